Context: an optimization exercise on an open-source flow, tuned for a short achievable clock period and few clock cycles. The choices shown serve that exercise and are no tape-out recipe. In this exercise RTL edits were held to simulation tests only and were not proved equivalent to the original. The runs stand in the order in which they began. Some may have run side by side, so a run need not build on the results above it, and the first need not be the original design. The series may have gaps, and a smaller design here may also do less where the tests do not look. No activity file was given, so power comes from the tool's default toggle rates.

**design/flow/design.v**
```verilog
package tiny_cpu_pkg;
  localparam int data_w        = 8;     
  localparam int mem_depth     = 256;   
  localparam int reg_count     = 4;
  localparam int reg_addr_bits = $clog2(reg_count);
  localparam logic [reg_addr_bits-1:0] link_reg = 2'd3;   
  localparam logic [1:0] wb_alu     = 2'd0;
  localparam logic [1:0] wb_operand = 2'd1;
  localparam logic [1:0] wb_mem     = 2'd2;
  localparam logic [1:0] wb_link    = 2'd3;
  typedef enum logic [3:0] {
    op_add  = 4'h0,
    op_sub  = 4'h1,
    op_and  = 4'h2,
    op_or   = 4'h3,
    op_xor  = 4'h4,
    op_shl  = 4'h5,
    op_mov  = 4'h6,
    op_li   = 4'h7,
    op_lw   = 4'h8,
    op_sw   = 4'h9,
    op_beq  = 4'hA,
    op_bne  = 4'hB,
    op_j    = 4'hC,
    op_jal  = 4'hD,
    op_jr   = 4'hE,
    op_halt = 4'hF
  } opcode_t;
  typedef enum logic [1:0] {
    fetch   = 2'd0,
    operand = 2'd1,
    exec    = 2'd2,
    mem     = 2'd3
  } cpu_state_t;
  typedef enum logic [1:0] {
    pc_seq = 2'd0,
    pc_rel = 2'd1,
    pc_abs = 2'd2,
    pc_reg = 2'd3
  } pc_sel_t;
  typedef struct packed {
    logic [data_w-1:0] addr;
    logic [data_w-1:0] data;
  } load_t;
  typedef struct packed {
    opcode_t                  alu_op;
    logic                     reg_w_en;
    logic [1:0]               wb_sel;
    logic                     mem_w_en;
    logic                     mem_r_en;
    logic [reg_addr_bits-1:0] reg_addr_w;
    logic [reg_addr_bits-1:0] reg_addr_0;
    logic [reg_addr_bits-1:0] reg_addr_1;
  } ctrl_t;
  typedef struct packed {
    logic [data_w-1:0]        pc;
    opcode_t                  opcode;
    logic                     reg_w_en;
    logic [reg_addr_bits-1:0] reg_addr_w;
    logic [data_w-1:0]        reg_data_w;
    logic                     mem_w_en;
    logic [data_w-1:0]        mem_addr;
    logic [data_w-1:0]        mem_data;
    logic                     overflow;
  } retire_t;
endpackage
module cpu
(
  input  logic        clk,
  input  logic        reset,
  input  logic        run,
  input  logic        load_req,
  input  logic [15:0] load,         
  output logic        load_ack,
  output logic        retire_valid,
  output logic [40:0] retire,       
  output logic        halted
);
  localparam logic [3:0] op_add = 4'h0, op_sub = 4'h1, op_and = 4'h2, op_or  = 4'h3,
                         op_xor = 4'h4, op_shl = 4'h5, op_mov = 4'h6, op_li  = 4'h7,
                         op_lw  = 4'h8, op_sw  = 4'h9, op_beq = 4'hA, op_bne = 4'hB,
                         op_j   = 4'hC, op_jal = 4'hD, op_jr  = 4'hE, op_halt = 4'hF;
  function automatic logic [255:0] dec256(input logic [7:0] v);
    logic [15:0] hi, lo;
    hi = 16'd1 << v[7:4];
    lo = 16'd1 << v[3:0];
    for (int i = 0; i < 256; i++)
      dec256[i] = hi[i / 16] && lo[i % 16];
  endfunction
  logic [7:0] prog [256];
  logic       load_write;
  assign load_write = load_req && !load_ack && !run;
  always_ff @(posedge clk)
  begin
    if (reset)
      load_ack <= 1'b0;
    else if (load_write)
      load_ack <= 1'b1;
    else if (!load_req)
      load_ack <= 1'b0;
  end
  logic [255:0] load_sel;
  assign load_sel = dec256(load[15:8]);
  for (genvar i = 0; i < 256; i++)
  begin : g_prog
    always_ff @(posedge clk)
      if (load_write && load_sel[i])
        prog[i] <= load[7:0];
  end
  logic [7:0]   regs [4];    
  logic [7:0]   dmem [256];  
  logic [7:0]   pc_q;        
  logic [255:0] pc_oh;       
  logic         stop_q;      
  logic         halted_q;    
  logic       wb_valid;
  logic       wb_wen;
  logic       wb_mwen;
  logic       wb_halt;
  logic [7:0] wb_pc;
  logic [3:0] wb_op;
  logic [1:0] wb_wa;
  logic [7:0] wb_data;
  logic [7:0] wb_maddr;
  logic [7:0] wb_mdata;
  logic       wb_ovf;
  logic [7:0]   fwd  [4];
  logic [255:0] fsel [4];   
  logic [7:0]   ldv  [4];   
  always_comb
  begin
    for (int x = 0; x < 4; x++)
    begin
      logic [7:0] m;
      fwd[x]  = (wb_wen && wb_wa == 2'(x)) ? wb_data : regs[x];
      fsel[x] = dec256(fwd[x]);
      m = '0;
      for (int i = 0; i < 256; i++)
        m = m | ({8{fsel[x][i]}} & dmem[i]);
      ldv[x] = (wb_mwen && wb_maddr == fwd[x]) ? wb_mdata : m;
    end
  end
  logic [7:0]   ins, imm;
  logic [3:0]   op;
  logic [1:0]   rd, rs;
  logic [7:0]   a, b;
  logic [7:0]   sum, diff, res;
  logic         ovf, eq, is_br, taken;
  logic         wen, mwen, is_halt;
  logic [1:0]   wa;
  logic [7:0]   maddr, mdata;
  logic [7:0]   pc1, pc2, tgt;
  logic [7:0]   pc_b, pc_n;
  logic [255:0] oh_b, oh_n;
  logic         ex_ok;
  always_comb
  begin
    ins = '0;
    imm = '0;
    for (int i = 0; i < 256; i++)
    begin
      ins = ins | ({8{pc_oh[i]}} & prog[i]);
      imm = imm | ({8{pc_oh[i]}} & prog[(i + 1) % 256]);
    end
  end
  assign op = ins[7:4];
  assign rd = ins[3:2];
  assign rs = ins[1:0];
  assign a  = fwd[rd];
  assign b  = fwd[rs];
  assign sum  = a + b;
  assign diff = a - b;
  assign eq   = (a == b);
  assign pc1 = pc_q + 8'd1;
  assign pc2 = pc_q + 8'd2;
  assign tgt = pc2 + imm;
  assign ex_ok = !stop_q && !halted_q;
  always_comb
  begin
    res     = '0;
    ovf     = 1'b0;
    wen     = 1'b0;
    wa      = rd;
    mwen    = 1'b0;
    maddr   = '0;
    mdata   = '0;
    is_halt = 1'b0;
    is_br   = 1'b0;
    pc_b    = pc1;
    oh_b    = {pc_oh[254:0], pc_oh[255]};
    case (op)
      op_add:
      begin
        res = sum;
        ovf = (a[7] == b[7]) && (sum[7] != a[7]);
        wen = 1'b1;
      end
      op_sub:
      begin
        res = diff;
        ovf = (a[7] != b[7]) && (diff[7] != a[7]);
        wen = 1'b1;
      end
      op_and: begin res = a & b;       wen = 1'b1; end
      op_or:  begin res = a | b;       wen = 1'b1; end
      op_xor: begin res = a ^ b;       wen = 1'b1; end
      op_shl: begin res = a << b[2:0]; wen = 1'b1; end
      op_mov: begin res = b;           wen = 1'b1; end
      op_li:
      begin
        res  = imm;
        wen  = 1'b1;
        pc_b = pc2;
        oh_b = {pc_oh[253:0], pc_oh[255:254]};
      end
      op_lw:
      begin
        res   = ldv[rs];
        wen   = 1'b1;
        maddr = b;
      end
      op_sw:
      begin
        mwen  = 1'b1;
        maddr = a;
        mdata = b;
      end
      op_beq, op_bne:
      begin
        is_br = 1'b1;
        pc_b  = pc2;
        oh_b  = {pc_oh[253:0], pc_oh[255:254]};
      end
      op_j:
      begin
        pc_b = imm;
        oh_b = dec256(imm);
      end
      op_jal:
      begin
        res  = pc2;
        wen  = 1'b1;
        wa   = 2'd3;
        pc_b = imm;
        oh_b = dec256(imm);
      end
      op_jr:
      begin
        pc_b = b;
        oh_b = fsel[rs];
      end
      default:
        is_halt = 1'b1;
    endcase
    if (!wen)
      wa = '0;
  end
  assign taken = is_br && (eq ^ op[0]);
  assign pc_n  = taken ? tgt : pc_b;
  assign oh_n  = taken ? dec256(tgt) : oh_b;
  always_ff @(posedge clk)
  begin
    if (reset)
    begin
      for (int x = 0; x < 4; x++)
        regs[x] <= '0;
    end
    else if (run && wb_wen)
      regs[wb_wa] <= wb_data;
  end
  logic [255:0] st_sel;
  assign st_sel = dec256(wb_maddr);
  for (genvar i = 0; i < 256; i++)
  begin : g_dmem
    always_ff @(posedge clk)
      if (run && wb_mwen && st_sel[i])
        dmem[i] <= wb_mdata;
  end
  always_ff @(posedge clk)
  begin
    if (reset)
      halted_q <= 1'b0;
    else if (run && wb_halt)
      halted_q <= 1'b1;
  end
  always_ff @(posedge clk)
  begin
    if (reset || !run)
    begin
      pc_q     <= '0;
      pc_oh    <= 256'd1;
      stop_q   <= 1'b0;
      wb_valid <= 1'b0;
      wb_wen   <= 1'b0;
      wb_mwen  <= 1'b0;
      wb_halt  <= 1'b0;
    end
    else
    begin
      pc_q     <= pc_n;
      pc_oh    <= oh_n;
      stop_q   <= stop_q || (ex_ok && is_halt);
      wb_valid <= ex_ok;
      wb_wen   <= ex_ok && wen;
      wb_mwen  <= ex_ok && mwen;
      wb_halt  <= ex_ok && is_halt;
    end
  end
  always_ff @(posedge clk)
  begin
    wb_pc    <= pc_q;
    wb_op    <= op;
    wb_wa    <= wa;
    wb_data  <= wen ? res : 8'd0;
    wb_maddr <= maddr;
    wb_mdata <= mdata;
    wb_ovf   <= ovf;
  end
  assign retire_valid = run && wb_valid;
  assign halted       = halted_q || (run && wb_halt);
  assign retire       = {wb_pc, wb_op, wb_wen, wb_wa, wb_data, wb_mwen, wb_maddr, wb_mdata, wb_ovf};
endmodule
```
**design/flow/run.sh**
```bash
#!/bin/bash
# synth_recipe.tcl (not shown) runs the flow's synth.tcl, then flattens the netlist and writes it again
# the make line also repeats each setting of config.mk as NAME=value (left out here)
make -C /OpenROAD-flow-scripts/flow DESIGN_CONFIG=/design/flow/config.mk WORK_HOME=/design/flow/orfs CLKGATE_MAP_FILE= SYNTH_SCRIPT=/design/flow/synth_recipe.tcl finish
```
**design/flow/config.mk**
```make
export PLATFORM = sky130hd
export DESIGN_NAME = cpu
export DESIGN_NICKNAME = cpu
export VERILOG_FILES = /design/flow/design.v
export SDC_FILE = /design/flow/constraint.sdc
export NUM_CORES = 4
export LEC_CHECK = 0
export ABC_CLOCK_PERIOD_IN_PS = 4000
export CAP_MARGIN = 20
export CORE_MARGIN = 2
export CORE_UTILIZATION = 55
export PLACE_DENSITY = 0.68
export SETUP_SLACK_MARGIN = 5
export SLEW_MARGIN = 20
```
**design/flow/constraint.sdc**
```tcl
create_clock -name core_clock -period 12.0 [get_ports {clk}]
set_input_delay 2.4000 -clock core_clock [delete_from_list [all_inputs] [get_ports {clk}]]
set_output_delay 2.4000 -clock core_clock [all_outputs]
set_load 0.01 [all_outputs]
```
==> metrics.cfg, run 1 <==
[status]
status=did not finish
failing_step=global routing
stop_error=[ERROR GRT-0116] Global routing finished with congestion. Check the congestion regions in the DRC Viewer.

[clock_tree]
cts.path.max_buffers=4
cts.sinks=4438
numCtsBuffers=425
htree_levels=5
cts_root_buffer=clkbuf_16
hold_buffers=0

[die]
die_w_um=681.4
ios=64
fp.dieH_um=681.4
initial_utilization_pct=55.29
row_count=248

[synthesis]
synthMostInstantiatedCell=edfxtp_1
ys_async_sr_fraction_pct=0
synthTopCellsByArea=edfxtp_1, a22oi_1, a221oi_1
yosysTopAreaCell=edfxtp_1
syn-num-nets=23380
synth_edf_count=4128
seq_area_frac_synth_pct=51.58
syn_area_mm2=0.2524
yosysTopAreaCellShare_pct=49.12
synth.avg_cell_area_um2=10.82
synth_commonest_cells=edfxtp_1, a22oi_1, a221oi_1
synth_seq_cells=4438
synthCells=23330
yosys_warnings=6
ys_types=106
yosys_most_used_dff=edfxtp_1

[global_routing]
grt_pass1_wl_um=4631000
grt_pass1_vias=342600
overflow=219800
track_usage_pct=159.0
grt_max_degree=226

[place]
routabilityCongestion=3.060
dp_hpwl_um=2588000
port_buffers=63

[repair_timing]
action / CTS
endpoints found under the hold margin: 0
setup buffers: 22
gates cloned: 1
pin swaps: 10
setup endpoints to repair: 263
gates resized for setup: 62
[kinds of logic after synthesis]
| logic type | share of synthesized area [%] |
|---|---|
| adder cells (fa/ha/maj) | 0.1874 |
| buffers and inverters | 3.708 |
| flip-flops | 51.58 |
| AO/OA/AOI/OAI | 28.33 |
| multiplexers | 2.746 |
| AND/OR/NAND/NOR | 13.23 |
| XOR/XNOR | 0.2187 |
[per-stage QoR]
stage	instances	area (um2)	worst slack, ps
4_1_cts	30780	294800	5012
3_5_place_dp	29980	280500	2970
3_3_place_gp	29960	279900	3155
2_1_floorplan	23330	252400	6094
[worst max-delay path by stage]
stage / slack, ps / cells past startpoint / to / from
floorplan: 6090 / 0 / retire[5] / wb_mdata[4]
detailed placement: 2970 / 20 / pc_oh[123] / pc_oh[208]
global placement: 3160 / 21 / pc_oh[139] / pc_oh[208]
CTS: 5010 / 21 / pc_oh[239] / pc_oh[208]
[layer usage]
| metal | GRT usage (%) | overflow |
|---|---|---|
| met5 | 103.4 | 1980 |
| met4 | 118.2 | 12550 |
| met3 | 112.4 | 16660 |
| met2 | 216.5 | 115300 |
| met1 | 161.1 | 73330 |
Testbench counts, summed over its fixed seeds: cycles 80,818.
==> run 2, diff against run 1 <==
--- a/design/flow/design.v
+++ b/design/flow/design.v
@@ -125,46 +125,24 @@
   logic [7:0] wb_mdata;
   logic       wb_ovf;
-  logic [7:0]   fwd  [4];
-  logic [255:0] fsel [4];   
-  logic [7:0]   ldv  [4];   
+  logic [7:0] fwd [4];
   always_comb
-  begin
     for (int x = 0; x < 4; x++)
-    begin
-      logic [7:0] m;
-      fwd[x]  = (wb_wen && wb_wa == 2'(x)) ? wb_data : regs[x];
-      fsel[x] = dec256(fwd[x]);
-      m = '0;
-      for (int i = 0; i < 256; i++)
-        m = m | ({8{fsel[x][i]}} & dmem[i]);
-      ldv[x] = (wb_mwen && wb_maddr == fwd[x]) ? wb_mdata : m;
-    end
-  end
-  logic [7:0]   ins, imm;
+      fwd[x] = (wb_wen && wb_wa == 2'(x)) ? wb_data : regs[x];
+  logic [7:0]   ir_q, im_q;
   logic [3:0]   op;
   logic [1:0]   rd, rs;
   logic [7:0]   a, b;
   logic [7:0]   sum, diff, res;
-  logic         ovf, eq, is_br, taken;
+  logic         ovf, eq, is_br, jump, two, taken;
   logic         wen, mwen, is_halt;
   logic [1:0]   wa;
   logic [7:0]   maddr, mdata;
-  logic [7:0]   pc1, pc2, tgt;
-  logic [7:0]   pc_b, pc_n;
-  logic [255:0] oh_b, oh_n;
+  logic [7:0]   pc1, pc2, tgt, pc_n;
+  logic [255:0] oh_n, dsel;
+  logic [7:0]   ins_n, imm_n, dm, ldv;
   logic         ex_ok;
-  always_comb
-  begin
-    ins = '0;
-    imm = '0;
-    for (int i = 0; i < 256; i++)
-    begin
-      ins = ins | ({8{pc_oh[i]}} & prog[i]);
-      imm = imm | ({8{pc_oh[i]}} & prog[(i + 1) % 256]);
-    end
-  end
-  assign op = ins[7:4];
-  assign rd = ins[3:2];
-  assign rs = ins[1:0];
+  assign op = ir_q[7:4];
+  assign rd = ir_q[3:2];
+  assign rs = ir_q[1:0];
   assign a  = fwd[rd];
   assign b  = fwd[rs];
@@ -174,6 +152,38 @@
   assign pc1 = pc_q + 8'd1;
   assign pc2 = pc_q + 8'd2;
-  assign tgt = pc2 + imm;
   assign ex_ok = !stop_q && !halted_q;
+  assign is_br = (op == op_beq) || (op == op_bne);
+  assign jump  = (op == op_j) || (op == op_jal) || (op == op_jr);
+  assign two   = (op == op_li) || is_br || (op == op_j) || (op == op_jal);
+  assign taken = jump || (is_br && (eq ^ op[0]));
+  always_comb
+  begin
+    case (op)
+      op_j, op_jal: tgt = im_q;
+      op_jr:        tgt = b;
+      default:      tgt = pc2 + im_q;
+    endcase
+  end
+  assign pc_n = taken ? tgt : (two ? pc2 : pc1);
+  assign oh_n = taken ? dec256(tgt) :
+                two   ? {pc_oh[253:0], pc_oh[255:254]} : {pc_oh[254:0], pc_oh[255]};
+  always_comb
+  begin
+    ins_n = '0;
+    imm_n = '0;
+    for (int i = 0; i < 256; i++)
+    begin
+      ins_n = ins_n | ({8{oh_n[i]}} & prog[i]);
+      imm_n = imm_n | ({8{oh_n[i]}} & prog[(i + 1) % 256]);
+    end
+  end
+  assign dsel = dec256(b);
+  always_comb
+  begin
+    dm = '0;
+    for (int i = 0; i < 256; i++)
+      dm = dm | ({8{dsel[i]}} & dmem[i]);
+    ldv = (wb_mwen && wb_maddr == b) ? wb_mdata : dm;
+  end
   always_comb
   begin
@@ -186,7 +196,4 @@
     mdata   = '0;
     is_halt = 1'b0;
-    is_br   = 1'b0;
-    pc_b    = pc1;
-    oh_b    = {pc_oh[254:0], pc_oh[255]};
     case (op)
       op_add:
@@ -207,14 +214,8 @@
       op_shl: begin res = a << b[2:0]; wen = 1'b1; end
       op_mov: begin res = b;           wen = 1'b1; end
-      op_li:
-      begin
-        res  = imm;
-        wen  = 1'b1;
-        pc_b = pc2;
-        oh_b = {pc_oh[253:0], pc_oh[255:254]};
-      end
+      op_li:  begin res = im_q;        wen = 1'b1; end
       op_lw:
       begin
-        res   = ldv[rs];
+        res   = ldv;
         wen   = 1'b1;
         maddr = b;
@@ -226,37 +227,17 @@
         mdata = b;
       end
-      op_beq, op_bne:
-      begin
-        is_br = 1'b1;
-        pc_b  = pc2;
-        oh_b  = {pc_oh[253:0], pc_oh[255:254]};
-      end
-      op_j:
-      begin
-        pc_b = imm;
-        oh_b = dec256(imm);
-      end
       op_jal:
       begin
-        res  = pc2;
-        wen  = 1'b1;
-        wa   = 2'd3;
-        pc_b = imm;
-        oh_b = dec256(imm);
-      end
-      op_jr:
-      begin
-        pc_b = b;
-        oh_b = fsel[rs];
+        res = pc2;
+        wen = 1'b1;
+        wa  = 2'd3;
       end
-      default:
+      op_halt:
         is_halt = 1'b1;
+      default: ;
     endcase
     if (!wen)
       wa = '0;
   end
-  assign taken = is_br && (eq ^ op[0]);
-  assign pc_n  = taken ? tgt : pc_b;
-  assign oh_n  = taken ? dec256(tgt) : oh_b;
   always_ff @(posedge clk)
   begin
@@ -290,4 +271,6 @@
       pc_q     <= '0;
       pc_oh    <= 256'd1;
+      ir_q     <= prog[0];
+      im_q     <= prog[1];
       stop_q   <= 1'b0;
       wb_valid <= 1'b0;
@@ -300,4 +283,6 @@
       pc_q     <= pc_n;
       pc_oh    <= oh_n;
+      ir_q     <= ins_n;
+      im_q     <= imm_n;
       stop_q   <= stop_q || (ex_ok && is_halt);
       wb_valid <= ex_ok;
--- a/design/flow/config.mk
+++ b/design/flow/config.mk
@@ -9,6 +9,5 @@
 export CAP_MARGIN = 20
 export CORE_MARGIN = 2
-export CORE_UTILIZATION = 55
-export PLACE_DENSITY = 0.68
+export CORE_UTILIZATION = 40
 export SETUP_SLACK_MARGIN = 5
 export SLEW_MARGIN = 20
==> run 2 against run 1 <==
Effect of this change:
- the flow again stops in global routing
- synthesized cell count is 34% lower
- synthesized area is 20% lower
==> metrics.cfg, run 2 <==
[place]
port_buffers=63  ; unchanged
routabilityCongestion=1.893  ; -38%
dp_hpwl_um=1893000  ; -27%

[global_routing]
grt_pass1_vias=253500
overflow=51790
track_usage_pct=106.8
grt_pass1_wl_um=3503000
grt_max_degree=158

[clock_tree]
hold_buffers=0  ; unchanged
htree_levels=5  ; unchanged
cts.path.max_buffers=4  ; unchanged
cts_root_buffer=clkbuf_16
cts.sinks=4454  ; +0.36%
numCtsBuffers=474  ; +12%

[synthesis]
synth_commonest_cells=edfxtp_1, a22oi_1, nor2_1
ys_types=113  ; +6.6%
synthTopCellsByArea=edfxtp_1, a22oi_1, dfxtp_1
synth_seq_cells=4454  ; +0.36%
yosysTopAreaCell=edfxtp_1
synth.avg_cell_area_um2=13.15  ; +22%
yosys_warnings=4  ; -2
syn_area_mm2=0.2015  ; -20%
synth_edf_count=4128  ; unchanged
synthMostInstantiatedCell=edfxtp_1
yosys_most_used_dff=edfxtp_1
ys_async_sr_fraction_pct=0  ; unchanged
yosysTopAreaCellShare_pct=61.52  ; +12 points
syn-num-nets=15370  ; -34%
seq_area_frac_synth_pct=64.76  ; +13 points
synthCells=15320  ; -34%

[die]
ios=64  ; unchanged
row_count=260  ; +4.8%
fp.dieH_um=713.7  ; +4.7%
initial_utilization_pct=40.17  ; -15 points
die_w_um=713.7  ; +4.7%

[status]
failing_step=global routing
status=did not finish
stop_error=[ERROR GRT-0116] Global routing finished with congestion. Check the congestion regions in the DRC Viewer.

## run 2: cells by family after synthesis
family | after synthesis | share of synthesized area, %
buffers and inverters | 1207 | 2.489
adder cells (fa/ha/maj) | 35 | 0.2285
AND/OR/NAND/NOR | 3977 | 9.817
AO/OA/AOI/OAI | 5302 | 20.89
XOR/XNOR | 30 | 0.1379
flip-flops | 4454 | 64.76
multiplexers | 314 | 1.675
## run 2: timing repair
action | in CTS
resized for setup | 200
gates cloned | 13
pin swaps | 36
setup buffers | 51
endpoints found under the setup margin | 28
## run 2: how the worst max path moves through the flow
stage | endpoint | slack, ps
floorplan | ir_q[1] | 5410
CTS | ir_q[2] | 4750
global placement | ir_q[2] | 2200
detailed placement | ir_q[2] | 2830
## run 2: metrics by stage
stage          util [%]  cells  setup WS, ps  instance area, um2  hold slack [ps]
3_5_place_dp      45.03  22780          2835              225900            415.1
4_1_cts           48.52  23730          4749              243400            424.0
3_3_place_gp      44.89  22740          2203              225200            415.1
2_1_floorplan         -  15320          5414              201500            325.8
## run 2: per-layer routing
layer  global-route usage (%)  overflow
met3                    99.16      7264
met1                    102.5      9008
met2                    122.3     27600
met4                    99.96      7090
met5                    91.97       826
Testbench counts for the RTL of run 2, summed over its fixed seeds: cycles 80,818.
==> run 3, diff against run 2 <==
--- a/design/flow/design.v
+++ b/design/flow/design.v
@@ -168,22 +168,20 @@
   assign oh_n = taken ? dec256(tgt) :
                 two   ? {pc_oh[253:0], pc_oh[255:254]} : {pc_oh[254:0], pc_oh[255]};
+  logic [2047:0] prog_flat, prog_next;
   always_comb
-  begin
-    ins_n = '0;
-    imm_n = '0;
     for (int i = 0; i < 256; i++)
     begin
-      ins_n = ins_n | ({8{oh_n[i]}} & prog[i]);
-      imm_n = imm_n | ({8{oh_n[i]}} & prog[(i + 1) % 256]);
+      prog_flat[8*i +: 8] = prog[i];
+      prog_next[8*i +: 8] = prog[(i + 1) % 256];
     end
-  end
+  rd256 u_rd_ins (.sel(oh_n), .d(prog_flat), .q(ins_n));
+  rd256 u_rd_imm (.sel(oh_n), .d(prog_next), .q(imm_n));
   assign dsel = dec256(b);
+  logic [2047:0] dmem_flat;
   always_comb
-  begin
-    dm = '0;
     for (int i = 0; i < 256; i++)
-      dm = dm | ({8{dsel[i]}} & dmem[i]);
-    ldv = (wb_mwen && wb_maddr == b) ? wb_mdata : dm;
-  end
+      dmem_flat[8*i +: 8] = dmem[i];
+  rd256 u_rd_dm (.sel(dsel), .d(dmem_flat), .q(dm));
+  assign ldv = (wb_mwen && wb_maddr == b) ? wb_mdata : dm;
   always_comb
   begin
@@ -306,2 +304,40 @@
   assign retire       = {wb_pc, wb_op, wb_wen, wb_wa, wb_data, wb_mwen, wb_maddr, wb_mdata, wb_ovf};
 endmodule
+module rd256
+(
+  input  logic [255:0]  sel,
+  input  logic [2047:0] d,
+  output logic [7:0]    q
+);
+  logic [127:0] g;
+  for (genvar k = 0; k < 16; k++)
+  begin : g_grp
+    rd16 u_grp (.sel(sel[16*k +: 16]), .d(d[128*k +: 128]), .q(g[8*k +: 8]));
+  end
+  or16 u_or (.d(g), .q(q));
+endmodule
+module rd16
+(
+  input  logic [15:0]  sel,
+  input  logic [127:0] d,
+  output logic [7:0]   q
+);
+  always_comb
+  begin
+    q = '0;
+    for (int i = 0; i < 16; i++)
+      q = q | ({8{sel[i]}} & d[8*i +: 8]);
+  end
+endmodule
+module or16
+(
+  input  logic [127:0] d,
+  output logic [7:0]   q
+);
+  always_comb
+  begin
+    q = '0;
+    for (int i = 0; i < 16; i++)
+      q = q | d[8*i +: 8];
+  end
+endmodule
--- a/design/flow/config.mk
+++ b/design/flow/config.mk
@@ -6,5 +6,4 @@
 export NUM_CORES = 4
 export LEC_CHECK = 0
-export ABC_CLOCK_PERIOD_IN_PS = 4000
 export CAP_MARGIN = 20
 export CORE_MARGIN = 2
@@ -12,2 +11,4 @@
 export SETUP_SLACK_MARGIN = 5
 export SLEW_MARGIN = 20
+export SYNTH_HIERARCHICAL = 1
+export SYNTH_MINIMUM_KEEP_SIZE = 0
==> run 3 against run 2 <==
Effect of this change:
- synthesized cell count decreased by 25%
- now clean on timing, DRC and antenna
- synthesized area decreased by 8.6%
==> metrics.cfg, run 3 <==
[place]
port_buffers=63  ; unchanged
place_area_mm2=0.1886  ; -16%
routabilityCongestion=0.9635  ; -49%
dp_hpwl_um=411700  ; -78%

[sta]
clock.fmax_mhz=144.5
setup_tns_ps=0
timing.final.crit_share_pct=57.68
rsz0062_at_grt=false
final_hold_viol_count=0
maxSlewHeadroom_pct=8.696
min_period_ps=6922
maxSlewViolCount=0
setup_viol=0
fin_skew_ps=70.23
worst_pin_slew_ps=1357

[synthesis]
synth-simple-area-share_pct=4.567  ; -5.2 points
yosys_most_used_dff=edfxtp_1
synth_comb_area_leader=compound AO/OA/AOI/OAI gates
ys_async_sr_fraction_pct=0  ; unchanged
ys_types=77  ; -32%
synth_compound_area_share_pct=18.01  ; -2.9 points
seq_area_frac_synth_pct=70.88  ; +6.1 points
synthTopCellsByArea=edfxtp_1, a22o_1, a221oi_1
synthXorXnorAreaFrac_pct=0.2046  ; +0.067 points
synthMostInstantiatedCell=edfxtp_1
synth_edf_count=4128  ; unchanged
yosysTopAreaCellShare_pct=67.33  ; +5.8 points
synth.avg_cell_area_um2=15.92  ; +21%
yosys_warnings=12  ; +8
synth.area.mux_share_pct=1.647  ; -0.029 points
synth_commonest_cells=edfxtp_1, a22o_1, a221oi_1
synthCells=11560  ; -25%
synth_seq_cells=4454  ; unchanged
synth_adder_area_share_pct=0.2528  ; +0.024 points
syn-num-nets=11620  ; -24%
yosysTopAreaCell=edfxtp_1
syn_area_mm2=0.1841  ; -8.6%

[finish]
layout-drive-gt1-share_pct=13.34
stdcell_area_mm2=0.2040
nNetsFinal=11460
syn_to_final_growth_pct=10.80
top_regs=dmem (2048), prog (2048), pc_oh (256)
final.fill_count=40030
final_core_util_pct=44.42
final_common_cell=edfxtp_1
mostFrequentLayoutCells=edfxtp_1, a22o_1, a221oi_1

[die]
initial_utilization_pct=40.09  ; -0.078 points
fp.dieH_um=682.4  ; -4.4%
row_count=249  ; -4.2%
die_w_um=682.4  ; -4.4%
design.die.area_mm2=0.4657
ios=64  ; unchanged
design.core.area_mm2=0.4592

[worst_setup_path]
end_kind=flip-flop
ff2ff_path_depth=22
reg2reg_to=im_q[4]
crit_path_start_kind=flip-flop
worst_r2r_startpoint=ir_q[0]
required_ps=12930
worstSetupPathType=reg2reg
ff2ff_setup_slack_ps=5080
arrival_ps=7850
path_max_fanout=39

[clock_tree]
cts.path.max_buffers=4  ; unchanged
numCtsBuffers=440  ; -7.2%
clk_pin_slew_ps=60
htree_levels=5  ; unchanged
cts_root_buffer=clkbuf_16
hold_buffers=0  ; unchanged
insertion_delay_ps=1060
cts.sinks=4454  ; unchanged
cts_tree=built

[global_routing]
grt_max_degree=192
grt_pass1_vias=116500
grt_pass1_wl_um=889400
overflow=0
track_usage_pct=26.45
antenna_found_initial=23

[routing]
wl_per_cell_um=35.64
antenna_left=0
vias=120800
drt_iter0_markers=17300
viasPerCell=6.731
dr.pass1.iters=9
routed_wl_um=639400
drc=0

[min_path]
hp-class=reg2reg
hold_end=stop_q
hold_depth=1
worstHoldStart=stop_q

[run]
cap_viol_max_count=0

[status]
status=finished clean

[power]
power_density_mw_per_mm2=178.3
vdd_drop_max_v=0.0001603
power.leakage_nw=63.96
power_w=0.03638

## run 3: metal layers
metal | routed length (um) | vias to the layer above | share of wire, % | global-route usage [%]
met5 | 107 | - | 0.017 | 0
met4 | 43070 | 16 | 6.7 | 15.02
met3 | 64810 | 1724 | 10 | 5.302
met1 | 238300 | 61920 | 37 | 34.00
met2 | 293100 | 8270 | 46 | 41.86
li1 | - | 48830 | - | -
## run 3: cell families after synthesis
kind of cell | count (synthesis)
buf+inv | 1150
flops | 4454
mux | 299
xor+xnor | 43
compound gates | 3802
fa+ha+maj | 36
simple gates | 1777
## run 3: power breakdown
| group | switching [W] | internal (W) | leakage, nW |
|---|---|---|---|
| Clock | 0.00608 | 0.00786 | 7.02 |
| Combinational | 0.00372 | 0.00142 | 16.1 |
| Sequential | 0.000227 | 0.0171 | 40.9 |
| Total | 0.0100 | 0.0264 | 64.0 |
## run 3: cell type report
type,count,area (um2),area share (%)
flip-flops and latches,4454,130500,63.99
clock inverters,270,2761,1.354
multi-input cells,5957,46760,22.92
repair buffers,504,4390,2.152
inverters,42,162.7,0.07974
well taps,6149,7694,3.772
clock buffers,546,11640,5.706
diodes,20,50.05,0.02454
## run 3: stage by stage
| step | setup slack [ps] | hold slack, ps | std cells |
|---|---|---|---|
| final | 5078 | 446.3 | 17940 |
| after global routing | 4968 | 466.8 | 17920 |
| after CTS | 4937 | 450.3 | 17910 |
| after detailed placement | 2784 | 435.8 | 17090 |
| after global placement | 2356 | 427.6 | 17080 |
| after floorplan | 6139 | 329.0 | 11560 |
## run 3: timing repair
item | 4_1_cts | 5_1_grt
pin swaps | 6 | 8
setup buffers | 2 | 7
setup endpoints to repair | 214 | 16
resized for setup | 80 | 41
gates cloned | 3 | 2
## run 3: worst max-delay path by stage
stage / cells after the start / slack [ps] / from / endpoint
4_1_cts: 24 / 4940 / wb_wen / im_q[4]
3_5_place_dp: 23 / 2780 / wb_wa[1] / ir_q[4]
5_1_grt: 27 / 4970 / ir_q[1] / im_q[4]
2_1_floorplan: 0 / 6140 / wb_mdata[0] / retire[1]
6_report: 22 / 5080 / ir_q[0] / im_q[4]
3_3_place_gp: 22 / 2360 / wb_wa[1] / im_q[6]
## run 3: modules after synthesis, one instance, submodules excluded, excerpt
module	cells inside	copies in the design	flip-flops and latches	area [um2]
or16	40	3	0	250.2
rd16	88	48	0	778.2
cpu	7217	1	4454	146000
## run 3: critical path, stage by stage (launching register included)
cell	delay [ps]
dfxtp_1	840
clkinv_1	520
o22ai_1	290
buf_4	260
ha_1	340
nor3_2	280
and3_1	240
a311o_1	230
a41oi_4	140
buf_12	180
bufbuf_16	330
nand4_1	190
clkbuf_16	300
o22ai_1	140
buf_4	250
a22o_1	250
a221oi_1	380
nand4_1	450
nor4_4	480
buf_4	250
nand4_1	100
nand2_1	190
nand2_1	80
Testbench counts for the RTL of run 3, summed over its fixed seeds: cycles 80,818.
==> run 4, diff against run 3 <==
--- a/design/flow/design.v
+++ b/design/flow/design.v
@@ -88,4 +88,18 @@
       dec256[i] = hi[i / 16] && lo[i % 16];
   endfunction
+  function automatic logic is_two(input logic [7:0] ins);
+    is_two = (ins[7:4] == op_li) || (ins[7:4] == op_beq) || (ins[7:4] == op_bne) ||
+             (ins[7:4] == op_j)  || (ins[7:4] == op_jal);
+  endfunction
+  function automatic logic [7:0] target(input logic [7:0] pc, input logic [7:0] ins,
+                                        input logic [7:0] imm);
+    target = (ins[7:4] == op_j || ins[7:4] == op_jal) ? imm : pc + 8'd2 + imm;
+  endfunction
+  function automatic logic [255:0] rot1(input logic [255:0] v);
+    rot1 = {v[254:0], v[255]};
+  endfunction
+  function automatic logic [255:0] rot2(input logic [255:0] v);
+    rot2 = {v[253:0], v[255:254]};
+  endfunction
   logic [7:0] prog [256];
   logic       load_write;
@@ -108,10 +122,24 @@
         prog[i] <= load[7:0];
   end
+  logic [2047:0] prog_0, prog_1, prog_2, prog_3;
+  always_comb
+    for (int i = 0; i < 256; i++)
+    begin
+      prog_0[8*i +: 8] = prog[i];
+      prog_1[8*i +: 8] = prog[(i + 1) % 256];
+      prog_2[8*i +: 8] = prog[(i + 2) % 256];
+      prog_3[8*i +: 8] = prog[(i + 3) % 256];
+    end
   logic [7:0]   regs [4];    
+  logic [7:0]   spec [4];    
   logic [7:0]   dmem [256];  
-  logic [7:0]   pc_q;        
-  logic [255:0] pc_oh;       
   logic         stop_q;      
   logic         halted_q;    
+  logic         jr_wait;     
+  logic [7:0]   ir_q, im_q, pc_q;
+  logic [7:0]   s_ir, s_im, s_pc;
+  logic [255:0] s_oh;
+  logic [7:0]   t_pc;
+  logic [255:0] t_oh;
   logic       wb_valid;
   logic       wb_wen;
@@ -125,57 +153,41 @@
   logic [7:0] wb_mdata;
   logic       wb_ovf;
-  logic [7:0] fwd [4];
+  logic [255:0] fsel [4];    
+  logic [15:0]  feq;         
   always_comb
+  begin
+    for (int x = 0; x < 4; x++)
+      fsel[x] = dec256(spec[x]);
     for (int x = 0; x < 4; x++)
-      fwd[x] = (wb_wen && wb_wa == 2'(x)) ? wb_data : regs[x];
-  logic [7:0]   ir_q, im_q;
+      for (int y = 0; y < 4; y++)
+        feq[4*x+y] = (spec[x] == spec[y]);
+  end
   logic [3:0]   op;
   logic [1:0]   rd, rs;
   logic [7:0]   a, b;
   logic [7:0]   sum, diff, res;
-  logic         ovf, eq, is_br, jump, two, taken;
+  logic         ovf, eq, is_br, taken, bubble, ex_ok, go;
   logic         wen, mwen, is_halt;
   logic [1:0]   wa;
   logic [7:0]   maddr, mdata;
-  logic [7:0]   pc1, pc2, tgt, pc_n;
-  logic [255:0] oh_n, dsel;
-  logic [7:0]   ins_n, imm_n, dm, ldv;
-  logic         ex_ok;
+  logic [255:0] dsel;
+  logic [7:0]   dm, ldv;
   assign op = ir_q[7:4];
   assign rd = ir_q[3:2];
   assign rs = ir_q[1:0];
-  assign a  = fwd[rd];
-  assign b  = fwd[rs];
+  assign a  = spec[rd];
+  assign b  = spec[rs];
   assign sum  = a + b;
   assign diff = a - b;
-  assign eq   = (a == b);
-  assign pc1 = pc_q + 8'd1;
-  assign pc2 = pc_q + 8'd2;
-  assign ex_ok = !stop_q && !halted_q;
-  assign is_br = (op == op_beq) || (op == op_bne);
-  assign jump  = (op == op_j) || (op == op_jal) || (op == op_jr);
-  assign two   = (op == op_li) || is_br || (op == op_j) || (op == op_jal);
-  assign taken = jump || (is_br && (eq ^ op[0]));
-  always_comb
-  begin
-    case (op)
-      op_j, op_jal: tgt = im_q;
-      op_jr:        tgt = b;
-      default:      tgt = pc2 + im_q;
-    endcase
-  end
-  assign pc_n = taken ? tgt : (two ? pc2 : pc1);
-  assign oh_n = taken ? dec256(tgt) :
-                two   ? {pc_oh[253:0], pc_oh[255:254]} : {pc_oh[254:0], pc_oh[255]};
-  logic [2047:0] prog_flat, prog_next;
+  assign eq   = feq[{rd, rs}];
+  assign ex_ok  = !stop_q && !halted_q;
+  assign is_br  = (op == op_beq) || (op == op_bne);
+  assign bubble = (op == op_jr) && !jr_wait;
+  assign taken  = (op == op_j) || (op == op_jal) || (op == op_jr) || (is_br && (eq ^ op[0]));
+  assign go     = ex_ok && !bubble;    
   always_comb
     for (int i = 0; i < 256; i++)
-    begin
-      prog_flat[8*i +: 8] = prog[i];
-      prog_next[8*i +: 8] = prog[(i + 1) % 256];
-    end
-  rd256 u_rd_ins (.sel(oh_n), .d(prog_flat), .q(ins_n));
-  rd256 u_rd_imm (.sel(oh_n), .d(prog_next), .q(imm_n));
-  assign dsel = dec256(b);
+      dsel[i] = (rs == 2'd0 && fsel[0][i]) || (rs == 2'd1 && fsel[1][i]) ||
+                (rs == 2'd2 && fsel[2][i]) || (rs == 2'd3 && fsel[3][i]);
   logic [2047:0] dmem_flat;
   always_comb
@@ -227,5 +239,5 @@
       op_jal:
       begin
-        res = pc2;
+        res = pc_q + 8'd2;
         wen = 1'b1;
         wa  = 2'd3;
@@ -238,4 +250,89 @@
       wa = '0;
   end
+  logic         s_two, b_two;
+  logic [255:0] oh_a;
+  logic [7:0]   a0, a1, b0, b1, b2, b3;
+  assign s_two = is_two(s_ir);
+  assign oh_a  = s_two ? rot2(s_oh) : rot1(s_oh);
+  rd256 u_rd_a0 (.sel(oh_a), .d(prog_0), .q(a0));
+  rd256 u_rd_a1 (.sel(oh_a), .d(prog_1), .q(a1));
+  rd256 u_rd_b0 (.sel(t_oh), .d(prog_0), .q(b0));
+  rd256 u_rd_b1 (.sel(t_oh), .d(prog_1), .q(b1));
+  rd256 u_rd_b2 (.sel(t_oh), .d(prog_2), .q(b2));
+  rd256 u_rd_b3 (.sel(t_oh), .d(prog_3), .q(b3));
+  assign b_two = is_two(b0);
+  logic [7:0]   n_ir, n_im, n_pc, n_sir, n_sim, n_spc, n_tpc;
+  logic [255:0] n_soh, n_toh;
+  always_comb
+  begin
+    if (taken)
+    begin
+      n_ir  = b0;
+      n_im  = b1;
+      n_pc  = t_pc;
+      n_sir = b_two ? b2 : b1;
+      n_sim = b_two ? b3 : b2;
+      n_spc = t_pc + (b_two ? 8'd2 : 8'd1);
+      n_soh = b_two ? rot2(t_oh) : rot1(t_oh);
+    end
+    else
+    begin
+      n_ir  = s_ir;
+      n_im  = s_im;
+      n_pc  = s_pc;
+      n_sir = a0;
+      n_sim = a1;
+      n_spc = s_pc + (s_two ? 8'd2 : 8'd1);
+      n_soh = oh_a;
+    end
+  end
+  logic [7:0] tpc_t, tpc_s;
+  logic [255:0] toh_t;
+  logic [7:0]   t_pc2;
+  assign t_pc2 = t_pc + 8'd2;
+  assign tpc_t = target(t_pc, b0, b1);
+  assign tpc_s = target(s_pc, s_ir, s_im);
+  assign n_tpc = taken ? tpc_t : tpc_s;
+  dec_sum u_dec_t (.base(t_pc2), .off(b1), .jmp(b0[7:4] == op_j || b0[7:4] == op_jal), .oh(toh_t));
+  assign n_toh = taken ? toh_t : dec256(tpc_s);
+  logic         z_two;
+  logic [7:0]   z_tpc;
+  assign z_two = is_two(prog[0]);
+  assign z_tpc = target(8'd0, prog[0], prog[1]);
+  always_ff @(posedge clk)
+  begin
+    if (reset || !run)
+    begin
+      ir_q    <= prog[0];
+      im_q    <= prog[1];
+      pc_q    <= 8'd0;
+      s_ir    <= z_two ? prog[2] : prog[1];
+      s_im    <= z_two ? prog[3] : prog[2];
+      s_pc    <= z_two ? 8'd2 : 8'd1;
+      s_oh    <= z_two ? 256'd4 : 256'd2;
+      t_pc    <= z_tpc;
+      t_oh    <= dec256(z_tpc);
+      jr_wait <= 1'b0;
+    end
+    else if (bubble)
+    begin
+      t_pc    <= b;
+      t_oh    <= fsel[rs];
+      jr_wait <= 1'b1;
+    end
+    else
+    begin
+      ir_q    <= n_ir;
+      im_q    <= n_im;
+      pc_q    <= n_pc;
+      s_ir    <= n_sir;
+      s_im    <= n_sim;
+      s_pc    <= n_spc;
+      s_oh    <= n_soh;
+      t_pc    <= n_tpc;
+      t_oh    <= n_toh;
+      jr_wait <= 1'b0;
+    end
+  end
   always_ff @(posedge clk)
   begin
@@ -248,4 +345,19 @@
       regs[wb_wa] <= wb_data;
   end
+  always_ff @(posedge clk)
+  begin
+    if (reset)
+    begin
+      for (int x = 0; x < 4; x++)
+        spec[x] <= '0;
+    end
+    else if (!run)
+    begin
+      for (int x = 0; x < 4; x++)
+        spec[x] <= regs[x];
+    end
+    else if (go && wen)
+      spec[wa] <= res;
+  end
   logic [255:0] st_sel;
   assign st_sel = dec256(wb_maddr);
@@ -267,8 +379,4 @@
     if (reset || !run)
     begin
-      pc_q     <= '0;
-      pc_oh    <= 256'd1;
-      ir_q     <= prog[0];
-      im_q     <= prog[1];
       stop_q   <= 1'b0;
       wb_valid <= 1'b0;
@@ -279,13 +387,9 @@
     else
     begin
-      pc_q     <= pc_n;
-      pc_oh    <= oh_n;
-      ir_q     <= ins_n;
-      im_q     <= imm_n;
-      stop_q   <= stop_q || (ex_ok && is_halt);
-      wb_valid <= ex_ok;
-      wb_wen   <= ex_ok && wen;
-      wb_mwen  <= ex_ok && mwen;
-      wb_halt  <= ex_ok && is_halt;
+      stop_q   <= stop_q || (go && is_halt);
+      wb_valid <= go;
+      wb_wen   <= go && wen;
+      wb_mwen  <= go && mwen;
+      wb_halt  <= go && is_halt;
     end
   end
@@ -342,2 +446,39 @@
   end
 endmodule
+module dec_sum
+(
+  input  logic [7:0]   base,
+  input  logic [7:0]   off,
+  input  logic         jmp,
+  output logic [255:0] oh
+);
+  logic [15:0] off_lo, off_hi, lo, hi0, hi, lo_j, hi_j;
+  logic        c4;
+  assign off_lo = 16'd1 << off[3:0];
+  assign off_hi = 16'd1 << off[7:4];
+  logic [15:0] b_lo, b_hi;
+  assign b_lo = 16'd1 << base[3:0];
+  assign b_hi = 16'd1 << base[7:4];
+  always_comb
+  begin
+    for (int j = 0; j < 16; j++)
+    begin
+      lo[j]  = 1'b0;
+      hi0[j] = 1'b0;
+      for (int k = 0; k < 16; k++)
+      begin
+        lo[j]  = lo[j]  | (off_lo[k] & b_lo[(j - k + 16) % 16]);
+        hi0[j] = hi0[j] | (off_hi[k] & b_hi[(j - k + 16) % 16]);
+      end
+    end
+    c4 = 1'b0;
+    for (int k = 1; k < 16; k++)
+      c4 = c4 | (off_lo[k] & (base[3:0] >= 5'(16 - k)));
+  end
+  assign hi   = c4 ? {hi0[14:0], hi0[15]} : hi0;
+  assign lo_j = jmp ? off_lo : lo;
+  assign hi_j = jmp ? off_hi : hi;
+  always_comb
+    for (int i = 0; i < 256; i++)
+      oh[i] = hi_j[i / 16] && lo_j[i % 16];
+endmodule
==> design/flow/flow/run.sh (new file) <==
#!/bin/bash
# The standard layout (standard.sh), changed in two ways:
#  - timing repair aims at a 7 ns setup margin instead of 5, so that paths
#    with slack to spare at the 12 ns target, the port buffers among them,
#    are also sped up (TNS repair limited to the worst 10% of endpoints);
#  - the port buffers are buf_4 cells.
# Every port keeps its buffer; the synthesis, floorplan, power grid and
# constraints are the standard flow's. The ORFS logs are in orfs/logs.
set -euo pipefail
cat >> config.mk <<'EOC'
export BUFFER_PORTS_ARGS = -buffer_cell sky130_fd_sc_hd__buf_4
export TNS_END_PERCENT = 10
EOC
sed 's/SETUP_SLACK_MARGIN=5 /SETUP_SLACK_MARGIN=7 /' standard.sh > standard_fast.sh
grep -q 'SETUP_SLACK_MARGIN=7 ' standard_fast.sh
bash standard_fast.sh > standard.log 2>&1
==> design/flow/standard.sh (new file) <==
#!/bin/bash
# synth_recipe.tcl (not shown) runs the flow's synth.tcl, then flattens the netlist and writes it again
# the make line also repeats each setting of config.mk as NAME=value (left out here)
make -C /OpenROAD-flow-scripts/flow DESIGN_CONFIG=/design/flow/config.mk WORK_HOME=/design/flow/orfs CLKGATE_MAP_FILE= SYNTH_SCRIPT=/design/flow/synth_recipe.tcl "${@:-finish}"
--- a/design/flow/config.mk
+++ b/design/flow/config.mk
@@ -13,2 +13,4 @@
 export SYNTH_HIERARCHICAL = 1
 export SYNTH_MINIMUM_KEEP_SIZE = 0
+export BUFFER_PORTS_ARGS = -buffer_cell sky130_fd_sc_hd__buf_4
+export TNS_END_PERCENT = 10
removed: design/flow/run.sh
==> run 4 against run 3 <==
Effect of this change:
- critical path depth fell by 2
- maximum frequency increased by 11%
- global-route usage increased by 18 points
- register-to-register slack gained 710 ps
- worst setup slack gained 710 ps
- via count up 110%
- sequential share of layout area shrank 18 points
- non-clock buffer count up 1573
- cell count increased by 73%
- die area increased by 45%
- design area increased by 50%
- highest routed layer unchanged
==> metrics.cfg, run 4 <==
[status]
status=finished clean

[sta]
timing.final.crit_share_pct=51.77  ; -5.9 points
maxSlewViolCount=0  ; unchanged
min_period_ps=6212  ; -709.8 ps
setup_viol=0  ; unchanged
final_hold_viol_count=0  ; unchanged
hold_slack_ps=425.0  ; -21.30 ps
clock.fmax_mhz=161.0  ; +11%
fin_skew_ps=83.62  ; +13.39 ps
setup_tns_ps=0  ; unchanged
setup_ws_ps=5788  ; +709.8 ps
rsz0062_at_grt=true
worst_pin_slew_ps=1380  ; +22.60 ps
maxSlewHeadroom_pct=7.470  ; -1.2 points

[worst_setup_path]
crit_path_start_kind=flip-flop
arrival_ps=7210  ; -640 ps
worst_r2r_startpoint=t_oh[70]
worst_path_max_delay_cell=nor4_4
path_cells=buf_12 > a22o_1 > a221oi_2 > nand4_1 > nor4_4 > nand4_1 > buf_6 > buf_12 > nand4b_1 > buf_6 > buf_4 > o22ai_4 > nor4_4 > nand3_2 > buf_6 > a21oi_2 > buf_6 > buf_8 > nor4_2 > a221o_2
end_kind=flip-flop
ff2ff_path_depth=20  ; -9.1%
reg2reg_to=t_oh[199]
max_stage_delay_ps=1160  ; +320 ps
cp_common_cell=buf_6
ff2ff_setup_slack_ps=5790  ; +710 ps
required_ps=13000  ; +70 ps
path_max_fanout=34  ; -13%
worstSetupPathType=reg2reg

[place]
routabilityCongestion=1.102  ; +14%
port_buffers=63  ; unchanged
dp_slack_ps=3936  ; +1152 ps
dp_hpwl_um=1065000  ; +160%

[run]
cap_viol_max_count=0  ; unchanged

[synthesis]
syn-num-nets=21410  ; +84%
yosysTopAreaCell=edfxtp_1
synth_commonest_cells=edfxtp_1, a22o_1, a221oi_1
synth_edf_count=4456  ; +7.9%
syn_area_mm2=0.2681  ; +46%
synthTopCellsByArea=edfxtp_1, a22o_1, a221oi_1
synth_seq_cells=4779  ; +7.3%
yosys_most_used_dff=edfxtp_1
synthMostInstantiatedCell=edfxtp_1
synth.avg_cell_area_um2=12.57  ; -21%
ys_async_sr_fraction_pct=0  ; unchanged
ys_types=100  ; +30%
synthCells=21330  ; +85%
seq_area_frac_synth_pct=52.31  ; -19 points
yosys_warnings=13  ; +1
yosysTopAreaCellShare_pct=49.90  ; -17 points

[clock_tree]
cts_root_buffer=clkbuf_16
cts.path.max_buffers=4  ; unchanged
numCtsBuffers=551  ; +25%
hold_buffers=0  ; unchanged
insertion_delay_ps=1240  ; +180 ps
clk_pin_slew_ps=70  ; about the same
cts.sinks=4779  ; +7.3%
htree_levels=6  ; +1
cts_tree=built

[finish]
top_regs=dmem (2048), prog (2048)
mostFrequentLayoutCells=edfxtp_1, a22o_1, a221oi_1
ff_latch_area_mm2=0.1405  ; +7.7%
layout-drive-gt1-share_pct=22.15  ; +8.8 points
syn_to_final_growth_pct=14.13
final_common_cell=edfxtp_1
nNetsFinal=21440  ; +87%
multiInputGateArea_mm2=0.1147  ; +150%
final.fill_count=59610  ; +49%

[min_path]
worstHoldStart=pc_q[0]
hold_depth=0  ; -1
hold_end=wb_pc[0]
hp-class=reg2reg

[die]
design.core.area_mm2=0.6678  ; +45%
fp.dieH_um=822.7  ; +21%
ios=64  ; unchanged
initial_utilization_pct=40.15  ; +0.066 points
row_count=300  ; +20%
die_w_um=822.7  ; +21%
design.die.area_mm2=0.6769  ; +45%

[routing]
antenna_left=0  ; unchanged
routed_wl_um=1596000  ; +150%
drc=0  ; unchanged
drt_iter0_markers=50060  ; +190%
wl_per_cell_um=51.56  ; +45%
vias=251600  ; +110%
dr.pass1.iters=16  ; +7
viasPerCell=8.127  ; +21%

[global_routing]
grt_max_degree=165  ; -14%
grt_pass1_wl_um=2085000  ; +130%
track_usage_pct=44.37  ; +18 points
overflow=0  ; unchanged
grt_pass1_vias=224100  ; +92%
antenna_found_initial=204  ; +790%

run 4: cell types whose count changed in the layout (fill, tap and decap cells not counted), moves of 305 or more:
cell / change
a22o_1: +2065
buf_4: +1187
nand2_1: +763
a221oi_2: +376
edfxtp_1: +328
nand4_1: +559
a221oi_1: +1671
o21ai_0: +305
run 4: worst max-delay path by stage:
stage | from | endpoint | slack (ps) | depth (start not counted)
6_report | t_oh[70] | t_oh[199] | 5790 | 20
5_1_grt | t_oh[64] | t_oh[177] | 6020 | 19
4_1_cts | t_oh[64] | t_oh[195] | 6410 | 19
3_5_place_dp | t_oh[149] | t_oh[12] | 3940 | 19
3_3_place_gp | t_oh[54] | t_oh[12] | 2520 | 19
2_1_floorplan | run | im_q[0] | 4220 | 5
run 4: final cells by class:
class | instances | share of cell area [%]
Clock inverter | 331 | 1.259
Timing Repair Buffer | 2077 | 6.684
Tap cell | 8909 | 3.642
Antenna cell | 246 | 0.2012
Clock buffer | 668 | 4.734
Sequential cell | 4779 | 45.92
Timing Repair inverter | 2 | 0.005724
Inverter | 54 | 0.07891
Multi-Input combinational cell | 13900 | 37.48
run 4: cells by family after synthesis:
kind of cell	after synthesis	synth area share [%]
adder cells (fa/ha/maj)	58	0.2874
multiplexers	413	1.754
buffers and inverters	2670	7.158
AO/OA/AOI/OAI	9204	30.37
AND/OR/NAND/NOR	4110	7.797
flip-flops	4779	52.31
XOR/XNOR	98	0.3201
run 4: per-module statistics from Yosys, one instance, submodules excluded, excerpt:
module   cell area [um2]  times used  flops+latches
or16               250.2           7              0
cpu               171700           1           4779
dec_sum             7506           1              0
rd16               778.2         112              0
run 4: per-layer routing:
layer | routed length [um] | vias up | share of wire [%] | GRT usage, %
met2 | 641700 | 25030 | 40 | 63.02
met3 | 236400 | 7676 | 15 | 19.63
met5 | 2171 | - | 0.14 | 1.412
li1 | - | 93290 | - | -
met4 | 187300 | 154 | 12 | 37.91
met1 | 528800 | 125500 | 33 | 50.84
run 4: repair_timing:
action | CTS | global route
setup buffers | 411 | 236
resized for setup | 1002 | 462
endpoints found under the setup margin | 927 | 1253
pin swaps | 227 | 149
cloned | 50 | 36
run 4: stage by stage:
step,std cells,instance area (um2),utilization [%]
after floorplan,21330,268200,-
after global placement,28960,272200,40.77
after detailed placement,28970,272500,40.81
after CTS,30430,300300,44.97
after global routing,30770,305500,45.76
final,30960,306000,45.83
run 4: critical path: cells and delay by family, from the launching register on:
| kind | cells | cell delay (ps) |
|---|---|---|
| simple gates | 7 | 2780 |
| compound gates | 5 | 1230 |
| buf+inv | 8 | 1490 |
| flops | 1 | 380 |
Testbench counts for the RTL of run 4, summed over its fixed seeds: cycles 80,938.
Power of run 4 is left out: the tool's default activity adds up to more than one toggle a clock period on the data nets, which glitch-free logic cannot reach.
==> run 5, diff against run 4 <==
==> design/flow/flow/run.sh (replaced) <==
#!/bin/bash
# The standard layout (standard.sh), changed in two ways:
#  - timing repair aims at an 8.5 ns setup margin instead of 5, so that paths
#    with slack to spare at the 12 ns target, the port buffers among them,
#    are also sped up (TNS repair limited to the worst 5% of endpoints);
#  - the port buffers are buf_4 cells.
# Every port keeps its buffer; the synthesis, floorplan, power grid and
# constraints are the standard flow's. The ORFS logs are in orfs/logs.
set -euo pipefail
cat >> config.mk <<'EOC'
export BUFFER_PORTS_ARGS = -buffer_cell sky130_fd_sc_hd__buf_4
export TNS_END_PERCENT = 5
EOC
sed 's/SETUP_SLACK_MARGIN=5 /SETUP_SLACK_MARGIN=8.5 /' standard.sh > standard_fast.sh
grep -q 'SETUP_SLACK_MARGIN=8.5 ' standard_fast.sh
bash standard_fast.sh > standard.log 2>&1
--- a/design/flow/config.mk
+++ b/design/flow/config.mk
@@ -8,5 +8,6 @@
 export CAP_MARGIN = 20
 export CORE_MARGIN = 2
-export CORE_UTILIZATION = 40
+export CORE_UTILIZATION = 50
+export PLACE_DENSITY = 0.62
 export SETUP_SLACK_MARGIN = 5
 export SLEW_MARGIN = 20
@@ -14,3 +15,3 @@
 export SYNTH_MINIMUM_KEEP_SIZE = 0
 export BUFFER_PORTS_ARGS = -buffer_cell sky130_fd_sc_hd__buf_4
-export TNS_END_PERCENT = 10
+export TNS_END_PERCENT = 5
==> run 5 against run 4 <==
Effect of this change:
- first-iteration DRC count increased by 9.6%
- critical endpoint is now t_oh[185]
- the layout now fails its checks (capacitance limit, slew limit)
- maximum frequency increased by 0.65%
- sequential share of layout area decreased by 0.099 points
- critical path type unchanged
==> metrics.cfg, run 5 <==
[global_routing]
track_usage_pct=54.52  ; +10 points
antenna_found_initial=193  ; -5.4%
overflow=0  ; unchanged
grt_pass1_vias=223600  ; -0.19%
grt_pass1_wl_um=2040000  ; -2.2%
grt_max_degree=194  ; +18%

[die]
design.core.area_mm2=0.5335  ; -20%
die_w_um=736.3  ; -11%
ios=64  ; unchanged
design.die.area_mm2=0.5422  ; -20%
initial_utilization_pct=50.26  ; +10 points
fp.dieH_um=736.3  ; -11%
row_count=268  ; -11%

[routing]
viasPerCell=8.767  ; +7.9%
vias=255800  ; +1.7%
drc=0  ; unchanged
antenna_left=0  ; unchanged
dr.pass1.iters=12  ; -4
drt_iter0_markers=54870  ; +9.6%
wl_per_cell_um=53.67  ; +4.1%
routed_wl_um=1566000  ; -1.9%

[worst_setup_path]
required_ps=12970  ; -30 ps
critical_path.top_delay_family=simple AND/OR/NAND/NOR gates
worstSetupPathType=reg2reg
path_max_fanout=11  ; -68%
crit_path_start_kind=flip-flop
arrival_ps=7140  ; -70 ps
worst_path_max_delay_cell=nor4_4
cp_common_cell=nand4_1
max_stage_delay_ps=1250  ; +90 ps
path_buf_inv=4  ; -4
end_kind=flip-flop
path_cells=a22o_1 > a221oi_2 > nand4_1 > nor4_4 > nand4_1 > buf_6 > buf_12 > or4b_4 > buf_6 > o22ai_1 > nor2_1 > nand4_1 > o21ai_2 > buf_12 > nor4_4 > a221o_2

[sta]
setup_tns_ps=0  ; unchanged
min_period_ps=6172  ; -40.09 ps
fin_skew_ps=162.1  ; +78.43 ps
worst_pin_slew_ps=1584  ; +204.8 ps
maxSlewHeadroom_pct=-6.743  ; -14 points
maxSlewViolCount=5  ; +5
final_hold_viol_count=0  ; unchanged
setup_ws_ps=5828  ; +40.09 ps
rsz0062_at_grt=true
timing.final.crit_share_pct=51.43  ; -0.33 points
clock.fmax_mhz=162.0  ; +0.65%
setup_viol=0  ; unchanged

[finish]
nNetsFinal=21460  ; +0.093%
syn_to_final_growth_pct=14.39
top_regs=dmem (2048), prog (2048)
layout-drive-gt1-share_pct=23.01  ; +0.86 points
mostFrequentLayoutCells=edfxtp_1, a22o_1, a221oi_1
final_core_util_pct=57.49  ; +12 points
final_common_cell=edfxtp_1
final.fill_count=42740  ; -28%

[status]
violatedChecks=capacitance limit, slew limit
status=failed layout checks

[clock_tree]
htree_levels=6  ; unchanged
cts.sinks=4779  ; unchanged
cts.path.max_buffers=4  ; unchanged
insertion_delay_ps=1270  ; +30 ps
hold_buffers=0  ; unchanged
cts_tree=built
cts_root_buffer=clkbuf_16
numCtsBuffers=539  ; -2.2%
clk_pin_slew_ps=70  ; about the same

[synthesis]
ys_async_sr_fraction_pct=0  ; unchanged
yosysTopAreaCellShare_pct=49.90  ; unchanged
syn-num-nets=21410  ; unchanged
yosysTopAreaCell=edfxtp_1
syn_area_mm2=0.2681  ; unchanged
synthMostInstantiatedCell=edfxtp_1
synth_seq_cells=4779  ; unchanged
yosys_warnings=13  ; unchanged
synth.avg_cell_area_um2=12.57  ; unchanged
synth_edf_count=4456  ; unchanged
seq_area_frac_synth_pct=52.31  ; unchanged
ys_types=100  ; unchanged
synthTopCellsByArea=edfxtp_1, a22o_1, a221oi_1
synth_commonest_cells=edfxtp_1, a22o_1, a221oi_1
synthCells=21330  ; unchanged
yosys_most_used_dff=edfxtp_1

[run]
cap_viol_max_count=2  ; +2

[place]
routabilityCongestion=1.157  ; +5.0%
dp_hpwl_um=1018000  ; -4.5%
port_buffers=63  ; unchanged
dp_slack_ps=4390  ; +453.6 ps

[min_path]
hp-class=reg2reg

run 5: final cells by class:
type | count | area [um2] | share of cell area, %
repair buffers | 2111 | 22200 | 7.236
well taps | 7155 | 8952 | 2.919
clock buffers | 679 | 14570 | 4.749
flip-flops and latches | 4779 | 140500 | 45.82
diodes | 209 | 523.0 | 0.1705
inverters | 54 | 242.7 | 0.07914
clock inverters | 294 | 3507 | 1.143
multi-input cells | 13890 | 116100 | 37.85
repair inverters | 4 | 110.1 | 0.03590
run 5: logic make-up (layout without fill, tap and decap cells):
kind of cell	Yosys count	after routing	share of synthesized area, %
simple gates	4110	4117	7.797
fa+ha+maj	58	58	0.2874
flops	4779	4779	52.31
other cells	0	209	0
mux	413	414	1.754
compound gates	9204	9204	30.37
buf+inv	2670	3142	7.158
xor+xnor	98	98	0.3201
run 5: final timing paths:
| kind | cells after the start | start | slack, ps | end |
|---|---|---|---|---|
| hold reg to reg | 1 | stop_q | 470 | stop_q |
| setup reg to reg | 16 | prog[97][0] | 5830 | t_oh[185] |
| setup / recovery | 16 | prog[97][0] | 5830 | t_oh[185] |
| hold / removal | 1 | stop_q | 470 | stop_q |
run 5: layer usage:
layer  wire length, um  GRT usage, %  vias to the layer above  part of all wire [%]
met5              3689         3.272                        -                  0.24
met1            512000         63.06                   126300                    33
met3            275300         31.00                     8163                    18
met2            594600         72.25                    27780                    38
met4            180200         44.94                      146                    12
li1                  -             -                    93360                     -
run 5: per-stage QoR:
step	area, um2	instances	hold slack, ps
3_3_place_gp	269100	27080	443.7
3_5_place_dp	269500	27090	453.9
6_report	306700	29180	467.8
5_1_grt	306300	29030	493.1
4_1_cts	299200	28620	464.3
2_1_floorplan	268300	21330	346.2
run 5: timing repair:
item,CTS,global route
setup buffers,489,294
setup endpoints to repair,5081,5152
cloned,68,39
hold endpoints to repair,0,0
resized for setup,1195,662
pin swaps,250,284
run 5: per-module statistics from Yosys, one instance, submodules excluded, excerpt:
module	cells	times used	area, um2
cpu	10060	1	171700
or16	40	7	250.2
rd16	88	112	778.2
dec_sum	1137	1	7506
Power of run 5 is left out for the same reason.
==> run 6, diff against run 5 <==
--- a/design/flow/design.v
+++ b/design/flow/design.v
@@ -251,4 +251,5 @@
   end
   logic         s_two, b_two;
+  logic [7:0]   t_pc1, t_pc2;
   logic [255:0] oh_a;
   logic [7:0]   a0, a1, b0, b1, b2, b3;
@@ -273,5 +274,5 @@
       n_sir = b_two ? b2 : b1;
       n_sim = b_two ? b3 : b2;
-      n_spc = t_pc + (b_two ? 8'd2 : 8'd1);
+      n_spc = b_two ? t_pc2 : t_pc1;
       n_soh = b_two ? rot2(t_oh) : rot1(t_oh);
     end
@@ -289,5 +290,5 @@
   logic [7:0] tpc_t, tpc_s;
   logic [255:0] toh_t;
-  logic [7:0]   t_pc2;
+  assign t_pc1 = t_pc + 8'd1;
   assign t_pc2 = t_pc + 8'd2;
   assign tpc_t = target(t_pc, b0, b1);
@@ -439,10 +440,28 @@
   output logic [7:0]   q
 );
-  always_comb
-  begin
-    q = '0;
-    for (int i = 0; i < 16; i++)
-      q = q | d[8*i +: 8];
+  logic [63:0] l1;
+  logic [31:0] l2;
+  logic [15:0] l3;
+  for (genvar k = 0; k < 8; k++)
+  begin : g_l1
+    or2x8 u_or (.a(d[16*k +: 8]), .b(d[16*k+8 +: 8]), .q(l1[8*k +: 8]));
+  end
+  for (genvar k = 0; k < 4; k++)
+  begin : g_l2
+    or2x8 u_or (.a(l1[16*k +: 8]), .b(l1[16*k+8 +: 8]), .q(l2[8*k +: 8]));
+  end
+  for (genvar k = 0; k < 2; k++)
+  begin : g_l3
+    or2x8 u_or (.a(l2[16*k +: 8]), .b(l2[16*k+8 +: 8]), .q(l3[8*k +: 8]));
   end
+  or2x8 u_l4 (.a(l3[7:0]), .b(l3[15:8]), .q(q));
+endmodule
+module or2x8
+(
+  input  logic [7:0] a,
+  input  logic [7:0] b,
+  output logic [7:0] q
+);
+  assign q = a | b;
 endmodule
 module dec_sum
--- a/design/flow/flow/run.sh
+++ b/design/flow/flow/run.sh
@@ -3,5 +3,5 @@
 #  - timing repair aims at an 8.5 ns setup margin instead of 5, so that paths
 #    with slack to spare at the 12 ns target, the port buffers among them,
-#    are also sped up (TNS repair limited to the worst 5% of endpoints);
+#    are also sped up (TNS repair limited to the worst 10% of endpoints);
 #  - the port buffers are buf_4 cells.
 # Every port keeps its buffer; the synthesis, floorplan, power grid and
@@ -10,5 +10,5 @@
 cat >> config.mk <<'EOC'
 export BUFFER_PORTS_ARGS = -buffer_cell sky130_fd_sc_hd__buf_4
-export TNS_END_PERCENT = 5
+export TNS_END_PERCENT = 10
 EOC
 sed 's/SETUP_SLACK_MARGIN=5 /SETUP_SLACK_MARGIN=8.5 /' standard.sh > standard_fast.sh
--- a/design/flow/config.mk
+++ b/design/flow/config.mk
@@ -8,6 +8,5 @@
 export CAP_MARGIN = 20
 export CORE_MARGIN = 2
-export CORE_UTILIZATION = 50
-export PLACE_DENSITY = 0.62
+export CORE_UTILIZATION = 42
 export SETUP_SLACK_MARGIN = 5
 export SLEW_MARGIN = 20
@@ -15,3 +14,3 @@
 export SYNTH_MINIMUM_KEEP_SIZE = 0
 export BUFFER_PORTS_ARGS = -buffer_cell sky130_fd_sc_hd__buf_4
-export TNS_END_PERCENT = 5
+export TNS_END_PERCENT = 10
==> run 6 against run 5 <==
Effect of this change:
- still fails the layout checks on capacitance limit, slew limit
- worst setup slack lost 300 ps
- wire length grew 3.9%
- synthesized cell count grew 3.2%
==> metrics.cfg, run 6 <==
[global_routing]
grt_max_degree=169  ; -13%
busiest_layer=met2
track_usage_pct=46.59  ; -7.9 points
antenna_found_initial=290  ; +50%
met1_usage_pct=56.02  ; -7.0 points
met2_usage_pct=65.94  ; -6.3 points
grt_pass1_wl_um=2122000  ; +4.0%
overflow=0  ; unchanged
use_met3_pct=19.42  ; -12 points
grt_pass1_vias=228700  ; +2.3%

[clock_tree]
cts_root_buffer=clkbuf_16
htree_levels=6  ; unchanged
clk_pin_slew_ps=60  ; about the same
cts.sinks=4779  ; unchanged
numCtsBuffers=552  ; +2.4%
cts.path.max_buffers=4  ; unchanged
insertion_delay_ps=1190  ; -80 ps
cts_tree=built

[worst_setup_path]
crit_path_start_kind=flip-flop
worstSetupPathType=reg2reg
path_max_fanout=34  ; +23
ff2ff_setup_slack_ps=5530  ; -300 ps
reg2reg_to=t_oh[40]
required_ps=12800  ; -170 ps
critical_path.top_delay_family=simple AND/OR/NAND/NOR gates
cp_common_cell=or2_4
path_buf_inv=6  ; +2
path_cells=buf_8 > a22o_1 > a221oi_2 > nand4_1 > or2_4 > or2_4 > or2_4 > or2_4 > nand4b_1 > buf_6 > buf_4 > o22ai_1 > nor4_2 > nand3_1 > buf_6 > a21oi_4 > buf_6 > buf_12 > nor4_2 > a222oi_1 > o211ai_1
arrival_ps=7270  ; +130 ps
worst_r2r_startpoint=t_oh[192]
max_stage_delay_ps=730  ; -520 ps
ff2ff_path_depth=21  ; +5
end_kind=flip-flop
worst_path_max_delay_cell=a222oi_1

[min_path]
hp-class=reg2reg
worstHoldStart=stop_q
hold_depth=1  ; unchanged
hold_end=stop_q

[synthesis]
ys_async_sr_fraction_pct=0  ; unchanged
synthCells=22020  ; +3.2%
syn-num-nets=22090  ; +3.2%
synthTopCellsByArea=edfxtp_1, a22o_1, a221oi_1
synth_seq_cells=4779  ; unchanged
synth_edf_count=4456  ; unchanged
synthMostInstantiatedCell=edfxtp_1
seq_area_frac_synth_pct=51.20  ; -1.1 points
ys_types=99  ; -1.0%
yosys_most_used_dff=edfxtp_1
yosysTopAreaCell=edfxtp_1
yosysTopAreaCellShare_pct=48.84  ; -1.1 points
yosys_warnings=12  ; -1
syn_area_mm2=0.2740  ; +2.2%
synth.avg_cell_area_um2=12.44  ; -1.0%
synth_commonest_cells=edfxtp_1, a22o_1, a221oi_1

[sta]
rsz0062_at_grt=true
setup_viol=0  ; unchanged
maxSlewViolCount=1  ; -4
min_period_ps=6472  ; +300.4 ps
timing.final.crit_share_pct=53.94  ; +2.5 points
final_hold_viol_count=0  ; unchanged
clock.fmax_mhz=154.5  ; -4.6%
fin_skew_ps=92.21  ; -69.84 ps
worst_pin_slew_ps=1494  ; -90.88 ps
maxSlewHeadroom_pct=-0.09479  ; +6.6 points
setup_tns_ps=0  ; unchanged

[die]
die_w_um=811.7  ; +10%
design.die.area_mm2=0.6588  ; +22%
design.core.area_mm2=0.6500  ; +22%
ios=64  ; unchanged
row_count=296  ; +10%
initial_utilization_pct=42.15  ; -8.1 points
fp.dieH_um=811.7  ; +10%

[routing]
viasPerCell=7.990  ; -8.9%
antenna_left=0  ; unchanged
dr.pass1.iters=12  ; unchanged
routed_wl_um=1627000  ; +3.9%
vias=256400  ; +0.22%
drc=0  ; unchanged
wl_per_cell_um=50.70  ; -5.5%
drt_iter0_markers=50670  ; -7.6%

[status]
violatedChecks=capacitance limit, slew limit
status=failed layout checks

[place]
dp_hpwl_um=1070000  ; +5.1%
routabilityCongestion=1.103  ; -4.7%
port_buffers=63  ; unchanged

[finish]
syn_to_final_growth_pct=17.63
mostFrequentLayoutCells=edfxtp_1, a22o_1, a221oi_1
nNetsFinal=22430  ; +4.5%
layout-drive-gt1-share_pct=26.14  ; +3.1 points
top_regs=dmem (2048), prog (2048)
final_common_cell=edfxtp_1

[run]
cap_viol_max_count=2  ; unchanged

-- run 6: final cells by class --
| type | count | area, um2 |
|---|---|---|
| Fill cell | 56960 | 327700 |
| Antenna cell | 638 | 1597 |
| Sequential cell | 4779 | 140500 |
| Tap cell | 8642 | 10810 |
| Multi-Input combinational cell | 14560 | 126400 |
| Inverter | 54 | 224.0 |
| Clock inverter | 310 | 3176 |
| Clock buffer | 695 | 14870 |
| Timing Repair Buffer | 2404 | 24720 |
-- run 6: routing by layer --
metal	up-vias	wire length [um]
li1	96520	-
met3	6493	230100
met4	148	168300
met1	128900	569600
met5	-	1460
met2	24270	657200
-- run 6: modules after synthesis, one instance, submodules excluded, a selection --
module	cell area [um2]	cells
or2x8	50.05	8
dec_sum	7506	1137
cpu	174100	10180
rd16	778.2	88
-- run 6: metrics by stage --
stage	hold WS (ps)	worst slack (ps)	utilization (%)	instances	instance area, um2
2_1_floorplan	346.2	6866	-	22020	274800
3_3_place_gp	426.3	3725	42.60	29240	276900
3_5_place_dp	468.0	4405	42.68	29270	277400
4_1_cts	481.7	6192	47.96	31030	311700
5_1_grt	496.4	5857	49.50	31850	321700
6_report	475.5	5528	49.59	32080	322300
-- run 6: logic make-up (layout without fill, tap and decap cells) --
family,Yosys count,after routing,share of synthesized area (%)
mux,631,633,2.517
simple gates,4357,4372,8.630
compound gates,9395,9399,30.02
xor+xnor,102,102,0.3261
buf+inv,2697,3463,7.041
fa+ha+maj,56,56,0.2694
other cells,0,638,0
flops,4779,4779,51.20
-- run 6: worst max path at each step --
stage	start	to	slack [ps]	depth (start not counted)
after floorplan	run	halted	6870	2
after global placement	t_oh[245]	t_oh[184]	3720	16
after detailed placement	t_oh[245]	t_oh[194]	4410	16
after CTS	t_oh[245]	t_oh[175]	6190	18
after global routing	t_oh[244]	t_oh[124]	5860	20
final	t_oh[192]	t_oh[40]	5530	21
-- run 6: worst register-to-register path: cells and delay by family, from the launching register on --
family / cells / cell delay, ps
AOI/OAI and AO/OA: 6 / 2070
buffers and inverters: 6 / 910
DFF: 1 / 320
and+or+nand+nor: 9 / 2800
-- run 6: repair_timing --
item                                    4_1_cts  5_1_grt
endpoints found under the setup margin     4629     5346
pin swaps                                   418      510
cloned                                       70       37
hold buffers                                  0        0
setup buffers                               682      366
gates resized for setup                    1969      942
Testbench counts for the RTL of run 6, summed over its fixed seeds: cycles 80,938.
Power of run 6 is left out for the same reason.
==> run 7, diff against run 6 <==
--- a/design/flow/design.v
+++ b/design/flow/design.v
@@ -440,28 +440,10 @@
   output logic [7:0]   q
 );
-  logic [63:0] l1;
-  logic [31:0] l2;
-  logic [15:0] l3;
-  for (genvar k = 0; k < 8; k++)
-  begin : g_l1
-    or2x8 u_or (.a(d[16*k +: 8]), .b(d[16*k+8 +: 8]), .q(l1[8*k +: 8]));
+  always_comb
+  begin
+    q = '0;
+    for (int i = 0; i < 16; i++)
+      q = q | d[8*i +: 8];
   end
-  for (genvar k = 0; k < 4; k++)
-  begin : g_l2
-    or2x8 u_or (.a(l1[16*k +: 8]), .b(l1[16*k+8 +: 8]), .q(l2[8*k +: 8]));
-  end
-  for (genvar k = 0; k < 2; k++)
-  begin : g_l3
-    or2x8 u_or (.a(l2[16*k +: 8]), .b(l2[16*k+8 +: 8]), .q(l3[8*k +: 8]));
-  end
-  or2x8 u_l4 (.a(l3[7:0]), .b(l3[15:8]), .q(q));
-endmodule
-module or2x8
-(
-  input  logic [7:0] a,
-  input  logic [7:0] b,
-  output logic [7:0] q
-);
-  assign q = a | b;
 endmodule
 module dec_sum
--- a/design/flow/config.mk
+++ b/design/flow/config.mk
@@ -6,9 +6,9 @@
 export NUM_CORES = 4
 export LEC_CHECK = 0
-export CAP_MARGIN = 20
+export CAP_MARGIN = 30
 export CORE_MARGIN = 2
-export CORE_UTILIZATION = 42
+export CORE_UTILIZATION = 40
 export SETUP_SLACK_MARGIN = 5
-export SLEW_MARGIN = 20
+export SLEW_MARGIN = 30
 export SYNTH_HIERARCHICAL = 1
 export SYNTH_MINIMUM_KEEP_SIZE = 0
==> run 7 against run 6 <==
Effect of this change:
- highest routed layer unchanged
- critical path depth shrank 1
- global-route usage grew 1.4 points
- register-to-register slack better by 310 ps
- sequential share of layout area is 0.30 points lower
- first-iteration DRC count fell by 5.2%
- worst hold slack worse by 57 ps
- now clean on timing, DRC and antenna
- cell count is 0.37% lower
- wire length increased by 5.9%
- critical endpoint unchanged
- clock skew up 17 ps
- maximum frequency rose by 5.1%
==> metrics.cfg, run 7 <==
[synthesis]
syn_area_mm2=0.2705  ; -1.3%
synth_commonest_cells=edfxtp_1, a22o_1, a221oi_1
ys_async_sr_fraction_pct=0  ; unchanged
yosys_most_used_dff=edfxtp_1
synthMostInstantiatedCell=edfxtp_1
synthTopCellsByArea=edfxtp_1, a22o_1, a221oi_1
synth.avg_cell_area_um2=12.61  ; +1.3%
seq_area_frac_synth_pct=51.86  ; +0.66 points
synth_seq_cells=4779  ; unchanged
syn-num-nets=21530  ; -2.5%
synth_edf_count=4456  ; unchanged
yosysTopAreaCell=edfxtp_1
synthCells=21460  ; -2.5%
yosysTopAreaCellShare_pct=49.47  ; +0.63 points
yosys_warnings=13  ; +1
ys_types=98  ; -1.0%

[sta]
setup_tns_ps=0  ; unchanged
timing.final.crit_share_pct=51.32  ; -2.6 points
fin_skew_ps=108.9  ; +16.74 ps
worst_pin_slew_ps=1314  ; -179.8 ps
setup_viol=0  ; unchanged
maxSlewViolCount=0  ; -1
maxSlewHeadroom_pct=12.42  ; +13 points
clock.fmax_mhz=162.4  ; +5.1%
rsz0062_at_grt=true
min_period_ps=6158  ; -314.5 ps
final_hold_viol_count=0  ; unchanged

[worst_setup_path]
required_ps=12900  ; +100 ps
crit_path_start_kind=flip-flop
path_buf_inv=8  ; +2
path_max_fanout=25  ; -26%
worstSetupPathType=reg2reg
arrival_ps=7060  ; -210 ps
max_stage_delay_ps=750  ; +20 ps
end_kind=flip-flop
worst_path_max_delay_cell=nand4_1
path_cells=buf_4 > buf_8 > a221oi_2 > nand4_1 > nor4_2 > buf_6 > nand4_1 > buf_6 > buf_12 > or4b_4 > buf_8 > o22ai_2 > nor4_2 > nand3_1 > buf_6 > nor3_4 > buf_12 > nor4_4 > a222oi_1 > o211ai_1
critical_path.top_delay_family=simple AND/OR/NAND/NOR gates
cp_common_cell=buf_6

[clock_tree]
cts.sinks=4779  ; unchanged
numCtsBuffers=548  ; -0.72%
hold_buffers=0  ; unchanged
cts_tree=built
clk_pin_slew_ps=70  ; about the same
insertion_delay_ps=1210  ; +20 ps
htree_levels=6  ; unchanged
cts_root_buffer=clkbuf_16
cts.path.max_buffers=4  ; unchanged

[routing]
antenna_left=0  ; unchanged
met3_length_um=233800  ; +1.6%
wl_met2_um=701800  ; +6.8%
wl_per_cell_um=53.88  ; +6.3%
drc=0  ; unchanged
dr.pass1.iters=13  ; +1
wl_met1_um=581100  ; +2.0%
viasPerCell=8.129  ; +1.7%
routed_wl_um=1722000  ; +5.9%
top_layer=met5
drt_iter0_markers=48020  ; -5.2%
vias=259800  ; +1.4%

[die]
fp.dieH_um=826.3  ; +1.8%
row_count=302  ; +2.0%
design.core.area_mm2=0.6752  ; +3.9%
design.die.area_mm2=0.6828  ; +3.6%
initial_utilization_pct=40.06  ; -2.1 points
die_w_um=826.3  ; +1.8%
ios=64  ; unchanged

[global_routing]
track_usage_pct=48.02  ; +1.4 points
grt_pass1_vias=231000  ; +0.99%
overflow=0  ; unchanged
grt_max_degree=165  ; -2.4%
grt_pass1_wl_um=2241000  ; +5.6%
antenna_found_initial=236  ; -19%

[status]
status=finished clean

[run]
cap_viol_max_count=0  ; -2

[finish]
final_common_cell=edfxtp_1
mostFrequentLayoutCells=edfxtp_1, a22o_1, a221oi_1
nNetsFinal=22250  ; -0.79%
top_regs=dmem (2048), prog (2048)
syn_to_final_growth_pct=19.88
layout-drive-gt1-share_pct=27.45  ; +1.3 points

[place]
dp_hpwl_um=1152000  ; +7.7%
port_buffers=63  ; unchanged
routabilityCongestion=1.108  ; +0.47%

[min_path]
hp-class=reg2reg

run 7: changes by cell type after synthesis, sizes merged:
cell and change:
nor4 +224, nand4 +56, or2 -840
run 7: metal layers:
layer / vias to the layer above / global-route usage [%]
met3: 7708 / 19.70
li1: 95910 / -
met5: - / 0.8054
met1: 130400 / 55.00
met4: 124 / 42.78
met2: 25710 / 68.66
run 7: worst register-to-register path, cell delays in order, from the launching register on:
cell and delay (ps):
dfxtp_1 300, buf_4 210, buf_8 230, a221oi_2 350, nand4_1 750, nor4_2 520
buf_6 290, nand4_1 140, buf_6 200, buf_12 190, or4b_4 290, buf_8 160
o22ai_2 90, nor4_2 370, nand3_1 140, buf_6 160, nor3_4 160, buf_12 160
nor4_4 70, a222oi_1 740, o211ai_1 370
run 7: area by class of cell:
class	instances	area, um2
Clock buffer	676	14330
Timing Repair Buffer	2797	29790
Antenna cell	390	975.9
Multi-Input combinational cell	14000	123900
Fill cell	59230	351000
Clock inverter	307	3356
Tap cell	8968	11220
Inverter	54	227.7
Sequential cell	4779	140400
run 7: cells by family after synthesis:
kind of cell / count (synthesis) / share of synthesized area, %
compound gates: 9395 / 30.41
flops: 4779 / 51.86
simple gates: 3797 / 7.447
buf+inv: 2697 / 7.132
mux: 631 / 2.549
xor+xnor: 102 / 0.3303
fa+ha+maj: 56 / 0.2729
run 7: path summary, 6_finish.rpt:
path	startpoint	endpoint	slack [ps]	cells past startpoint
setup / recovery	t_oh[120]	t_oh[40]	5840	20
hold / removal	pc_q[0]	wb_pc[0]	420	0
setup reg to reg	t_oh[120]	t_oh[40]	5840	20
hold reg to reg	pc_q[0]	wb_pc[0]	420	0
run 7: metrics by stage:
stage | util (%) | hold WS (ps) | cells | setup WS, ps | cell area [um2]
floorplan | - | 346.2 | 21460 | 6866 | 270800
global placement | 40.86 | 417.2 | 29220 | 2136 | 275900
detailed placement | 41.11 | 421.2 | 29300 | 4272 | 277600
CTS | 46.77 | 412.4 | 31240 | 6394 | 315800
global route | 47.90 | 425.6 | 31640 | 6044 | 323400
finish | 48.02 | 418.9 | 31970 | 5842 | 324300
run 7: what timing repair did:
| item | CTS | global route |
|---|---|---|
| setup buffers | 840 | 294 |
| pin swaps | 532 | 404 |
| resized for setup | 2172 | 798 |
| endpoints found under the hold margin | 0 | 0 |
| endpoints found under the setup margin | 4623 | 5167 |
| gates cloned | 118 | 18 |
run 7: Yosys stat by module, one instance, submodules excluded, a selection:
| module | flops+latches | cells | area [um2] |
|---|---|---|---|
| cpu | 4779 | 10180 | 174100 |
| rd16 | 0 | 88 | 778.2 |
| or16 | 0 | 40 | 250.2 |
| dec_sum | 0 | 1137 | 7506 |
Testbench counts for the RTL of run 7, summed over its fixed seeds: cycles 80,938.
Power of run 7 is left out for the same reason.

re-timing with driven ports:
The results above use ideal ports. As a check the final layouts listed here were re-extracted and re-timed, cells and wires unchanged.
Step 1 assumes that a clkbuf_16 drives the clock port and a buf_2 every other input.
Step 2 adds t to the input delays and takes it off the output delays; t is the mean of the earliest and latest rising clock arrival at the registers after step 1. Input paths then give back, and output paths get back, about the clock's delay inside the block.
Slacks: ideal ports / drivers / drivers and shift; pairs: ideal ports / drivers.
run | shift t [ns] | slack for setup (ns) | pins driven straight from the clock port
run 3 | 1.141 | 5.078 / 5.078 / 4.867 | 1
run 4 | 1.312 | 5.788 / 5.788 / 5.247 | 1
run 5 | 1.337 | 5.828 / 5.828 / 4.833 | 1
run 6 | 1.303 | 5.528 / 5.528 / 5.100 | 1
run 7 | 1.316 | 5.842 / 5.842 / 4.891 | 1
The setup slack of run 5, which loses most, moves by 0.000 ns with the drivers and by -0.995 ns with both steps.
